This is an optimization exercise on Yosys and OpenROAD, whose aim is a short achievable clock period and few clock cycles, not a production implementation.
Only simulation tests tie the RTL to the original design; equivalence was not proved.
The runs stand in the order in which they began. Some may have run side by side, so a run need not build on the results above it, and the first need not be the original design.
Some runs may be left out. An edit can pass the tests and still lose a function that they never use.
Power and IR drop assume default switching activity.

`config.mk`:
```
export PLATFORM = sky130hd
export DESIGN_NAME = toht_top
export DESIGN_NICKNAME = toht_top
export VERILOG_FILES = /design/flow/design.v
export SDC_FILE = /design/flow/constraint.sdc
export NUM_CORES = 4
export LEC_CHECK = 0
export ABC_CLOCK_PERIOD_IN_PS = 2500
export CAP_MARGIN = 20
export CORE_MARGIN = 2
export CORE_UTILIZATION = 55
export PLACE_DENSITY = 0.65
export SETUP_SLACK_MARGIN = 5
export SLEW_MARGIN = 20
export SYNTH_MEMORY_MAX_BITS = 16384
```
`run.sh`:
```
#!/bin/bash
# synth_recipe.tcl (not shown) runs the flow's synth.tcl, then flattens the netlist and writes it again
# the make line also repeats each setting of config.mk as NAME=value (left out here)
make -C /OpenROAD-flow-scripts/flow DESIGN_CONFIG=/design/flow/config.mk WORK_HOME=/design/flow/orfs CLKGATE_MAP_FILE= SYNTH_SCRIPT=/design/flow/synth_recipe.tcl finish
```
`design.v`:
```
`default_nettype none
package toht_pkg;
    localparam int HISTORY_DEPTH_DEF = 32;
    localparam int ID_W      = 31;
    localparam int TIME_W    = 32;
    localparam int PAYLOAD_W = 64;
    localparam int FILL_W    = 7;
    typedef enum logic [1:0] {
        OP_APPEND    = 2'd0,
        OP_FIND_TIME = 2'd1,
        OP_FIND_ID   = 2'd2
    } op_e;
    typedef enum logic [2:0] {
        ST_IDLE,
        ST_READ,
        ST_COMPARE,
        ST_FINAL,
        ST_LAST
    } state_t;
    typedef struct packed {
        logic [1:0]           op;
        logic [ID_W-1:0]      key_id;
        logic [TIME_W-1:0]    key_time;
        logic [PAYLOAD_W-1:0] payload;
    } in_item_t;
    typedef struct packed {
        logic                 found;
        logic [ID_W-1:0]      rec_id;
        logic [TIME_W-1:0]    rec_time;
        logic [PAYLOAD_W-1:0] rec_payload;
        logic [FILL_W-1:0]    fill_count;
    } out_item_t;
    typedef struct packed {
        logic [ID_W-1:0]      id;
        logic [TIME_W-1:0]    stamp;
        logic [PAYLOAD_W-1:0] payload;
    } record_t;
    localparam int RECORD_W = ID_W + TIME_W + PAYLOAD_W;
    typedef struct packed {
        logic              by_id;
        logic [TIME_W-1:0] key;
    } search_cmd_t;
endpackage
`default_nettype wire
`default_nettype none
module toht_ram #(
    parameter int WIDTH = toht_pkg::RECORD_W,
    parameter int DEPTH = toht_pkg::HISTORY_DEPTH_DEF
) (
    input  wire logic                        clk,
    input  wire logic                        we,
    input  wire logic [WIDTH-1:0]            wdata,
    output logic      [DEPTH-1:0][WIDTH-1:0] rec,
    output logic      [1:0][WIDTH-1:0]       dropped
);
    always_ff @(posedge clk)
    begin
        if (we)
        begin
            dropped[0] <= dropped[1];
            dropped[1] <= rec[0];
            for (int i = 0; i < DEPTH - 1; i++)
                rec[i] <= rec[i + 1];
            rec[DEPTH - 1] <= wdata;
        end
    end
endmodule
`default_nettype wire
`default_nettype none
module toht_search (
    input  wire logic [31:0] lt,
    input  wire logic [32:0] ndec,
    output logic      [31:0] leaf
);
    assign leaf[0] =
        (ndec[32] & !lt[16] & !lt[8] & !lt[4] & !lt[2] & !lt[1] & !lt[0]);
    assign leaf[1] =
        (ndec[31] & !lt[16] & !lt[8] & !lt[4] & !lt[2] & !lt[1])
      | (ndec[32] & !lt[16] & !lt[8] & !lt[4] & !lt[2] & !lt[1] & lt[0]);
    assign leaf[2] =
        (ndec[30] & !lt[17] & !lt[9] & !lt[5] & !lt[3] & !lt[2])
      | (ndec[31] & !lt[16] & !lt[8] & !lt[4] & !lt[2] & lt[1])
      | (ndec[32] & !lt[16] & !lt[8] & !lt[4] & !lt[2] & lt[1]);
    assign leaf[3] =
        (ndec[29] & !lt[17] & !lt[10] & !lt[6] & !lt[4] & !lt[3])
      | (ndec[30] & !lt[17] & !lt[9] & !lt[5] & !lt[3] & lt[2])
      | (ndec[31] & !lt[16] & !lt[8] & !lt[4] & lt[2] & !lt[3])
      | (ndec[32] & !lt[16] & !lt[8] & !lt[4] & lt[2] & !lt[3]);
    assign leaf[4] =
        (ndec[28] & !lt[18] & !lt[11] & !lt[7] & !lt[5] & !lt[4])
      | (ndec[29] & !lt[17] & !lt[10] & !lt[6] & !lt[4] & lt[3])
      | (ndec[30] & !lt[17] & !lt[9] & !lt[5] & lt[3] & !lt[4])
      | (ndec[31] & !lt[16] & !lt[8] & !lt[4] & lt[2] & lt[3])
      | (ndec[32] & !lt[16] & !lt[8] & !lt[4] & lt[2] & lt[3]);
    assign leaf[5] =
        (ndec[27] & !lt[18] & !lt[11] & !lt[8] & !lt[6] & !lt[5])
      | (ndec[28] & !lt[18] & !lt[11] & !lt[7] & !lt[5] & lt[4])
      | (ndec[29] & !lt[17] & !lt[10] & !lt[6] & lt[4] & !lt[5])
      | (ndec[30] & !lt[17] & !lt[9] & !lt[5] & lt[3] & lt[4])
      | (ndec[31] & !lt[16] & !lt[8] & lt[4] & !lt[6] & !lt[5])
      | (ndec[32] & !lt[16] & !lt[8] & lt[4] & !lt[6] & !lt[5]);
    assign leaf[6] =
        (ndec[26] & !lt[19] & !lt[12] & !lt[9] & !lt[7] & !lt[6])
      | (ndec[27] & !lt[18] & !lt[11] & !lt[8] & !lt[6] & lt[5])
      | (ndec[28] & !lt[18] & !lt[11] & !lt[7] & lt[5] & !lt[6])
      | (ndec[29] & !lt[17] & !lt[10] & !lt[6] & lt[4] & lt[5])
      | (ndec[30] & !lt[17] & !lt[9] & lt[5] & !lt[7] & !lt[6])
      | (ndec[31] & !lt[16] & !lt[8] & lt[4] & !lt[6] & lt[5])
      | (ndec[32] & !lt[16] & !lt[8] & lt[4] & !lt[6] & lt[5]);
    assign leaf[7] =
        (ndec[25] & !lt[19] & !lt[13] & !lt[10] & !lt[8] & !lt[7])
      | (ndec[26] & !lt[19] & !lt[12] & !lt[9] & !lt[7] & lt[6])
      | (ndec[27] & !lt[18] & !lt[11] & !lt[8] & lt[6] & !lt[7])
      | (ndec[28] & !lt[18] & !lt[11] & !lt[7] & lt[5] & lt[6])
      | (ndec[29] & !lt[17] & !lt[10] & lt[6] & !lt[8] & !lt[7])
      | (ndec[30] & !lt[17] & !lt[9] & lt[5] & !lt[7] & lt[6])
      | (ndec[31] & !lt[16] & !lt[8] & lt[4] & lt[6] & !lt[7])
      | (ndec[32] & !lt[16] & !lt[8] & lt[4] & lt[6] & !lt[7]);
    assign leaf[8] =
        (ndec[24] & !lt[20] & !lt[14] & !lt[11] & !lt[9] & !lt[8])
      | (ndec[25] & !lt[19] & !lt[13] & !lt[10] & !lt[8] & lt[7])
      | (ndec[26] & !lt[19] & !lt[12] & !lt[9] & lt[7] & !lt[8])
      | (ndec[27] & !lt[18] & !lt[11] & !lt[8] & lt[6] & lt[7])
      | (ndec[28] & !lt[18] & !lt[11] & lt[7] & !lt[9] & !lt[8])
      | (ndec[29] & !lt[17] & !lt[10] & lt[6] & !lt[8] & lt[7])
      | (ndec[30] & !lt[17] & !lt[9] & lt[5] & lt[7] & !lt[8])
      | (ndec[31] & !lt[16] & !lt[8] & lt[4] & lt[6] & lt[7])
      | (ndec[32] & !lt[16] & !lt[8] & lt[4] & lt[6] & lt[7]);
    assign leaf[9] =
        (ndec[23] & !lt[20] & !lt[14] & !lt[11] & !lt[10] & !lt[9])
      | (ndec[24] & !lt[20] & !lt[14] & !lt[11] & !lt[9] & lt[8])
      | (ndec[25] & !lt[19] & !lt[13] & !lt[10] & lt[8] & !lt[9])
      | (ndec[26] & !lt[19] & !lt[12] & !lt[9] & lt[7] & lt[8])
      | (ndec[27] & !lt[18] & !lt[11] & lt[8] & !lt[10] & !lt[9])
      | (ndec[28] & !lt[18] & !lt[11] & lt[7] & !lt[9] & lt[8])
      | (ndec[29] & !lt[17] & !lt[10] & lt[6] & lt[8] & !lt[9])
      | (ndec[30] & !lt[17] & !lt[9] & lt[5] & lt[7] & lt[8])
      | (ndec[31] & !lt[16] & lt[8] & !lt[12] & !lt[10] & !lt[9])
      | (ndec[32] & !lt[16] & lt[8] & !lt[12] & !lt[10] & !lt[9]);
    assign leaf[10] =
        (ndec[22] & !lt[21] & !lt[15] & !lt[12] & !lt[11] & !lt[10])
      | (ndec[23] & !lt[20] & !lt[14] & !lt[11] & !lt[10] & lt[9])
      | (ndec[24] & !lt[20] & !lt[14] & !lt[11] & lt[9] & !lt[10])
      | (ndec[25] & !lt[19] & !lt[13] & !lt[10] & lt[8] & lt[9])
      | (ndec[26] & !lt[19] & !lt[12] & lt[9] & !lt[11] & !lt[10])
      | (ndec[27] & !lt[18] & !lt[11] & lt[8] & !lt[10] & lt[9])
      | (ndec[28] & !lt[18] & !lt[11] & lt[7] & lt[9] & !lt[10])
      | (ndec[29] & !lt[17] & !lt[10] & lt[6] & lt[8] & lt[9])
      | (ndec[30] & !lt[17] & lt[9] & !lt[13] & !lt[11] & !lt[10])
      | (ndec[31] & !lt[16] & lt[8] & !lt[12] & !lt[10] & lt[9])
      | (ndec[32] & !lt[16] & lt[8] & !lt[12] & !lt[10] & lt[9]);
    assign leaf[11] =
        (ndec[21] & !lt[21] & !lt[16] & !lt[13] & !lt[12] & !lt[11])
      | (ndec[22] & !lt[21] & !lt[15] & !lt[12] & !lt[11] & lt[10])
      | (ndec[23] & !lt[20] & !lt[14] & !lt[11] & lt[10])
      | (ndec[24] & !lt[20] & !lt[14] & !lt[11] & lt[9] & lt[10])
      | (ndec[25] & !lt[19] & !lt[13] & lt[10] & !lt[12] & !lt[11])
      | (ndec[26] & !lt[19] & !lt[12] & lt[9] & !lt[11] & lt[10])
      | (ndec[27] & !lt[18] & !lt[11] & lt[8] & lt[10])
      | (ndec[28] & !lt[18] & !lt[11] & lt[7] & lt[9] & lt[10])
      | (ndec[29] & !lt[17] & lt[10] & !lt[14] & !lt[12] & !lt[11])
      | (ndec[30] & !lt[17] & lt[9] & !lt[13] & !lt[11] & lt[10])
      | (ndec[31] & !lt[16] & lt[8] & !lt[12] & lt[10] & !lt[11])
      | (ndec[32] & !lt[16] & lt[8] & !lt[12] & lt[10] & !lt[11]);
    assign leaf[12] =
        (ndec[20] & !lt[22] & !lt[17] & !lt[14] & !lt[13] & !lt[12])
      | (ndec[21] & !lt[21] & !lt[16] & !lt[13] & !lt[12] & lt[11])
      | (ndec[22] & !lt[21] & !lt[15] & !lt[12] & lt[11])
      | (ndec[23] & !lt[20] & !lt[14] & lt[11] & !lt[13] & !lt[12])
      | (ndec[24] & !lt[20] & !lt[14] & lt[11] & !lt[13] & !lt[12])
      | (ndec[25] & !lt[19] & !lt[13] & lt[10] & !lt[12] & lt[11])
      | (ndec[26] & !lt[19] & !lt[12] & lt[9] & lt[11])
      | (ndec[27] & !lt[18] & lt[11] & !lt[15] & !lt[13] & !lt[12])
      | (ndec[28] & !lt[18] & lt[11] & !lt[15] & !lt[13] & !lt[12])
      | (ndec[29] & !lt[17] & lt[10] & !lt[14] & !lt[12] & lt[11])
      | (ndec[30] & !lt[17] & lt[9] & !lt[13] & lt[11] & !lt[12])
      | (ndec[31] & !lt[16] & lt[8] & !lt[12] & lt[10] & lt[11])
      | (ndec[32] & !lt[16] & lt[8] & !lt[12] & lt[10] & lt[11]);
    assign leaf[13] =
        (ndec[19] & !lt[22] & !lt[17] & !lt[15] & !lt[14] & !lt[13])
      | (ndec[20] & !lt[22] & !lt[17] & !lt[14] & !lt[13] & lt[12])
      | (ndec[21] & !lt[21] & !lt[16] & !lt[13] & lt[12])
      | (ndec[22] & !lt[21] & !lt[15] & lt[12] & !lt[14] & !lt[13])
      | (ndec[23] & !lt[20] & !lt[14] & lt[11] & !lt[13] & lt[12])
      | (ndec[24] & !lt[20] & !lt[14] & lt[11] & !lt[13] & lt[12])
      | (ndec[25] & !lt[19] & !lt[13] & lt[10] & lt[12])
      | (ndec[26] & !lt[19] & lt[12] & !lt[16] & !lt[14] & !lt[13])
      | (ndec[27] & !lt[18] & lt[11] & !lt[15] & !lt[13] & lt[12])
      | (ndec[28] & !lt[18] & lt[11] & !lt[15] & !lt[13] & lt[12])
      | (ndec[29] & !lt[17] & lt[10] & !lt[14] & lt[12] & !lt[13])
      | (ndec[30] & !lt[17] & lt[9] & !lt[13] & lt[11] & lt[12])
      | (ndec[31] & !lt[16] & lt[8] & lt[12] & !lt[14] & !lt[13])
      | (ndec[32] & !lt[16] & lt[8] & lt[12] & !lt[14] & !lt[13]);
    assign leaf[14] =
        (ndec[18] & !lt[23] & !lt[18] & !lt[16] & !lt[15] & !lt[14])
      | (ndec[19] & !lt[22] & !lt[17] & !lt[15] & !lt[14] & lt[13])
      | (ndec[20] & !lt[22] & !lt[17] & !lt[14] & lt[13])
      | (ndec[21] & !lt[21] & !lt[16] & lt[13] & !lt[15] & !lt[14])
      | (ndec[22] & !lt[21] & !lt[15] & lt[12] & !lt[14] & lt[13])
      | (ndec[23] & !lt[20] & !lt[14] & lt[11] & lt[13])
      | (ndec[24] & !lt[20] & !lt[14] & lt[11] & lt[13])
      | (ndec[25] & !lt[19] & lt[13] & !lt[16] & !lt[15] & !lt[14])
      | (ndec[26] & !lt[19] & lt[12] & !lt[16] & !lt[14] & lt[13])
      | (ndec[27] & !lt[18] & lt[11] & !lt[15] & lt[13] & !lt[14])
      | (ndec[28] & !lt[18] & lt[11] & !lt[15] & lt[13] & !lt[14])
      | (ndec[29] & !lt[17] & lt[10] & !lt[14] & lt[12] & lt[13])
      | (ndec[30] & !lt[17] & lt[9] & lt[13] & !lt[15] & !lt[14])
      | (ndec[31] & !lt[16] & lt[8] & lt[12] & !lt[14] & lt[13])
      | (ndec[32] & !lt[16] & lt[8] & lt[12] & !lt[14] & lt[13]);
    assign leaf[15] =
        (ndec[17] & !lt[23] & !lt[19] & !lt[17] & !lt[16] & !lt[15])
      | (ndec[18] & !lt[23] & !lt[18] & !lt[16] & !lt[15] & lt[14])
      | (ndec[19] & !lt[22] & !lt[17] & !lt[15] & lt[14])
      | (ndec[20] & !lt[22] & !lt[17] & lt[14] & !lt[16] & !lt[15])
      | (ndec[21] & !lt[21] & !lt[16] & lt[13] & !lt[15] & lt[14])
      | (ndec[22] & !lt[21] & !lt[15] & lt[12] & lt[14])
      | (ndec[23] & !lt[20] & lt[14] & !lt[17] & !lt[16] & !lt[15])
      | (ndec[24] & !lt[20] & lt[14] & !lt[17] & !lt[16] & !lt[15])
      | (ndec[25] & !lt[19] & lt[13] & !lt[16] & !lt[15] & lt[14])
      | (ndec[26] & !lt[19] & lt[12] & !lt[16] & lt[14] & !lt[15])
      | (ndec[27] & !lt[18] & lt[11] & !lt[15] & lt[13] & lt[14])
      | (ndec[28] & !lt[18] & lt[11] & !lt[15] & lt[13] & lt[14])
      | (ndec[29] & !lt[17] & lt[10] & lt[14] & !lt[16] & !lt[15])
      | (ndec[30] & !lt[17] & lt[9] & lt[13] & !lt[15] & lt[14])
      | (ndec[31] & !lt[16] & lt[8] & lt[12] & lt[14] & !lt[15])
      | (ndec[32] & !lt[16] & lt[8] & lt[12] & lt[14] & !lt[15]);
    assign leaf[16] =
        (ndec[16] & !lt[24] & !lt[20] & !lt[18] & !lt[17] & !lt[16])
      | (ndec[17] & !lt[23] & !lt[19] & !lt[17] & !lt[16] & lt[15])
      | (ndec[18] & !lt[23] & !lt[18] & !lt[16] & lt[15])
      | (ndec[19] & !lt[22] & !lt[17] & lt[15] & !lt[16])
      | (ndec[20] & !lt[22] & !lt[17] & lt[14] & !lt[16] & lt[15])
      | (ndec[21] & !lt[21] & !lt[16] & lt[13] & lt[15])
      | (ndec[22] & !lt[21] & lt[15] & !lt[18] & !lt[17] & !lt[16])
      | (ndec[23] & !lt[20] & lt[14] & !lt[17] & !lt[16] & lt[15])
      | (ndec[24] & !lt[20] & lt[14] & !lt[17] & !lt[16] & lt[15])
      | (ndec[25] & !lt[19] & lt[13] & !lt[16] & lt[15])
      | (ndec[26] & !lt[19] & lt[12] & !lt[16] & lt[14] & lt[15])
      | (ndec[27] & !lt[18] & lt[11] & lt[15] & !lt[17] & !lt[16])
      | (ndec[28] & !lt[18] & lt[11] & lt[15] & !lt[17] & !lt[16])
      | (ndec[29] & !lt[17] & lt[10] & lt[14] & !lt[16] & lt[15])
      | (ndec[30] & !lt[17] & lt[9] & lt[13] & lt[15] & !lt[16])
      | (ndec[31] & !lt[16] & lt[8] & lt[12] & lt[14] & lt[15])
      | (ndec[32] & !lt[16] & lt[8] & lt[12] & lt[14] & lt[15]);
    assign leaf[17] =
        (ndec[15] & !lt[24] & !lt[20] & !lt[18] & !lt[17])
      | (ndec[16] & !lt[24] & !lt[20] & !lt[18] & !lt[17] & lt[16])
      | (ndec[17] & !lt[23] & !lt[19] & !lt[17] & lt[16])
      | (ndec[18] & !lt[23] & !lt[18] & lt[16] & !lt[17])
      | (ndec[19] & !lt[22] & !lt[17] & lt[15] & lt[16])
      | (ndec[20] & !lt[22] & !lt[17] & lt[14] & lt[16])
      | (ndec[21] & !lt[21] & lt[16] & !lt[19] & !lt[18] & !lt[17])
      | (ndec[22] & !lt[21] & lt[15] & !lt[18] & !lt[17] & lt[16])
      | (ndec[23] & !lt[20] & lt[14] & !lt[17] & lt[16])
      | (ndec[24] & !lt[20] & lt[14] & !lt[17] & lt[16])
      | (ndec[25] & !lt[19] & lt[13] & lt[16] & !lt[18] & !lt[17])
      | (ndec[26] & !lt[19] & lt[12] & lt[16] & !lt[18] & !lt[17])
      | (ndec[27] & !lt[18] & lt[11] & lt[15] & !lt[17] & lt[16])
      | (ndec[28] & !lt[18] & lt[11] & lt[15] & !lt[17] & lt[16])
      | (ndec[29] & !lt[17] & lt[10] & lt[14] & lt[16])
      | (ndec[30] & !lt[17] & lt[9] & lt[13] & lt[15] & lt[16])
      | (ndec[31] & lt[16] & !lt[24] & !lt[20] & !lt[18] & !lt[17])
      | (ndec[32] & lt[16] & !lt[24] & !lt[20] & !lt[18] & !lt[17]);
    assign leaf[18] =
        (ndec[14] & !lt[25] & !lt[21] & !lt[19] & !lt[18])
      | (ndec[15] & !lt[24] & !lt[20] & !lt[18] & lt[17])
      | (ndec[16] & !lt[24] & !lt[20] & !lt[18] & lt[17])
      | (ndec[17] & !lt[23] & !lt[19] & lt[17] & !lt[18])
      | (ndec[18] & !lt[23] & !lt[18] & lt[16] & lt[17])
      | (ndec[19] & !lt[22] & lt[17] & !lt[20] & !lt[19] & !lt[18])
      | (ndec[20] & !lt[22] & lt[17] & !lt[20] & !lt[19] & !lt[18])
      | (ndec[21] & !lt[21] & lt[16] & !lt[19] & !lt[18] & lt[17])
      | (ndec[22] & !lt[21] & lt[15] & !lt[18] & lt[17])
      | (ndec[23] & !lt[20] & lt[14] & lt[17] & !lt[19] & !lt[18])
      | (ndec[24] & !lt[20] & lt[14] & lt[17] & !lt[19] & !lt[18])
      | (ndec[25] & !lt[19] & lt[13] & lt[16] & !lt[18] & lt[17])
      | (ndec[26] & !lt[19] & lt[12] & lt[16] & !lt[18] & lt[17])
      | (ndec[27] & !lt[18] & lt[11] & lt[15] & lt[17])
      | (ndec[28] & !lt[18] & lt[11] & lt[15] & lt[17])
      | (ndec[29] & lt[17] & !lt[25] & !lt[21] & !lt[19] & !lt[18])
      | (ndec[30] & lt[17] & !lt[25] & !lt[21] & !lt[19] & !lt[18])
      | (ndec[31] & lt[16] & !lt[24] & !lt[20] & !lt[18] & lt[17])
      | (ndec[32] & lt[16] & !lt[24] & !lt[20] & !lt[18] & lt[17]);
    assign leaf[19] =
        (ndec[13] & !lt[25] & !lt[22] & !lt[20] & !lt[19])
      | (ndec[14] & !lt[25] & !lt[21] & !lt[19] & lt[18])
      | (ndec[15] & !lt[24] & !lt[20] & lt[18] & !lt[19])
      | (ndec[16] & !lt[24] & !lt[20] & lt[18] & !lt[19])
      | (ndec[17] & !lt[23] & !lt[19] & lt[17] & lt[18])
      | (ndec[18] & !lt[23] & lt[18] & !lt[21] & !lt[20] & !lt[19])
      | (ndec[19] & !lt[22] & lt[17] & !lt[20] & !lt[19] & lt[18])
      | (ndec[20] & !lt[22] & lt[17] & !lt[20] & !lt[19] & lt[18])
      | (ndec[21] & !lt[21] & lt[16] & !lt[19] & lt[18])
      | (ndec[22] & !lt[21] & lt[15] & lt[18] & !lt[20] & !lt[19])
      | (ndec[23] & !lt[20] & lt[14] & lt[17] & !lt[19] & lt[18])
      | (ndec[24] & !lt[20] & lt[14] & lt[17] & !lt[19] & lt[18])
      | (ndec[25] & !lt[19] & lt[13] & lt[16] & lt[18])
      | (ndec[26] & !lt[19] & lt[12] & lt[16] & lt[18])
      | (ndec[27] & lt[18] & !lt[25] & !lt[22] & !lt[20] & !lt[19])
      | (ndec[28] & lt[18] & !lt[25] & !lt[22] & !lt[20] & !lt[19])
      | (ndec[29] & lt[17] & !lt[25] & !lt[21] & !lt[19] & lt[18])
      | (ndec[30] & lt[17] & !lt[25] & !lt[21] & !lt[19] & lt[18])
      | (ndec[31] & lt[16] & !lt[24] & !lt[20] & lt[18] & !lt[19])
      | (ndec[32] & lt[16] & !lt[24] & !lt[20] & lt[18] & !lt[19]);
    assign leaf[20] =
        (ndec[12] & !lt[26] & !lt[23] & !lt[21] & !lt[20])
      | (ndec[13] & !lt[25] & !lt[22] & !lt[20] & lt[19])
      | (ndec[14] & !lt[25] & !lt[21] & lt[19] & !lt[20])
      | (ndec[15] & !lt[24] & !lt[20] & lt[18] & lt[19])
      | (ndec[16] & !lt[24] & !lt[20] & lt[18] & lt[19])
      | (ndec[17] & !lt[23] & lt[19] & !lt[21] & !lt[20])
      | (ndec[18] & !lt[23] & lt[18] & !lt[21] & !lt[20] & lt[19])
      | (ndec[19] & !lt[22] & lt[17] & !lt[20] & lt[19])
      | (ndec[20] & !lt[22] & lt[17] & !lt[20] & lt[19])
      | (ndec[21] & !lt[21] & lt[16] & lt[19] & !lt[20])
      | (ndec[22] & !lt[21] & lt[15] & lt[18] & !lt[20] & lt[19])
      | (ndec[23] & !lt[20] & lt[14] & lt[17] & lt[19])
      | (ndec[24] & !lt[20] & lt[14] & lt[17] & lt[19])
      | (ndec[25] & lt[19] & !lt[26] & !lt[23] & !lt[21] & !lt[20])
      | (ndec[26] & lt[19] & !lt[26] & !lt[23] & !lt[21] & !lt[20])
      | (ndec[27] & lt[18] & !lt[25] & !lt[22] & !lt[20] & lt[19])
      | (ndec[28] & lt[18] & !lt[25] & !lt[22] & !lt[20] & lt[19])
      | (ndec[29] & lt[17] & !lt[25] & !lt[21] & lt[19] & !lt[20])
      | (ndec[30] & lt[17] & !lt[25] & !lt[21] & lt[19] & !lt[20])
      | (ndec[31] & lt[16] & !lt[24] & !lt[20] & lt[18] & lt[19])
      | (ndec[32] & lt[16] & !lt[24] & !lt[20] & lt[18] & lt[19]);
    assign leaf[21] =
        (ndec[11] & !lt[26] & !lt[23] & !lt[22] & !lt[21])
      | (ndec[12] & !lt[26] & !lt[23] & !lt[21] & lt[20])
      | (ndec[13] & !lt[25] & !lt[22] & lt[20] & !lt[21])
      | (ndec[14] & !lt[25] & !lt[21] & lt[19] & lt[20])
      | (ndec[15] & !lt[24] & lt[20] & !lt[22] & !lt[21])
      | (ndec[16] & !lt[24] & lt[20] & !lt[22] & !lt[21])
      | (ndec[17] & !lt[23] & lt[19] & !lt[21] & lt[20])
      | (ndec[18] & !lt[23] & lt[18] & !lt[21] & lt[20])
      | (ndec[19] & !lt[22] & lt[17] & lt[20] & !lt[21])
      | (ndec[20] & !lt[22] & lt[17] & lt[20] & !lt[21])
      | (ndec[21] & !lt[21] & lt[16] & lt[19] & lt[20])
      | (ndec[22] & !lt[21] & lt[15] & lt[18] & lt[20])
      | (ndec[23] & lt[20] & !lt[26] & !lt[23] & !lt[22] & !lt[21])
      | (ndec[24] & lt[20] & !lt[26] & !lt[23] & !lt[22] & !lt[21])
      | (ndec[25] & lt[19] & !lt[26] & !lt[23] & !lt[21] & lt[20])
      | (ndec[26] & lt[19] & !lt[26] & !lt[23] & !lt[21] & lt[20])
      | (ndec[27] & lt[18] & !lt[25] & !lt[22] & lt[20] & !lt[21])
      | (ndec[28] & lt[18] & !lt[25] & !lt[22] & lt[20] & !lt[21])
      | (ndec[29] & lt[17] & !lt[25] & !lt[21] & lt[19] & lt[20])
      | (ndec[30] & lt[17] & !lt[25] & !lt[21] & lt[19] & lt[20])
      | (ndec[31] & lt[16] & !lt[24] & lt[20] & !lt[22] & !lt[21])
      | (ndec[32] & lt[16] & !lt[24] & lt[20] & !lt[22] & !lt[21]);
    assign leaf[22] =
        (ndec[10] & !lt[27] & !lt[24] & !lt[23] & !lt[22])
      | (ndec[11] & !lt[26] & !lt[23] & !lt[22] & lt[21])
      | (ndec[12] & !lt[26] & !lt[23] & lt[21] & !lt[22])
      | (ndec[13] & !lt[25] & !lt[22] & lt[20] & lt[21])
      | (ndec[14] & !lt[25] & lt[21] & !lt[23] & !lt[22])
      | (ndec[15] & !lt[24] & lt[20] & !lt[22] & lt[21])
      | (ndec[16] & !lt[24] & lt[20] & !lt[22] & lt[21])
      | (ndec[17] & !lt[23] & lt[19] & lt[21] & !lt[22])
      | (ndec[18] & !lt[23] & lt[18] & lt[21] & !lt[22])
      | (ndec[19] & !lt[22] & lt[17] & lt[20] & lt[21])
      | (ndec[20] & !lt[22] & lt[17] & lt[20] & lt[21])
      | (ndec[21] & lt[21] & !lt[27] & !lt[24] & !lt[23] & !lt[22])
      | (ndec[22] & lt[21] & !lt[27] & !lt[24] & !lt[23] & !lt[22])
      | (ndec[23] & lt[20] & !lt[26] & !lt[23] & !lt[22] & lt[21])
      | (ndec[24] & lt[20] & !lt[26] & !lt[23] & !lt[22] & lt[21])
      | (ndec[25] & lt[19] & !lt[26] & !lt[23] & lt[21] & !lt[22])
      | (ndec[26] & lt[19] & !lt[26] & !lt[23] & lt[21] & !lt[22])
      | (ndec[27] & lt[18] & !lt[25] & !lt[22] & lt[20] & lt[21])
      | (ndec[28] & lt[18] & !lt[25] & !lt[22] & lt[20] & lt[21])
      | (ndec[29] & lt[17] & !lt[25] & lt[21] & !lt[23] & !lt[22])
      | (ndec[30] & lt[17] & !lt[25] & lt[21] & !lt[23] & !lt[22])
      | (ndec[31] & lt[16] & !lt[24] & lt[20] & !lt[22] & lt[21])
      | (ndec[32] & lt[16] & !lt[24] & lt[20] & !lt[22] & lt[21]);
    assign leaf[23] =
        (ndec[9] & !lt[27] & !lt[25] & !lt[24] & !lt[23])
      | (ndec[10] & !lt[27] & !lt[24] & !lt[23] & lt[22])
      | (ndec[11] & !lt[26] & !lt[23] & lt[22])
      | (ndec[12] & !lt[26] & !lt[23] & lt[21] & lt[22])
      | (ndec[13] & !lt[25] & lt[22] & !lt[24] & !lt[23])
      | (ndec[14] & !lt[25] & lt[21] & !lt[23] & lt[22])
      | (ndec[15] & !lt[24] & lt[20] & lt[22] & !lt[23])
      | (ndec[16] & !lt[24] & lt[20] & lt[22] & !lt[23])
      | (ndec[17] & !lt[23] & lt[19] & lt[21] & lt[22])
      | (ndec[18] & !lt[23] & lt[18] & lt[21] & lt[22])
      | (ndec[19] & lt[22] & !lt[27] & !lt[25] & !lt[24] & !lt[23])
      | (ndec[20] & lt[22] & !lt[27] & !lt[25] & !lt[24] & !lt[23])
      | (ndec[21] & lt[21] & !lt[27] & !lt[24] & !lt[23] & lt[22])
      | (ndec[22] & lt[21] & !lt[27] & !lt[24] & !lt[23] & lt[22])
      | (ndec[23] & lt[20] & !lt[26] & !lt[23] & lt[22])
      | (ndec[24] & lt[20] & !lt[26] & !lt[23] & lt[22])
      | (ndec[25] & lt[19] & !lt[26] & !lt[23] & lt[21] & lt[22])
      | (ndec[26] & lt[19] & !lt[26] & !lt[23] & lt[21] & lt[22])
      | (ndec[27] & lt[18] & !lt[25] & lt[22] & !lt[24] & !lt[23])
      | (ndec[28] & lt[18] & !lt[25] & lt[22] & !lt[24] & !lt[23])
      | (ndec[29] & lt[17] & !lt[25] & lt[21] & !lt[23] & lt[22])
      | (ndec[30] & lt[17] & !lt[25] & lt[21] & !lt[23] & lt[22])
      | (ndec[31] & lt[16] & !lt[24] & lt[20] & lt[22] & !lt[23])
      | (ndec[32] & lt[16] & !lt[24] & lt[20] & lt[22] & !lt[23]);
    assign leaf[24] =
        (ndec[8] & !lt[28] & !lt[26] & !lt[25] & !lt[24])
      | (ndec[9] & !lt[27] & !lt[25] & !lt[24] & lt[23])
      | (ndec[10] & !lt[27] & !lt[24] & lt[23])
      | (ndec[11] & !lt[26] & lt[23] & !lt[25] & !lt[24])
      | (ndec[12] & !lt[26] & lt[23] & !lt[25] & !lt[24])
      | (ndec[13] & !lt[25] & lt[22] & !lt[24] & lt[23])
      | (ndec[14] & !lt[25] & lt[21] & lt[23] & !lt[24])
      | (ndec[15] & !lt[24] & lt[20] & lt[22] & lt[23])
      | (ndec[16] & !lt[24] & lt[20] & lt[22] & lt[23])
      | (ndec[17] & lt[23] & !lt[28] & !lt[26] & !lt[25] & !lt[24])
      | (ndec[18] & lt[23] & !lt[28] & !lt[26] & !lt[25] & !lt[24])
      | (ndec[19] & lt[22] & !lt[27] & !lt[25] & !lt[24] & lt[23])
      | (ndec[20] & lt[22] & !lt[27] & !lt[25] & !lt[24] & lt[23])
      | (ndec[21] & lt[21] & !lt[27] & !lt[24] & lt[23])
      | (ndec[22] & lt[21] & !lt[27] & !lt[24] & lt[23])
      | (ndec[23] & lt[20] & !lt[26] & lt[23] & !lt[25] & !lt[24])
      | (ndec[24] & lt[20] & !lt[26] & lt[23] & !lt[25] & !lt[24])
      | (ndec[25] & lt[19] & !lt[26] & lt[23] & !lt[25] & !lt[24])
      | (ndec[26] & lt[19] & !lt[26] & lt[23] & !lt[25] & !lt[24])
      | (ndec[27] & lt[18] & !lt[25] & lt[22] & !lt[24] & lt[23])
      | (ndec[28] & lt[18] & !lt[25] & lt[22] & !lt[24] & lt[23])
      | (ndec[29] & lt[17] & !lt[25] & lt[21] & lt[23] & !lt[24])
      | (ndec[30] & lt[17] & !lt[25] & lt[21] & lt[23] & !lt[24])
      | (ndec[31] & lt[16] & !lt[24] & lt[20] & lt[22] & lt[23])
      | (ndec[32] & lt[16] & !lt[24] & lt[20] & lt[22] & lt[23]);
    assign leaf[25] =
        (ndec[7] & !lt[28] & !lt[26] & !lt[25])
      | (ndec[8] & !lt[28] & !lt[26] & !lt[25] & lt[24])
      | (ndec[9] & !lt[27] & !lt[25] & lt[24])
      | (ndec[10] & !lt[27] & lt[24] & !lt[26] & !lt[25])
      | (ndec[11] & !lt[26] & lt[23] & !lt[25] & lt[24])
      | (ndec[12] & !lt[26] & lt[23] & !lt[25] & lt[24])
      | (ndec[13] & !lt[25] & lt[22] & lt[24])
      | (ndec[14] & !lt[25] & lt[21] & lt[23] & lt[24])
      | (ndec[15] & lt[24] & !lt[28] & !lt[26] & !lt[25])
      | (ndec[16] & lt[24] & !lt[28] & !lt[26] & !lt[25])
      | (ndec[17] & lt[23] & !lt[28] & !lt[26] & !lt[25] & lt[24])
      | (ndec[18] & lt[23] & !lt[28] & !lt[26] & !lt[25] & lt[24])
      | (ndec[19] & lt[22] & !lt[27] & !lt[25] & lt[24])
      | (ndec[20] & lt[22] & !lt[27] & !lt[25] & lt[24])
      | (ndec[21] & lt[21] & !lt[27] & lt[24] & !lt[26] & !lt[25])
      | (ndec[22] & lt[21] & !lt[27] & lt[24] & !lt[26] & !lt[25])
      | (ndec[23] & lt[20] & !lt[26] & lt[23] & !lt[25] & lt[24])
      | (ndec[24] & lt[20] & !lt[26] & lt[23] & !lt[25] & lt[24])
      | (ndec[25] & lt[19] & !lt[26] & lt[23] & !lt[25] & lt[24])
      | (ndec[26] & lt[19] & !lt[26] & lt[23] & !lt[25] & lt[24])
      | (ndec[27] & lt[18] & !lt[25] & lt[22] & lt[24])
      | (ndec[28] & lt[18] & !lt[25] & lt[22] & lt[24])
      | (ndec[29] & lt[17] & !lt[25] & lt[21] & lt[23] & lt[24])
      | (ndec[30] & lt[17] & !lt[25] & lt[21] & lt[23] & lt[24])
      | (ndec[31] & lt[16] & lt[24] & !lt[28] & !lt[26] & !lt[25])
      | (ndec[32] & lt[16] & lt[24] & !lt[28] & !lt[26] & !lt[25]);
    assign leaf[26] =
        (ndec[6] & !lt[29] & !lt[27] & !lt[26])
      | (ndec[7] & !lt[28] & !lt[26] & lt[25])
      | (ndec[8] & !lt[28] & !lt[26] & lt[25])
      | (ndec[9] & !lt[27] & lt[25] & !lt[26])
      | (ndec[10] & !lt[27] & lt[24] & !lt[26] & lt[25])
      | (ndec[11] & !lt[26] & lt[23] & lt[25])
      | (ndec[12] & !lt[26] & lt[23] & lt[25])
      | (ndec[13] & lt[25] & !lt[29] & !lt[27] & !lt[26])
      | (ndec[14] & lt[25] & !lt[29] & !lt[27] & !lt[26])
      | (ndec[15] & lt[24] & !lt[28] & !lt[26] & lt[25])
      | (ndec[16] & lt[24] & !lt[28] & !lt[26] & lt[25])
      | (ndec[17] & lt[23] & !lt[28] & !lt[26] & lt[25])
      | (ndec[18] & lt[23] & !lt[28] & !lt[26] & lt[25])
      | (ndec[19] & lt[22] & !lt[27] & lt[25] & !lt[26])
      | (ndec[20] & lt[22] & !lt[27] & lt[25] & !lt[26])
      | (ndec[21] & lt[21] & !lt[27] & lt[24] & !lt[26] & lt[25])
      | (ndec[22] & lt[21] & !lt[27] & lt[24] & !lt[26] & lt[25])
      | (ndec[23] & lt[20] & !lt[26] & lt[23] & lt[25])
      | (ndec[24] & lt[20] & !lt[26] & lt[23] & lt[25])
      | (ndec[25] & lt[19] & !lt[26] & lt[23] & lt[25])
      | (ndec[26] & lt[19] & !lt[26] & lt[23] & lt[25])
      | (ndec[27] & lt[18] & lt[25] & !lt[29] & !lt[27] & !lt[26])
      | (ndec[28] & lt[18] & lt[25] & !lt[29] & !lt[27] & !lt[26])
      | (ndec[29] & lt[17] & lt[25] & !lt[29] & !lt[27] & !lt[26])
      | (ndec[30] & lt[17] & lt[25] & !lt[29] & !lt[27] & !lt[26])
      | (ndec[31] & lt[16] & lt[24] & !lt[28] & !lt[26] & lt[25])
      | (ndec[32] & lt[16] & lt[24] & !lt[28] & !lt[26] & lt[25]);
    assign leaf[27] =
        (ndec[5] & !lt[29] & !lt[28] & !lt[27])
      | (ndec[6] & !lt[29] & !lt[27] & lt[26])
      | (ndec[7] & !lt[28] & lt[26] & !lt[27])
      | (ndec[8] & !lt[28] & lt[26] & !lt[27])
      | (ndec[9] & !lt[27] & lt[25] & lt[26])
      | (ndec[10] & !lt[27] & lt[24] & lt[26])
      | (ndec[11] & lt[26] & !lt[29] & !lt[28] & !lt[27])
      | (ndec[12] & lt[26] & !lt[29] & !lt[28] & !lt[27])
      | (ndec[13] & lt[25] & !lt[29] & !lt[27] & lt[26])
      | (ndec[14] & lt[25] & !lt[29] & !lt[27] & lt[26])
      | (ndec[15] & lt[24] & !lt[28] & lt[26] & !lt[27])
      | (ndec[16] & lt[24] & !lt[28] & lt[26] & !lt[27])
      | (ndec[17] & lt[23] & !lt[28] & lt[26] & !lt[27])
      | (ndec[18] & lt[23] & !lt[28] & lt[26] & !lt[27])
      | (ndec[19] & lt[22] & !lt[27] & lt[25] & lt[26])
      | (ndec[20] & lt[22] & !lt[27] & lt[25] & lt[26])
      | (ndec[21] & lt[21] & !lt[27] & lt[24] & lt[26])
      | (ndec[22] & lt[21] & !lt[27] & lt[24] & lt[26])
      | (ndec[23] & lt[20] & lt[26] & !lt[29] & !lt[28] & !lt[27])
      | (ndec[24] & lt[20] & lt[26] & !lt[29] & !lt[28] & !lt[27])
      | (ndec[25] & lt[19] & lt[26] & !lt[29] & !lt[28] & !lt[27])
      | (ndec[26] & lt[19] & lt[26] & !lt[29] & !lt[28] & !lt[27])
      | (ndec[27] & lt[18] & lt[25] & !lt[29] & !lt[27] & lt[26])
      | (ndec[28] & lt[18] & lt[25] & !lt[29] & !lt[27] & lt[26])
      | (ndec[29] & lt[17] & lt[25] & !lt[29] & !lt[27] & lt[26])
      | (ndec[30] & lt[17] & lt[25] & !lt[29] & !lt[27] & lt[26])
      | (ndec[31] & lt[16] & lt[24] & !lt[28] & lt[26] & !lt[27])
      | (ndec[32] & lt[16] & lt[24] & !lt[28] & lt[26] & !lt[27]);
    assign leaf[28] =
        (ndec[4] & !lt[30] & !lt[29] & !lt[28])
      | (ndec[5] & !lt[29] & !lt[28] & lt[27])
      | (ndec[6] & !lt[29] & lt[27] & !lt[28])
      | (ndec[7] & !lt[28] & lt[26] & lt[27])
      | (ndec[8] & !lt[28] & lt[26] & lt[27])
      | (ndec[9] & lt[27] & !lt[30] & !lt[29] & !lt[28])
      | (ndec[10] & lt[27] & !lt[30] & !lt[29] & !lt[28])
      | (ndec[11] & lt[26] & !lt[29] & !lt[28] & lt[27])
      | (ndec[12] & lt[26] & !lt[29] & !lt[28] & lt[27])
      | (ndec[13] & lt[25] & !lt[29] & lt[27] & !lt[28])
      | (ndec[14] & lt[25] & !lt[29] & lt[27] & !lt[28])
      | (ndec[15] & lt[24] & !lt[28] & lt[26] & lt[27])
      | (ndec[16] & lt[24] & !lt[28] & lt[26] & lt[27])
      | (ndec[17] & lt[23] & !lt[28] & lt[26] & lt[27])
      | (ndec[18] & lt[23] & !lt[28] & lt[26] & lt[27])
      | (ndec[19] & lt[22] & lt[27] & !lt[30] & !lt[29] & !lt[28])
      | (ndec[20] & lt[22] & lt[27] & !lt[30] & !lt[29] & !lt[28])
      | (ndec[21] & lt[21] & lt[27] & !lt[30] & !lt[29] & !lt[28])
      | (ndec[22] & lt[21] & lt[27] & !lt[30] & !lt[29] & !lt[28])
      | (ndec[23] & lt[20] & lt[26] & !lt[29] & !lt[28] & lt[27])
      | (ndec[24] & lt[20] & lt[26] & !lt[29] & !lt[28] & lt[27])
      | (ndec[25] & lt[19] & lt[26] & !lt[29] & !lt[28] & lt[27])
      | (ndec[26] & lt[19] & lt[26] & !lt[29] & !lt[28] & lt[27])
      | (ndec[27] & lt[18] & lt[25] & !lt[29] & lt[27] & !lt[28])
      | (ndec[28] & lt[18] & lt[25] & !lt[29] & lt[27] & !lt[28])
      | (ndec[29] & lt[17] & lt[25] & !lt[29] & lt[27] & !lt[28])
      | (ndec[30] & lt[17] & lt[25] & !lt[29] & lt[27] & !lt[28])
      | (ndec[31] & lt[16] & lt[24] & !lt[28] & lt[26] & lt[27])
      | (ndec[32] & lt[16] & lt[24] & !lt[28] & lt[26] & lt[27]);
    assign leaf[29] =
        (ndec[3] & !lt[30] & !lt[29])
      | (ndec[4] & !lt[30] & !lt[29] & lt[28])
      | (ndec[5] & !lt[29] & lt[28])
      | (ndec[6] & !lt[29] & lt[27] & lt[28])
      | (ndec[7] & lt[28] & !lt[30] & !lt[29])
      | (ndec[8] & lt[28] & !lt[30] & !lt[29])
      | (ndec[9] & lt[27] & !lt[30] & !lt[29] & lt[28])
      | (ndec[10] & lt[27] & !lt[30] & !lt[29] & lt[28])
      | (ndec[11] & lt[26] & !lt[29] & lt[28])
      | (ndec[12] & lt[26] & !lt[29] & lt[28])
      | (ndec[13] & lt[25] & !lt[29] & lt[27] & lt[28])
      | (ndec[14] & lt[25] & !lt[29] & lt[27] & lt[28])
      | (ndec[15] & lt[24] & lt[28] & !lt[30] & !lt[29])
      | (ndec[16] & lt[24] & lt[28] & !lt[30] & !lt[29])
      | (ndec[17] & lt[23] & lt[28] & !lt[30] & !lt[29])
      | (ndec[18] & lt[23] & lt[28] & !lt[30] & !lt[29])
      | (ndec[19] & lt[22] & lt[27] & !lt[30] & !lt[29] & lt[28])
      | (ndec[20] & lt[22] & lt[27] & !lt[30] & !lt[29] & lt[28])
      | (ndec[21] & lt[21] & lt[27] & !lt[30] & !lt[29] & lt[28])
      | (ndec[22] & lt[21] & lt[27] & !lt[30] & !lt[29] & lt[28])
      | (ndec[23] & lt[20] & lt[26] & !lt[29] & lt[28])
      | (ndec[24] & lt[20] & lt[26] & !lt[29] & lt[28])
      | (ndec[25] & lt[19] & lt[26] & !lt[29] & lt[28])
      | (ndec[26] & lt[19] & lt[26] & !lt[29] & lt[28])
      | (ndec[27] & lt[18] & lt[25] & !lt[29] & lt[27] & lt[28])
      | (ndec[28] & lt[18] & lt[25] & !lt[29] & lt[27] & lt[28])
      | (ndec[29] & lt[17] & lt[25] & !lt[29] & lt[27] & lt[28])
      | (ndec[30] & lt[17] & lt[25] & !lt[29] & lt[27] & lt[28])
      | (ndec[31] & lt[16] & lt[24] & lt[28] & !lt[30] & !lt[29])
      | (ndec[32] & lt[16] & lt[24] & lt[28] & !lt[30] & !lt[29]);
    assign leaf[30] =
        (ndec[2] & !lt[31] & !lt[30])
      | (ndec[3] & !lt[30] & lt[29])
      | (ndec[4] & !lt[30] & lt[29])
      | (ndec[5] & lt[29] & !lt[31] & !lt[30])
      | (ndec[6] & lt[29] & !lt[31] & !lt[30])
      | (ndec[7] & lt[28] & !lt[30] & lt[29])
      | (ndec[8] & lt[28] & !lt[30] & lt[29])
      | (ndec[9] & lt[27] & !lt[30] & lt[29])
      | (ndec[10] & lt[27] & !lt[30] & lt[29])
      | (ndec[11] & lt[26] & lt[29] & !lt[31] & !lt[30])
      | (ndec[12] & lt[26] & lt[29] & !lt[31] & !lt[30])
      | (ndec[13] & lt[25] & lt[29] & !lt[31] & !lt[30])
      | (ndec[14] & lt[25] & lt[29] & !lt[31] & !lt[30])
      | (ndec[15] & lt[24] & lt[28] & !lt[30] & lt[29])
      | (ndec[16] & lt[24] & lt[28] & !lt[30] & lt[29])
      | (ndec[17] & lt[23] & lt[28] & !lt[30] & lt[29])
      | (ndec[18] & lt[23] & lt[28] & !lt[30] & lt[29])
      | (ndec[19] & lt[22] & lt[27] & !lt[30] & lt[29])
      | (ndec[20] & lt[22] & lt[27] & !lt[30] & lt[29])
      | (ndec[21] & lt[21] & lt[27] & !lt[30] & lt[29])
      | (ndec[22] & lt[21] & lt[27] & !lt[30] & lt[29])
      | (ndec[23] & lt[20] & lt[26] & lt[29] & !lt[31] & !lt[30])
      | (ndec[24] & lt[20] & lt[26] & lt[29] & !lt[31] & !lt[30])
      | (ndec[25] & lt[19] & lt[26] & lt[29] & !lt[31] & !lt[30])
      | (ndec[26] & lt[19] & lt[26] & lt[29] & !lt[31] & !lt[30])
      | (ndec[27] & lt[18] & lt[25] & lt[29] & !lt[31] & !lt[30])
      | (ndec[28] & lt[18] & lt[25] & lt[29] & !lt[31] & !lt[30])
      | (ndec[29] & lt[17] & lt[25] & lt[29] & !lt[31] & !lt[30])
      | (ndec[30] & lt[17] & lt[25] & lt[29] & !lt[31] & !lt[30])
      | (ndec[31] & lt[16] & lt[24] & lt[28] & !lt[30] & lt[29])
      | (ndec[32] & lt[16] & lt[24] & lt[28] & !lt[30] & lt[29]);
    assign leaf[31] =
        (ndec[1] & !lt[31])
      | (ndec[2] & !lt[31] & lt[30])
      | (ndec[3] & lt[30] & !lt[31])
      | (ndec[4] & lt[30] & !lt[31])
      | (ndec[5] & lt[29] & !lt[31] & lt[30])
      | (ndec[6] & lt[29] & !lt[31] & lt[30])
      | (ndec[7] & lt[28] & lt[30] & !lt[31])
      | (ndec[8] & lt[28] & lt[30] & !lt[31])
      | (ndec[9] & lt[27] & lt[30] & !lt[31])
      | (ndec[10] & lt[27] & lt[30] & !lt[31])
      | (ndec[11] & lt[26] & lt[29] & !lt[31] & lt[30])
      | (ndec[12] & lt[26] & lt[29] & !lt[31] & lt[30])
      | (ndec[13] & lt[25] & lt[29] & !lt[31] & lt[30])
      | (ndec[14] & lt[25] & lt[29] & !lt[31] & lt[30])
      | (ndec[15] & lt[24] & lt[28] & lt[30] & !lt[31])
      | (ndec[16] & lt[24] & lt[28] & lt[30] & !lt[31])
      | (ndec[17] & lt[23] & lt[28] & lt[30] & !lt[31])
      | (ndec[18] & lt[23] & lt[28] & lt[30] & !lt[31])
      | (ndec[19] & lt[22] & lt[27] & lt[30] & !lt[31])
      | (ndec[20] & lt[22] & lt[27] & lt[30] & !lt[31])
      | (ndec[21] & lt[21] & lt[27] & lt[30] & !lt[31])
      | (ndec[22] & lt[21] & lt[27] & lt[30] & !lt[31])
      | (ndec[23] & lt[20] & lt[26] & lt[29] & !lt[31] & lt[30])
      | (ndec[24] & lt[20] & lt[26] & lt[29] & !lt[31] & lt[30])
      | (ndec[25] & lt[19] & lt[26] & lt[29] & !lt[31] & lt[30])
      | (ndec[26] & lt[19] & lt[26] & lt[29] & !lt[31] & lt[30])
      | (ndec[27] & lt[18] & lt[25] & lt[29] & !lt[31] & lt[30])
      | (ndec[28] & lt[18] & lt[25] & lt[29] & !lt[31] & lt[30])
      | (ndec[29] & lt[17] & lt[25] & lt[29] & !lt[31] & lt[30])
      | (ndec[30] & lt[17] & lt[25] & lt[29] & !lt[31] & lt[30])
      | (ndec[31] & lt[16] & lt[24] & lt[28] & lt[30] & !lt[31])
      | (ndec[32] & lt[16] & lt[24] & lt[28] & lt[30] & !lt[31]);
endmodule
`default_nettype wire
`default_nettype none
module time_ordered_history_table #(
    parameter int HISTORY_DEPTH = toht_pkg::HISTORY_DEPTH_DEF
) (
    input  wire logic               clk,
    input  wire logic               rst_n,
    input  wire logic               start,
    output logic                    busy,
    input  wire toht_pkg::in_item_t cmd,
    output logic                    done,
    output toht_pkg::out_item_t     result
);
    localparam int D  = 32;
    localparam int CW = 6;
    localparam int NC = 4;      
    localparam int RW = toht_pkg::RECORD_W;
    localparam int TIME_LO = toht_pkg::PAYLOAD_W;
    localparam int ID_LO   = toht_pkg::PAYLOAD_W + toht_pkg::TIME_W;
    logic                           v0;
    logic                           app0;
    logic [1:0]                     op0;
    logic [toht_pkg::ID_W-1:0]      id0;
    logic [toht_pkg::TIME_W-1:0]    time0;
    logic [toht_pkg::PAYLOAD_W-1:0] pay0;
    always_ff @(posedge clk or negedge rst_n)
    begin
        if (!rst_n)
        begin
            v0   <= 1'b0;
            app0 <= 1'b0;
        end
        else
        begin
            v0   <= start;
            app0 <= start && (cmd.op == toht_pkg::OP_APPEND);
        end
    end
    always_ff @(posedge clk)
    begin
        op0   <= cmd.op;
        id0   <= cmd.key_id;
        time0 <= cmd.key_time;
        pay0  <= cmd.payload;
    end
    assign busy = 1'b0;
    logic srch0, byid0, full;
    logic [CW-1:0] total;
    logic [31:0]   key0;
    assign srch0 = v0 && ((op0 == toht_pkg::OP_FIND_TIME) || (op0 == toht_pkg::OP_FIND_ID));
    assign byid0 = (op0 == toht_pkg::OP_FIND_ID);
    assign full  = (total == CW'(D));
    assign key0  = byid0 ? {1'b0, id0} : time0;
    always_ff @(posedge clk or negedge rst_n)
    begin
        if (!rst_n)
            total <= '0;
        else if (app0 && !full)
            total <= total + CW'(1);
    end
    logic [D-1:0][RW-1:0] rec;
    logic [1:0][RW-1:0]   dropped;
    toht_ram #(
        .WIDTH (RW),
        .DEPTH (D)
    ) u_ram (
        .clk     (clk),
        .we      (app0),
        .wdata   ({id0, time0, pay0}),
        .rec     (rec),
        .dropped (dropped)
    );
    logic                   v1, byid1;
    logic [D-1:0][NC-1:0]   clt1;    
    logic [D-1:0][NC-1:0]   ceq1;    
    logic [D-1:0][NC-1:0]   ideq1;   
    logic [D:0]             ndec1;
    logic [CW-1:0]          fill1;
    logic [D-1:0][31:0] probe0;
    logic [D-1:0][31:0] rid0;
    logic [31:0]        kid0;
    assign kid0 = {1'b0, id0};
    for (genvar i = 0; i < D; i++)
    begin : g_probe
        assign rid0[i]   = {1'b0, rec[i][ID_LO +: toht_pkg::ID_W]};
        assign probe0[i] = byid0 ? rid0[i] : rec[i][TIME_LO +: 32];
    end
    always_ff @(posedge clk or negedge rst_n)
    begin
        if (!rst_n)
            v1 <= 1'b0;
        else
            v1 <= srch0;
    end
    always_ff @(posedge clk)
    begin
        for (int i = 0; i < D; i++)
        begin
            for (int c = 0; c < NC; c++)
            begin
                clt1[i][c]  <= probe0[i][8*c +: 8] <  key0[8*c +: 8];
                ceq1[i][c]  <= probe0[i][8*c +: 8] == key0[8*c +: 8];
                ideq1[i][c] <= rid0[i][8*c +: 8]   == kid0[8*c +: 8];
            end
        end
        for (int k = 0; k <= D; k++)
            ndec1[k] <= (total == CW'(k));
        fill1 <= total;
        byid1 <= byid0;
    end
    logic          v2;
    logic          sh2;       
    logic [D-1:0]  lt2;
    logic [D-1:0]  ok2;
    logic [D:0]    ndec2;
    logic [CW-1:0] fill2;
    always_ff @(posedge clk or negedge rst_n)
    begin
        if (!rst_n)
            v2 <= 1'b0;
        else
            v2 <= v1;
    end
    always_ff @(posedge clk)
    begin
        for (int i = 0; i < D; i++)
        begin
            lt2[i] <= clt1[i][3]
                   || (ceq1[i][3] && (clt1[i][2]
                   || (ceq1[i][2] && (clt1[i][1]
                   || (ceq1[i][1] && clt1[i][0])))));
            ok2[i] <= !byid1 || (&ideq1[i]);
        end
        sh2   <= app0;
        ndec2 <= ndec1;
        fill2 <= fill1;
    end
    logic [D-1:0]  leaf;
    logic [D-1:0]  sel;
    logic          v3;
    logic [D+1:0]  sel3;      
    logic [CW-1:0] fill3;
    toht_search u_search (
        .lt   (lt2),
        .ndec (ndec2),
        .leaf (leaf)
    );
    assign sel = leaf & ok2;
    always_ff @(posedge clk or negedge rst_n)
    begin
        if (!rst_n)
            v3 <= 1'b0;
        else
            v3 <= v2;
    end
    always_ff @(posedge clk)
    begin
        case ({sh2, app0})
            2'b00:   sel3 <= {sel, 2'b00};
            2'b11:   sel3 <= {2'b00, sel};
            default: sel3 <= {1'b0, sel, 1'b0};
        endcase
        fill3 <= fill2;
    end
    logic [RW-1:0] pick;
    logic          done_r;
    toht_pkg::out_item_t res_r;
    always_comb
    begin
        pick = (sel3[0] ? dropped[0] : '0) | (sel3[1] ? dropped[1] : '0);
        for (int k = 2; k <= D + 1; k++)
            pick = pick | (sel3[k] ? rec[k-2] : '0);
    end
    always_ff @(posedge clk or negedge rst_n)
    begin
        if (!rst_n)
            done_r <= 1'b0;
        else
            done_r <= v3;
    end
    always_ff @(posedge clk)
    begin
        res_r.found       <= |sel3;
        {res_r.rec_id, res_r.rec_time, res_r.rec_payload} <= pick;
        res_r.fill_count  <= toht_pkg::FILL_W'(fill3);
    end
    assign done   = done_r;
    assign result = res_r;
endmodule
`default_nettype wire
`default_nettype none
module toht_top (
    input  wire logic        clk,
    input  wire logic        rst_n,
    input  wire logic        start,
    output logic             busy,
    input  wire logic [1:0]  cmd_op,
    input  wire logic [30:0] cmd_id,
    input  wire logic [31:0] cmd_time,
    input  wire logic [63:0] cmd_payload,
    output logic             done,
    output logic             res_found,
    output logic [30:0]      res_id,
    output logic [31:0]      res_time,
    output logic [63:0]      res_payload,
    output logic [6:0]       res_fill
);
    toht_pkg::in_item_t  cmd;
    toht_pkg::out_item_t result;
    assign cmd.op       = cmd_op;
    assign cmd.key_id   = cmd_id;
    assign cmd.key_time = cmd_time;
    assign cmd.payload  = cmd_payload;
    time_ordered_history_table #(
        .HISTORY_DEPTH (toht_pkg::HISTORY_DEPTH_DEF)
    ) u_table (
        .clk    (clk),
        .rst_n  (rst_n),
        .start  (start),
        .busy   (busy),
        .cmd    (cmd),
        .done   (done),
        .result (result)
    );
    assign res_found   = result.found;
    assign res_id      = result.rec_id;
    assign res_time    = result.rec_time;
    assign res_payload = result.rec_payload;
    assign res_fill    = result.fill_count;
endmodule
`default_nettype wire
```
`constraint.sdc`:
```
create_clock -name core_clock -period 10.0 [get_ports {clk}]
set_input_delay 2.0000 -clock core_clock [delete_from_list [all_inputs] [get_ports {clk}]]
set_output_delay 2.0000 -clock core_clock [all_outputs]
set_load 0.01 [all_outputs]
```
==> impl_metrics.ini, run 1 <==
[synthesis]
synth-seq-cells = 5127
avgSynthCellArea_sq_um = 15.4
syn_inst = 14053
synth_area_leader_cell = edfxtp_1
yosysTopAreaCellShare = 0.600
synth.area.top_cells = edfxtp_1 60%, dfxtp_1 7.4%, ha_1 5.8%
synthDistinctLibCells = 86
synth-main-ff-cell = edfxtp_1
synth-edff-count = 4318
ys_warn_count = 2
synth-seq-area-share = 0.675
synth_area_sq_mm = 0.216
postSynth.asyncResetShare = 0.00234

[die]
start_util = 0.551
core-area_sq_mm = 0.392
dieWidth_um = 631
io_pins = 269
die-area_sq_mm = 0.398
fp.dieH_um = 631
fp-row-count = 230

[sta]
finalCritPeriodShare = 0.496
period_minus_slack_ns = 4.96
worstMarginPinSlew_ns = 1.31
slew_headroom = 0.124
layout_setup_ws_ns = 5.04
hold_violations = 0
fin_hold_ws_ns = 0.310
maxSlewViolCount = 0
clock.fmax_mhz = 201
rsz0062_at_grt = false
finalSetupViolCount = 0
tns_ns = 0
finalClockSkew_ns = 0.0515

[placement]
portBuffers = 266
place_hpwl_mm = 600
place_congestion = 1.09
placed_area_sq_mm = 0.225
place_ws_ns = 5.20
post-place-cells = 19025

[critical_path]
crit_path_start = u_table.op0[0]
crit_top_cell = buf_4
rrSetupSlack_ns = 5.04
slowest_stage = a21oi_1
crit_path_max_incr_delay_ns = 0.84
startpoint_type = flip-flop
worstPathCellList = inv_1, ha_4, buf_4, buf_4, mux2i_4, buf_4, ha_1, nor2b_1, o21ai_0, nand2b_1, a21oi_1, nor2_1, a211oi_1
critical_path.reg2reg.startpoint = u_table.op0[0]
endpoint_kind = flip-flop
rr_worst_depth = 13
required_ns = 10.96
cp.arrival_ns = 5.92
crit_fanout = 32
critical_path_class = reg -> reg
worstReg2RegEnd = u_table.clt1[49]

[layout]
syn_to_final_growth_pct = 12.6
mostFrequentLayoutCell = edfxtp_1
regArea_sq_mm = 0.146
final_core_utilization = 0.621
drive_gt1_frac = 0.137
layout_common_cells = 4318 x edfxtp_1, 1413 x a22oi_1, 998 x ha_1, 900 x xnor2_1, 868 x mux2_2
fill_cells = 28874
final_nets = 15482
fin_cells = 20068
multi_input_area_sq_mm = 0.0675
stdcell_area_sq_mm = 0.243

[clocking]
clock_latency_ns = 1.08
htreeDepth = 6
cts-hold-fix-buffers = 0
clock_path_buffers = 4
root_buffer = clkbuf_16
cts_tree = built
clkSlewWorstSetupHoldPaths_ns = 0.06
numCtsBuffers = 544
cts.sinks = 5127

[pwr]
switching_power_mw = 13.7
p_leak_nw = 81.4
power_frac_clock = 0.402
pwr-share-comb = 0.112
intPower_mw = 37.8
powerDensity_mw_per_mm2 = 212
share_seq_of_total_power = 0.486
ir_worst_vdd_uv = 186
total_power_mw = 51.5
switching_share = 0.266

[drt]
routed_via_density = 7.41
drc = 0
via_count = 148650
dr.pass1.iters = 9
first_iter_violations = 26512
wl_mm = 914
wl_per_cell_um = 45.5
drtAntennaViolNets = 0

[global_route]
antenna_found_initial = 79
first_global_vias = 141280
grt_pass1_wl_mm = 1210
grt_max_degree = 193
overflow = 0
grtUsageTotal = 0.448

[worst_hold_path]
hold_end = u_table.fill2[5]
hold_depth = 0
hold_path_class = reg -> reg
holdCritStartpoint = u_table.fill1[5]

[run_status]
status = timing/DRC/antenna clean

[run]
drv_cap = 0
-- state kept, by name, summed over array words and instances, names as in the netlist, 2 cells and up --
signal	count
u_table.ideq1	128
u_table.time0	32
u_table.ndec1	32
u_table.u_ram.dropped	254
u_table.u_ram.rec	4064
u_table.pay0	64
u_table.ndec2	32
u_table.fill2	6
u_table.ok2	32
u_table.sel3	34
u_table.fill1	6
u_table.total	6
u_table.fill3	6
u_table.ceq1	96
u_table.res_r	134
u_table.id0	31
u_table.lt2	32
u_table.clt1	128
u_table.op0	2
-- final cells by class --
cell class,count,area share
Clock buffer,749,0.0622
Tap cell,5220,0.0268
Sequential cell,5127,0.600
Clock inverter,249,0.0118
Inverter,32,0.000493
Antenna cell,45,0.000463
Multi-Input combinational cell,8138,0.277
Timing Repair Buffer,508,0.0207
-- power groups by stage --
stage	logic (mW)	clock network (mW)	registers, mW
after floorplan	2.66	0	25.8
after global placement	5.50	0	25.4
after detailed placement	5.53	0	25.4
after CTS	5.56	20.7	25.0
after global routing	5.92	21.6	25.0
final	5.74	20.7	25.0
-- cell families after synthesis --
group	after synthesis	synth area share
buffers and inverters	789	0.0146
AOI/OAI and AO/OA	3111	0.108
DFF	5127	0.675
other	1	0.0000173
adders and majority gates	999	0.0578
and+or+nand+nor	2010	0.0513
muxes	1019	0.0522
xor gates and xnor gates	997	0.0404
-- metal layers --
layer  share of wire  vias to the layer above  GRT usage
met5         0.00026                        -          0
met4           0.091                       36      0.331
met3            0.14                     2981      0.154
met2            0.41                    13660      0.622
met1            0.36                    74636      0.582
li1                -                    57337          -
-- cell usage after synthesis, drive strengths merged, types with 4 or more instances --
cell     count
nand3      138
edfxtp    4318
a21o       193
a211o        7
ha         999
nand2b     146
nor3       143
a22oi     1413
o2bb2ai      5
xnor2      901
inv         32
nor4        42
a32oi        8
xor2        96
a21boi      29
nand4      830
o211ai      34
nor2       392
dfxtp      797
nor2b      178
a22o       389
clkbuf     492
o21bai       5
o311a        5
nand3b      14
a221oi     396
nor3b       10
a41oi        4
o21a        61
o21ai      207
or3b         4
nand2       88
buf        265
a211oi     127
or2          4
and2        10
mux2i      150
mux2       869
dfrtp       12
a21oi      194
-- critical path, delay by kind of cell, from the launching register on --
| kind | cells | cell delay, ns |
|---|---|---|
| multiplexers | 1 | 0.32 |
| adder cells (fa/ha/maj) | 2 | 1.08 |
| buffers and inverters | 4 | 1.51 |
| AND/OR/NAND/NOR | 3 | 0.30 |
| AO/OA/AOI/OAI | 3 | 1.24 |
| flip-flops | 1 | 0.30 |
-- how the worst max path moves through the flow --
stage / slack (ns) / endpoint
after floorplan: -22.62 / u_table.total[5]
after global placement: 5.16 / u_table.clt1[1]
after detailed placement: 5.20 / u_table.clt1[53]
after CTS: 5.13 / u_table.clt1[53]
after global routing: 5.04 / u_table.clt1[116]
final: 5.04 / u_table.clt1[49]
-- timing repair --
| item | CTS | global route |
|---|---|---|
| hold endpoints to repair | 0 | 0 |
| gates resized for setup | 0 | 3 |
| setup endpoints to repair | 0 | 32 |
| setup buffers | 0 | 0 |
Testbench counts, summed over its fixed seeds: cycles 12,840.
==> run 2, diff against run 1 <==
==> flow/run.sh (new file) <==
#!/bin/bash
set -euo pipefail
export SETUP_SLACK_MARGIN=${SETUP_SLACK_MARGIN_OVERRIDE:-6.8}
bash standard.sh > standard_flow.log 2>&1
==> standard.sh (new file) <==
#!/bin/bash
# synth_recipe.tcl (not shown) runs the flow's synth.tcl, then flattens the netlist and writes it again
# the make line also repeats each setting of config.mk as NAME=value (left out here)
make -C /OpenROAD-flow-scripts/flow DESIGN_CONFIG=/design/flow/config.mk WORK_HOME=/design/flow/orfs CLKGATE_MAP_FILE= SYNTH_SCRIPT=/design/flow/synth_recipe.tcl "${@:-finish}"
--- a/config.mk
+++ b/config.mk
@@ -10,6 +10,5 @@
 export CORE_MARGIN = 2
 export CORE_UTILIZATION = 55
 export PLACE_DENSITY = 0.65
-export SETUP_SLACK_MARGIN = 5
 export SLEW_MARGIN = 20
 export SYNTH_MEMORY_MAX_BITS = 16384
removed: run.sh
==> run 2 against run 1 <==
- still clean on timing, DRC and antenna
- first-iteration DRC count rose by 1.3%
- die area did not move
- register-to-register slack improved by 1.6 ns
- clock skew fell by 0.0013 ns
- critical path type is now reg -> out
- largest power group unchanged
- highest routed layer unchanged
==> impl_metrics.ini, run 2 <==
[run_status]
status = timing/DRC/antenna clean

[global_route]
grt_pass1_wl_mm = 1220
antenna_found_initial = 89
first_global_vias = 141990
overflow = 0
grt_max_degree = 180
grtUsageTotal = 0.452

[sta]
period_minus_slack_ns = 3.64
rsz0062_at_grt = true
finalClockSkew_ns = 0.0502
worstMarginPinSlew_ns = 1.33
finalSetupViolCount = 0
slew_headroom = 0.107
maxSlewViolCount = 0
tns_ns = 0
finalCritPeriodShare = 0.364
layout_setup_ws_ns = 6.36
fin_hold_ws_ns = 0.306
hold_violations = 0
clock.fmax_mhz = 275

[synthesis]
synthTopCellsByCount = 4318 x edfxtp_1, 1413 x a22oi_1, 999 x ha_1, 901 x xnor2_1, 868 x mux2_2
yosysMostFrequentCell = edfxtp_1
synth_area_leader_cell = edfxtp_1
avgSynthCellArea_sq_um = 15.4
synth-edff-count = 4318
synth_area_sq_mm = 0.216
synth-seq-cells = 5127
yosysTopAreaCellShare = 0.600
synth-main-ff-cell = edfxtp_1
ys_warn_count = 2
postSynth.asyncResetShare = 0.00234
synth-seq-area-share = 0.675
synth.area.top_cells = edfxtp_1 60%, dfxtp_1 7.4%, ha_1 5.8%
synthDistinctLibCells = 86
syn_inst = 14053

[layout]
largest_reg_flops = 4064
final_core_utilization = 0.630
stdcell_area_sq_mm = 0.247
syn_to_final_growth_pct = 14.2
largestRegisters = u_table.u_ram.rec: 4064 flops, u_table.u_ram.dropped: 254 flops, u_table.res_r: 134 flops
top_register = u_table.u_ram.rec
fin_cells = 20174
mostFrequentLayoutCell = edfxtp_1
fill_cells = 28528
drive_gt1_frac = 0.167
layout_common_cells = 4318 x edfxtp_1, 1413 x a22oi_1, 997 x ha_1, 899 x xnor2_1, 865 x mux2_2
final_nets = 15581

[worst_hold_path]
hold_depth = 0
hold_end = u_table.fill3[4]
holdCritStartpoint = u_table.fill2[4]
hold_path_class = reg -> reg

[die]
fp-row-count = 230
die-area_sq_mm = 0.398
dieWidth_um = 631
core-area_sq_mm = 0.392
fp.dieH_um = 631
start_util = 0.551
io_pins = 269

[pwr]
pwr-share-comb = 0.116
intPower_mw = 38.0
switching_power_mw = 13.9
powerDensity_mw_per_mm2 = 210
power_frac_clock = 0.400
p_leak_nw = 82.9
switching_share = 0.267
share_seq_of_total_power = 0.484
total_power_mw = 51.9
ir_worst_vdd_uv = 183

[critical_path]
critical_path_class = reg -> out
crit_fanout = 1
cp.arrival_ns = 1.64
crit_buf_inv = 1
worstReg2RegEnd = u_table.res_r[128]
cp_top_family = flip-flops
slowest_stage = dfxtp_4
worstPathCellList = buf_6
rr_worst_depth = 7
rrSetupSlack_ns = 6.61
crit_path_max_incr_delay_ns = 0.45
endpoint_kind = output port
critical_path.reg2reg.startpoint = u_table.sel3[22]
startpoint_type = flip-flop
required_ns = 8.00

[clocking]
cts.sinks = 5127
clock_path_buffers = 4
clkSlewWorstSetupHoldPaths_ns = 0.06
cts_tree = built
htreeDepth = 6
numCtsBuffers = 544
root_buffer = clkbuf_16
clock_latency_ns = 1.07

[drt]
wl_per_cell_um = 46.0
drtAntennaViolNets = 0
drc = 0
dr.pass1.iters = 9
routed_via_density = 7.44
first_iter_violations = 26853
wl_mm = 927
via_count = 150160

[placement]
portBuffers = 266
place_congestion = 1.09
placed_area_sq_mm = 0.225
place_hpwl_mm = 600
place_ws_ns = 5.20
post-place-cells = 19025

[run]
drv_cap = 0
[run 2: metal layers]
| layer | global-route usage | up-vias | share of wire |
|---|---|---|---|
| li1 | - | 57523 | - |
| met1 | 0.585 | 75556 | 0.35 |
| met2 | 0.624 | 13898 | 0.41 |
| met3 | 0.159 | 3141 | 0.14 |
| met4 | 0.341 | 42 | 0.092 |
| met5 | 0.00121 | - | 0.00036 |
[run 2: cell families after synthesis]
logic type                 after synthesis  synth area share
DFF                                   5127             0.675
other                                    1         0.0000173
adders and majority gates              999            0.0578
buffers and inverters                  789            0.0146
AOI/OAI and AO/OA                     3111             0.108
muxes                                 1019            0.0522
xor gates and xnor gates               997            0.0404
and+or+nand+nor                       2010            0.0513
[run 2: worst max-delay path by stage]
stage | from | end | slack (ns) | cells after the start
after CTS | u_table.res_r[114] | res_id[11] | 6.33 | 1
final | u_table.res_r[114] | res_id[11] | 6.36 | 1
after floorplan | u_table.app0 | u_table.total[5] | -22.62 | 3
after global routing | u_table.res_r[114] | res_id[11] | 6.36 | 1
after detailed placement | u_table.op0[0] | u_table.clt1[53] | 5.20 | 11
after global placement | u_table.op0[0] | u_table.clt1[1] | 5.16 | 11
[run 2: power groups by stage]
stage	logic, mW	clock network, mW	registers (mW)
3_5_place_dp	5.53	0	25.4
2_1_floorplan	2.66	0	25.8
4_1_cts	5.68	20.7	25.0
6_report	6.01	20.7	25.1
5_1_grt	6.17	21.6	25.1
3_3_place_gp	5.50	0	25.4
[run 2: area by class of cell]
cell class	instances	area [sq um]	share of cell area
Antenna cell	52	130	0.000527
Clock buffer	749	15100	0.0613
Clock inverter	249	2860	0.0116
Inverter	32	120	0.000486
Multi-Input combinational cell	8139	68400	0.277
Sequential cell	5127	146000	0.592
Tap cell	5220	6530	0.0265
Timing Repair Buffer	606	7430	0.0301
[run 2: repair_timing]
action,CTS,global route
gates cloned,23,12
setup endpoints to repair,2887,1122
pin swaps,6,29
hold buffers,0,0
setup buffers,16,48
resized for setup,1037,155
endpoints found under the hold margin,0,0
==> run 3, diff against run 2 <==
==> flow/run.sh (replaced) <==
#!/bin/bash
set -euo pipefail
export SETUP_SLACK_MARGIN=${SETUP_SLACK_MARGIN_OVERRIDE:-7.0}
bash standard.sh > standard_flow.log 2>&1
--- a/config.mk
+++ b/config.mk
@@ -9,6 +9,6 @@
 export CAP_MARGIN = 20
 export CORE_MARGIN = 2
 export CORE_UTILIZATION = 55
-export PLACE_DENSITY = 0.65
+export PLACE_DENSITY = 0.6
 export SLEW_MARGIN = 20
 export SYNTH_MEMORY_MAX_BITS = 16384
==> run 3 against run 2 <==
- still clean on timing, DRC and antenna
- power increased by 1.8%
- die area unchanged
- non-clock buffer count increased by 318
- sequential share of layout area decreased by 2.2 points
- critical endpoint is now res_id[8]
- largest cell class unchanged
==> impl_metrics.ini, run 3 <==
[critical_path]
required_ns = 8.00
rrSetupSlack_ns = 6.71
slowest_stage = dfxtp_4
worstPathCellList = buf_6
critical_path_class = reg -> out
crit_fanout = 1
startpoint_type = flip-flop
cp_top_family = flip-flops
crit_buf_inv = 1
cp.arrival_ns = 1.70
endpoint_kind = output port
crit_path_max_incr_delay_ns = 0.48

[run]
drv_cap = 0

[layout]
largest_reg_flops = 4064
mostFrequentLayoutCell = edfxtp_1
top_register = u_table.u_ram.rec
layout_common_cells = 4318 x edfxtp_1, 1413 x a22oi_1, 900 x xnor2_1, 830 x nand4_1, 813 x mux2_2
drive_gt1_frac = 0.214
final_nets = 15896
largestRegisters = u_table.u_ram.rec: 4064 flops, u_table.u_ram.dropped: 254 flops, u_table.res_r: 134 flops
syn_to_final_growth_pct = 18.6

[clocking]
root_buffer = clkbuf_16
htreeDepth = 6
clock_path_buffers = 4
clock_latency_ns = 1.10
clkSlewWorstSetupHoldPaths_ns = 0.06
cts_tree = built
numCtsBuffers = 540
cts.sinks = 5127

[pwr]
total_power_mw = 52.8
ir_worst_vdd_uv = 189
powerDensity_mw_per_mm2 = 206
p_leak_nw = 86.0

[synthesis]
avgSynthCellArea_sq_um = 15.4
synth-seq-area-share = 0.675
yosysMostFrequentCell = edfxtp_1
syn_inst = 14053
synth-seq-cells = 5127
synth_area_leader_cell = edfxtp_1
yosysTopAreaCellShare = 0.600
synth-edff-count = 4318
synth_area_sq_mm = 0.216
synth-main-ff-cell = edfxtp_1
ys_warn_count = 2
synthDistinctLibCells = 86
synth.area.top_cells = edfxtp_1 60%, dfxtp_1 7.4%, ha_1 5.8%
postSynth.asyncResetShare = 0.00234
synthTopCellsByCount = 4318 x edfxtp_1, 1413 x a22oi_1, 999 x ha_1, 901 x xnor2_1, 868 x mux2_2

[die]
io_pins = 269
fp.dieH_um = 631
core-area_sq_mm = 0.392
die-area_sq_mm = 0.398
fp-row-count = 230
dieWidth_um = 631
start_util = 0.551

[drt]
dr.pass1.iters = 9
wl_met3_mm = 169
top_layer = met5
wl_per_cell_um = 47.6
first_iter_violations = 30676
wl_met2_mm = 379
wl_mm = 975
met1_length_mm = 349
via_count = 156184
routed_via_density = 7.62
drtAntennaViolNets = 0
drc = 0

[sta]
finalClockSkew_ns = 0.0517
slew_headroom = 0.108
clock.fmax_mhz = 271
hold_violations = 0
worstMarginPinSlew_ns = 1.34
finalSetupViolCount = 0
rsz0062_at_grt = true
fin_hold_ws_ns = 0.302
maxSlewViolCount = 0
tns_ns = 0
finalCritPeriodShare = 0.370
period_minus_slack_ns = 3.70

[global_route]
grtUsageTotal = 0.466
grt_pass1_wl_mm = 1250
first_global_vias = 141899
grt_max_degree = 182
overflow = 0
antenna_found_initial = 104

[run_status]
status = timing/DRC/antenna clean

[worst_hold_path]
hold_path_class = reg -> reg

[placement]
portBuffers = 266
place_hpwl_mm = 613
place_congestion = 1.09
## run 3: cell type report
type,instances,area (sq um)
clock buffer,716,14800
fill,27219,136000
antenna,59,148
sequential,5127,146000
clock inverter,281,3410
tap,5220,6530
inverter,32,120
timing repair buffer,924,12500
multi-input combinational,8140,72500
## run 3: metrics by stage
| stage | util | std cells | instance area (sq um) | worst slack (ns) |
|---|---|---|---|---|
| 2_1_floorplan | - | 14054 | 216000 | -22.62 |
| 3_3_place_gp | 0.575 | 19033 | 225000 | 5.12 |
| 3_5_place_dp | 0.575 | 19035 | 225000 | 5.14 |
| 4_1_cts | 0.635 | 20210 | 249000 | 6.27 |
| 5_1_grt | 0.653 | 20443 | 256000 | 6.33 |
| 6_report | 0.654 | 20499 | 256000 | 6.30 |
## run 3: routing by layer
layer  up-vias  track usage
met3      3380        0.206
li1      58179            -
met4        81        0.289
met5         -      0.00290
met1     78147        0.629
met2     16397        0.613
## run 3: cell families after synthesis
kind of cell             after synthesis  share of synthesized area
AND/OR/NAND/NOR                     2010                     0.0513
flip-flops                          5127                      0.675
XOR/XNOR                             997                     0.0404
adder cells (fa/ha/maj)              999                     0.0578
buffers and inverters                789                     0.0146
other                                  1                  0.0000173
multiplexers                        1019                     0.0522
AO/OA/AOI/OAI                       3111                      0.108
## run 3: timing repair
item                                    in CTS  in global routing
setup buffers                              105                186
hold buffers                                 0                  0
pin swaps                                  148                439
cloned                                      73                 44
gates resized for setup                   1291                716
endpoints found under the setup margin    2104                867
## run 3: final timing paths
| kind | depth (start not counted) | startpoint | end |
|---|---|---|---|
| setup / recovery | 1 | u_table.res_r[111] | res_id[8] |
| hold / removal | 0 | u_table.fill3[0] | u_table.res_r[0] |
| setup reg to reg | 16 | u_table.op0[1] | u_table.clt1[90] |
| hold reg to reg | 0 | u_table.fill3[0] | u_table.res_r[0] |
| max in group asynchronous | 2 | rst_n | u_table.total[3] |
| min in group asynchronous | 2 | rst_n | u_table.v3 |
## run 3: power breakdown
| group | leakage (nW) | switching (mW) | internal [mW] |
|---|---|---|---|
| logic | 30.7 | 4.23 | 2.51 |
| registers | 46.4 | 1.07 | 24.0 |
| clock network | 8.84 | 9.09 | 11.9 |

-- port drivers added, routing unchanged --
Ports are ideal in the flow. The routed layouts listed here were re-timed in OpenROAD. Step 1 sets driving cells, clkbuf_16 on the clock port and buf_2 on the other inputs (assumed; they add their load-dependent delay and slew). Step 2 times the ports against the registers' clock, not the clock port: input delays grow and output delays shrink by t, the midpoint of the rising clock arrivals with the driver on. Slacks: ideal / step 1 / step 2; pairs: ideal / step 1.
| run | t (ns) | setup WS [ns] | hold WS [ns] | latest minus earliest clock arrival (ns) | worst register clock-pin slew, ns |
|---|---|---|---|---|---|
| run 1 | 1.169 | 5.036 / 5.036 / 5.036 | 0.310 / 0.310 / 0.310 | 0.059 / 0.059 | 0.07 / 0.07 |
| run 2 | 1.167 | 6.365 / 6.244 / 6.607 | 0.306 / 0.306 / 0.306 | 0.062 / 0.061 | 0.07 / 0.07 |
| run 3 | 1.204 | 6.304 / 6.169 / 6.714 | 0.302 / 0.302 / 0.302 | 0.059 / 0.059 | 0.07 / 0.07 |
After both steps every run listed still meets setup and hold.
